What follows belongs to an exercise in optimizing a design on an open flow for small area; a production flow would make more cautious choices. Function was checked by simulation only, so behaviour that the tests miss may differ from the original. Runs are listed by start time; runs that overlapped did not see each other's results, and the first one shown may already differ from the original design. Some runs may be left out. An edit can pass the tests and still lose a function that they never use. The clock port is modelled as an ideal driver; clocking choices that lean on that would not hold on a real chip. No activity file was given, so power comes from the tool's default toggle rates.

File: flow/run.sh
#!/bin/bash
# synth_recipe.tcl (not shown) runs the flow's synth.tcl, then flattens the netlist and writes it again
# the make line also repeats each setting of config.mk as NAME=value (left out here)
make -C /OpenROAD-flow-scripts/flow DESIGN_CONFIG=/design/flow/config.mk WORK_HOME=/design/flow/orfs CLKGATE_MAP_FILE= SYNTH_SCRIPT=/design/flow/synth_recipe.tcl finish
File: flow/config.mk
export PLATFORM = sky130hd
export DESIGN_NAME = random_burst_motion_scheduler
export DESIGN_NICKNAME = random_burst_motion_scheduler
export VERILOG_FILES = /design/flow/design.v
export SDC_FILE = /design/flow/constraint.sdc
export NUM_CORES = 4
export LEC_CHECK = 0
export CAP_MARGIN = 20
export CORE_MARGIN = 2
export CORE_UTILIZATION = 40
export SLEW_MARGIN = 20
File: flow/design.v
package rbms_pkg;
  localparam logic [15:0] INTERVAL_RESET = 16'd5000;
  localparam logic [31:0] LCG_SEED       = 32'd12345;
  localparam logic [31:0] LCG_KADD       = 32'hBFC0210D;
endpackage
module random_burst_motion_scheduler (
  input  logic              clk,
  input  logic              rst,
  input  logic              psel,
  input  logic              penable,
  input  logic              pwrite,
  input  logic [2:0]        paddr,
  input  logic [31:0]       pwdata,
  output logic [31:0]       prdata,
  output logic              pready,
  input  logic              in_valid,
  output logic              in_stall,
  input  logic [31:0]       now_ms,
  input  logic              report_ready,
  output logic              out_valid,
  input  logic              out_stall,
  output logic              send_move,
  output logic signed [4:0] delta_x,
  output logic signed [4:0] delta_y
);
  typedef enum logic [4:0] {
    S_IDLE, S_INIT, S_P0,
    S_LEN1, S_LEN2, S_ADD,
    S_DX1F, S_DX1, S_DX2, S_DY1, S_DY2,
    S_RX1, S_RX2, S_RY1, S_RY2,
    S_GP1F, S_GP1N, S_GP1Y, S_GP1R, S_GAP2,
    S_FING
  } state_t;
  state_t      st;
  logic [4:0]  t;
  logic [31:0] L, N, CS;
  logic [15:0] BLK, OFF;
  logic [15:0] interval;
  logic [10:0] R;
  logic        rdy, ba, sat;
  logic [4:1]  mc;
  logic        cD, gI, gB, gO, cW, cE;
  logic pass1, pass2, st_add, fst, t31, t0;
  logic c_blk, c_dxm, c_dym, c_dxp, c_dyp, c_off, c_any, c_dx, c_dy;
  assign t31    = (t == 5'd31);
  assign t0     = (t == 5'd0);
  assign pass1  = (st == S_LEN1) || (st == S_DX1F) || (st == S_DX1) || (st == S_DY1) ||
                  (st == S_RX1) || (st == S_RY1) || (st == S_GP1F) || (st == S_GP1N) ||
                  (st == S_GP1Y) || (st == S_GP1R);
  assign pass2  = (st == S_LEN2) || (st == S_DX2) || (st == S_DY2) || (st == S_RX2) ||
                  (st == S_RY2) || (st == S_GAP2);
  assign st_add = (st == S_ADD);
  assign fst    = (st == S_LEN1) || (st == S_DX1F) || (st == S_GP1F);
  assign c_blk  = (st == S_ADD);
  assign c_dxm  = (st == S_DY1);
  assign c_dym  = (st == S_RX1) || (st == S_GP1Y);
  assign c_dxp  = (st == S_RY1);
  assign c_dyp  = (st == S_GP1R);
  assign c_off  = (st == S_FING);
  assign c_dx   = c_dxm || c_dxp;
  assign c_dy   = c_dym || c_dyp;
  assign c_any  = c_blk || c_dx || c_dy || c_off;
  logic apb_wr;
  assign apb_wr = psel && penable && pwrite && !paddr[2];
  assign pready = 1'b1;
  assign prdata = {16'b0, interval};
  logic acc;
  assign in_stall = !((st == S_IDLE) && t31 && !out_valid && !apb_wr);
  assign acc      = in_valid && !in_stall && !rst;
  logic src0, b1, b2, b3, b4, y;
  logic s1, s2, s3, s4;
  logic m1, m2, m3, m4;
  assign src0 = pass2 ? N[0] : L[0];
  assign m1   = pass2 ? (t >= 5'd19) : (t >= 5'd6);
  assign m2   = (t >= 5'd15);
  assign m3   = pass2 ? (t >= 5'd2) : (t >= 5'd4);
  assign m4   = pass2 ? (t >= 5'd8) : (t >= 5'd22);
  assign b1   = st_add ? CS[0] : pass2 ? (m1 & N[13]) : (pass1 & m1 & L[26]);
  assign b2   = pass2 ? rbms_pkg::LCG_KADD[t] : (pass1 & m2 & L[17]);
  assign b3   = pass2 ? (m3 & ~N[30]) : (pass1 & m3 & ~L[28]);
  assign b4   = pass2 ? (m4 & ~N[24]) : (pass1 & m4 & ~L[10]);
  assign s1   = src0 ^ b1 ^ mc[1];
  assign s2   = s1 ^ b2 ^ mc[2];
  assign s3   = s2 ^ b3 ^ mc[3];
  assign s4   = s3 ^ b4 ^ mc[4];
  assign y    = s4;
  always_ff @(posedge clk) begin
    mc[1] <= !t31 & ((src0 & b1) | (src0 & mc[1]) | (b1 & mc[1]));
    mc[2] <= !t31 & ((s1 & b2) | (s1 & mc[2]) | (b2 & mc[2]));
    mc[3] <= !t31 & ((s2 & b3) | (s2 & mc[3]) | (b3 & mc[3]));
    mc[4] <= !t31 & ((s3 & b4) | (s3 & mc[4]) | (b4 & mc[4]));
  end
  logic cDe, gIe, gBe, gOe, cWe, diff, blk_t, off_t;
  logic cD_n, gI_n, gB_n, gO_n, cW_n;
  assign cDe   = t0 | cD;
  assign gIe   = t0 | gI;
  assign gBe   = t0 | gB;
  assign gOe   = t0 | gO;
  assign cWe   = !t0 & cW;
  assign blk_t = !t[4] & BLK[0];
  assign off_t = !t[4] & OFF[0];
  assign diff  = N[0] ^ !CS[0] ^ cDe;
  assign cD_n  = (N[0] & !CS[0]) | (N[0] & cDe) | (!CS[0] & cDe);
  assign gI_n  = (diff & !R[0])  | (diff & gIe) | (!R[0] & gIe);
  assign gB_n  = (diff & !blk_t) | (diff & gBe) | (!blk_t & gBe);
  assign gO_n  = (diff & !off_t) | (diff & gOe) | (!off_t & gOe);
  assign cW_n  = (CS[0] & off_t) | (CS[0] & cWe) | (off_t & cWe);
  always_ff @(posedge clk) begin
    cD <= cD_n;
    gI <= gI_n;
    gB <= gB_n;
    gO <= gO_n;
    cW <= cW_n;
  end
  logic el, wrap_now, ge_nm, mv, ba_n;
  assign el       = gI_n;
  assign wrap_now = !cD_n;
  assign ge_nm    = (cW_n & !wrap_now) | ((cW_n == wrap_now) & gO_n);
  assign mv       = el | (ba & ge_nm);
  assign ba_n     = el | (ba & !gB_n);
  logic ea, eb, cEe, sE;
  logic [3:0] tl;
  assign tl  = t[3:0];
  assign cEe = (tl != 4'd0) & cE;
  always_comb begin
    ea = 1'b0;
    eb = 1'b0;
    if (!t[4]) begin
      if (fst) begin
        ea = (st != S_LEN1) & diff;
        eb = 16'd50 >> tl;
      end
    end else begin
      ea = R[0] & !(sat & !c_blk);
      if (c_blk)      eb = (sat ? 16'd64535 : 16'd1000) >> tl;
      else if (c_off) eb = OFF[0];
      else if (c_dxm || c_dym) eb = 16'd17 >> tl;
      else if (c_dxp || c_dyp) eb = (tl == 4'd0);
      if (!c_any) ea = 1'b0;
    end
  end
  assign sE = ea ^ eb ^ cEe;
  always_ff @(posedge clk) cE <= (ea & eb) | (ea & cEe) | (eb & cEe);
  logic        it_on, rb, odd;
  logic [11:0] K, sumR;
  logic [10:0] span, cmul;
  logic        ren;
  always_comb begin
    span = 11'd2001;
    cmul = 11'd13;
    case (st)
      S_DX2, S_DY2: begin span = 11'd31;  cmul = 11'd1; end
      S_RX2, S_RY2: begin span = 11'd3;   cmul = 11'd1; end
      S_GAP2:       begin span = 11'd151; cmul = 11'd1; end
      default:      begin span = 11'd2001; cmul = 11'd13; end
    endcase
  end
  always_comb begin
    it_on = 1'b0;
    if (pass2 && t[4]) begin
      if (!t31) it_on = 1'b1;
      else it_on = (st == S_LEN2) || (st == S_RX2) || (st == S_RY2);
    end
    if (st_add && (t < 5'd2)) it_on = 1'b1;
  end
  assign rb  = pass2 & t[4] & !t31 & y;
  assign odd = R[0] ^ rb;
  always_comb begin
    K = 12'd0;
    if (st == S_P0) K = {delta_x[0], 11'b0};
    else if (it_on) K = (rb ? {1'b0, cmul} : 12'd0) + (odd ? {1'b0, span} : 12'd0);
  end
  assign sumR = {1'b0, R} + K;
  assign ren  = (st == S_P0) || (st == S_INIT) || it_on || (c_any && t[4]);
  logic sat_n;
  always_comb begin
    if (c_blk)      sat_n = (R[10:4] == 7'h7D) && (R[3:0] != 4'd0);
    else if (c_off) sat_n = R[7] & R[4] & R[2] & R[1] & R[0];
    else if (c_dxp || c_dyp) sat_n = R[1] & R[0];
    else            sat_n = &R[4:0];
  end
  logic dx_sh, dy_sh, win5;
  assign win5  = (tl < 4'd5);
  assign dx_sh = win5 & (((st == S_P0) & !t[4]) | (c_dx & t[4]));
  assign dy_sh = win5 & (((st == S_P0) & !t[4]) | (c_dy & t[4]));
  always_ff @(posedge clk) begin
    L  <= {(st == S_INIT) ? rbms_pkg::LCG_SEED[t] : (pass2 | st_add) ? y : L[0], L[31:1]};
    CS <= {(st == S_INIT) ? 1'b0 : (st == S_LEN1) ? N[0] : CS[0], CS[31:1]};
    if (acc) N <= now_ms;
    else     N <= {pass1 ? y : N[0], N[31:1]};
    BLK <= {(c_blk & t[4]) ? sE : BLK[0], BLK[15:1]};
    OFF <= {((fst & !t[4]) | (c_off & t[4])) ? sE : OFF[0], OFF[15:1]};
    if (acc) R <= interval[10:0];
    else if (ren) R <= sumR[11:1];
    if (tl == 4'd15) sat <= sat_n;
    if (acc) delta_x <= interval[15:11];
    else if (dx_sh) delta_x <= {sE, delta_x[4:1]};
    if (dy_sh) delta_y <= {sE, delta_y[4:1]};
    if (acc) rdy <= report_ready;
  end
  logic bz;
  assign bz = (delta_x == 5'd0) && (R[4:0] == 5'd15);
  always_ff @(posedge clk) begin
    if (rst) begin
      st        <= S_INIT;
      t         <= 5'd0;
      interval  <= rbms_pkg::INTERVAL_RESET;
      ba        <= 1'b0;
      out_valid <= 1'b0;
    end else begin
      t <= t + 5'd1;
      if (apb_wr) interval <= pwdata[15:0];
      if (out_valid && !out_stall) out_valid <= 1'b0;
      if (acc) st <= S_P0;
      else if (t31) begin
        case (st)
          S_INIT: st <= S_IDLE;
          S_P0: begin
            ba        <= ba_n;
            send_move <= mv & rdy;
            if (el)      st <= S_LEN1;
            else if (mv) st <= rdy ? S_DX1F : S_GP1F;
            else begin
              st        <= S_IDLE;
              out_valid <= 1'b1;
            end
          end
          S_LEN1: st <= S_LEN2;
          S_LEN2: st <= S_ADD;
          S_ADD:  st <= rdy ? S_DX1 : S_GP1N;
          S_DX1F, S_DX1: st <= S_DX2;
          S_DX2:  st <= S_DY1;
          S_DY1:  st <= S_DY2;
          S_DY2:  st <= bz ? S_RX1 : S_GP1Y;
          S_RX1:  st <= S_RX2;
          S_RX2:  st <= S_RY1;
          S_RY1:  st <= S_RY2;
          S_RY2:  st <= S_GP1R;
          S_GP1F, S_GP1N, S_GP1Y, S_GP1R: st <= S_GAP2;
          S_GAP2: st <= S_FING;
          S_FING: begin
            st        <= S_IDLE;
            out_valid <= 1'b1;
          end
          default: st <= st;
        endcase
      end
    end
  end
endmodule
File: flow/constraint.sdc
create_clock -name core_clock -period 8.0 [get_ports {clk}]
set_input_delay 1.6000 -clock core_clock [delete_from_list [all_inputs] [get_ports {clk}]]
set_output_delay 1.6000 -clock core_clock [all_outputs]
set_load 0.01 [all_outputs]
==> results.toml, run 1 <==
[yosys]
syn-mean-instance-area_um2 = 10.55
synthFlopType = "dfxtp_1"
synth_common_cells = "dfxtp_1 (166), nand2_1 (77), a21oi_1 (48), nor2_1 (37), o21ai_0 (36)"
ys_ff_latch = 190
yosysTopAreaCell = "dfxtp_1"
synth_edf_count = 24
synthesis.area_um2 = 7482
synth.area.top_cells = "dfxtp_1 (44%), edfxtp_1 (9.6%), mux2_1 (4.7%), nand2_1 (3.9%), ha_1 (3.8%)"
syn_inst = 709
synth_top_area_share_pct = 44.41
ys_warn_count = 1
synth.yosys.seq_area_share_pct = 54.05
ys_async_sr_fraction_pct = 0
yosysMostFrequentCell = "dfxtp_1"
yosysUniqueCellTypes = 78

[route]
drc = 0
wl_met1_mm = 7.417
wl_met2_mm = 7.091
routed_wl_mm = 15.97
wl_per_cell_um = 15.43
vias = 5373
route.antenna.remaining_nets = 0
drtIter0Drc = 309
viasPerCell = 5.191
route.met3.wl_um = 972
first_pass_iters = 5
maxUsedRoutingLayer = "met4"

[sta]
fin_crit_sh_pct = 94.52
maxSlewViolCount = 0
worstMarginPinSlew_ps = 1019
setup_viol = 0
period_minus_slack_ps = 7561
fmax_ghz = 0.1323
rsz0062_at_grt = "false"
slew_headroom_pct = 32.00
skew_ps = 13.09
hold_viol = 0
timing.setup.tns_ps = 0

[power]
max-vdd-ir-drop_v = 0.0001494
power.leakage_nw = 3.608
p_per_area_nw_per_um2 = 215.1

[setup_path]
crit_type = "reg2reg"
r2r_start = "st[2]$_SDFFE_PN0P_"
rr_endpoint = "R[10]$_DFFE_PP_"
crit_required_ps = 8180
arrival_ps = 7740
r2r_slack_ps = 440
r2r_cells = 24
cp-start-kind = "flop"
worstPathMaxFanout = 8
endpoint_kind = "flop"

[floorplan]
ios = 121
die-area_um2 = 19810
dieWidth_um = 140.8
coreArea_um2 = 18520
die_h_um = 140.8
initial_core_util_pct = 40.41
placementRows = 50

[cells_and_area]
drive_gt1_share_pct = 9.238
syn_to_final_growth_pct = 21.05
fin_util_pct = 48.91
final_nets = 893
stdcell_area_um2 = 9057
diodes = 0

[global_routing]
grt_max_degree = 55
antenna_found_initial = 0
grt_pass1_vias = 5295
grt_first_pass_wirelength_mm = 26.37
grt.total_usage_pct = 16.60
overflow = 0

[clocking]
cts_tree = "done"
cts_buffers = 17
clkSinkCount = 190
hold_buffers = 0
cts_buffer_depth = 2
worstSkewPairLatency_ps = 430
clk_pin_slew_ps = 80
htreeDepth = 4
postCtsSetupRepairBufs = 0
ctsResizeCount = 0
cts-root-buf = "clkbuf_16"

[place]
dp_hpwl_mm = 11.32
gp_congestion = 0.8487
io_buffers = 85
place_area_um2 = 8464

[outcome]
outcome = "complete, no violations"

[run]
max_cap_violations = 0

[hold_path]
min_path_type = "reg2reg"
holdPathEnd = "OFF[14]$_DFF_P_"
whs_path_depth = 0
min_from = "OFF[15]$_DFF_P_"
==> per-stage QoR <==
step | hold WS (ps) | power, W | setup slack (ps) | instances
final | 324.0 | 0.001948 | 438.8 | 1035
after detailed placement | 312.1 | 0.001132 | 468.0 | 1003
after floorplan | 309.6 | 0.001091 | 1068 | 724
after global placement | 312.6 | 0.001130 | 545.1 | 1003
after global routing | 333.4 | 0.002027 | 106.8 | 1035
after CTS | 325.5 | 0.001973 | 430.1 | 1035
==> placed cells by master (no fill, tap or decap), types with 5 or more instances in the layout <==
cell,n
dfxtp_1,166
clkdlybuf4s50_1,85
nand2_1,77
a21oi_1,48
nor2_1,37
o21ai_0,36
mux2_1,31
inv_1,25
edfxtp_1,24
ha_1,23
conb_1,17
clkbuf_16,17
nor3_1,15
buf_4,11
nand3_1,10
o31ai_1,10
nor2b_1,8
mux2_2,7
a31oi_1,7
fa_1,7
or3_1,6
xnor2_1,6
and3_1,6
o21ai_1,6
nand3b_1,6
nor4_1,5
nand4_1,5
nand2b_1,5
==> area by class of cell <==
class	count	area [µm²]
Timing Repair Buffer	96	933.4
Tap cell	234	292.8
Inverter	29	108.9
Sequential cell	190	4044
Clock buffer	18	429.2
Fill cell	1687	9460
Clock inverter	14	163.9
Multi-Input combinational cell	454	3085
==> sequential cells by signal, indices dropped and copies added, names as in the netlist, 4 cells and up <==
name      count
BLK          16
CS           32
L            32
N            32
OFF          16
R            11
delta_x       5
delta_y       5
interval     16
mc            4
st            5
t             5
==> worst max-delay path, cell delays in order, from the launching register on <==
cell and delay, ps:
dfxtp_1 610, and2b_1 270, o21ai_2 100, nand2_1 280
mux2_2 390, fa_1 530, fa_1 450, fa_1 510
inv_1 50, fa_1 550, a2111oi_4 350, ha_1 310
buf_4 170, nor3_1 220, ha_1 310, a21oi_1 170
xor2_1 160, nor2_1 70, ha_1 330, nand4_1 130
or3_1 340, o311a_4 400, o311ai_4 320, a211o_1 180
o211ai_2 90
==> power by group <==
part	internal (W)	switching, W
registers	0.00101	0.0000185
clock network	0.000423	0.000415
logic	0.0000460	0.0000343
==> cells by family after synthesis <==
group / after synthesis / synth area share, %
adder cells (fa/ha/maj): 30 / 5.719
XOR/XNOR: 11 / 1.388
multiplexers: 40 / 5.987
buffers and inverters: 80 / 5.468
other: 2 / 0.1004
AO/OA/AOI/OAI: 148 / 12.88
AND/OR/NAND/NOR: 208 / 14.42
flip-flops: 190 / 54.05
==> metal layers <==
metal  up-vias  GRT usage, %
li1       2612             -
met1      2512         22.25
met2       206         25.49
met3        43         4.450
met4         0         6.895
met5         -             0
==> worst max path at each step <==
| stage | from | to | slack, ps | cells past startpoint |
|---|---|---|---|---|
| after floorplan | st[3]$_SDFFE_PN0P_ | R[10]$_DFFE_PP_ | 1070 | 26 |
| after global placement | st[2]$_SDFFE_PN0P_ | R[10]$_DFFE_PP_ | 550 | 24 |
| after detailed placement | st[2]$_SDFFE_PN0P_ | R[10]$_DFFE_PP_ | 470 | 24 |
| after CTS | st[2]$_SDFFE_PN0P_ | R[10]$_DFFE_PP_ | 430 | 24 |
| after global routing | st[2]$_SDFFE_PN0P_ | R[10]$_DFFE_PP_ | 110 | 26 |
| final | st[2]$_SDFFE_PN0P_ | R[10]$_DFFE_PP_ | 440 | 24 |
==> run 2, diff against run 1 <==
==> flow/design.v (replaced) <==
package rbms_pkg;
  localparam logic [15:0] INTERVAL_RESET = 16'd5000;
  localparam logic [31:0] LCG_SEED       = 32'd12345;
  localparam logic [31:0] LCG_KADD       = 32'hBFC0210D;
endpackage
module random_burst_motion_scheduler (
  input  logic              clk,
  input  logic              rst,
  input  logic              psel,
  input  logic              penable,
  input  logic              pwrite,
  input  logic [2:0]        paddr,
  input  logic [31:0]       pwdata,
  output logic [31:0]       prdata,
  output logic              pready,
  input  logic              in_valid,
  output logic              in_stall,
  input  logic [31:0]       now_ms,
  input  logic              report_ready,
  output logic              out_valid,
  input  logic              out_stall,
  output logic              send_move,
  output logic signed [4:0] delta_x,
  output logic signed [4:0] delta_y
);
  localparam logic [4:0] S_IDLE = 5'b00000, S_INIT = 5'b00001, S_P0   = 5'b00010,
                         S_ADD  = 5'b00011, S_FING = 5'b00100;
  localparam logic [4:0] S_LEN1 = 5'b01000, S_GP1D = 5'b01001, S_DX1  = 5'b01010,
                         S_DY1  = 5'b01011, S_RX1  = 5'b01100, S_RY1  = 5'b01101,
                         S_GP1Y = 5'b01110, S_GP1R = 5'b01111;
  localparam logic [4:0] S_LEN2 = 5'b10000, S_GAP2 = 5'b10001, S_DX2  = 5'b10010,
                         S_DY2  = 5'b10011, S_RX2  = 5'b10100, S_RY2  = 5'b10101;
  logic [4:0]  st;
  logic [4:0]  t;
  logic [31:0] L, N, CS;
  logic [15:0] BLK, OFF;
  logic [15:0] interval;
  logic [11:0] R;
  logic        rdy, ba, sat, elr;
  logic [4:1]  mc;
  logic        cD, gI, gB, gO, cW, cE;
  function automatic logic ge5(input logic [4:0] a, input logic [4:0] k);
    logic r;
    r = 1'b1;
    for (int i = 0; i < 5; i++) r = k[i] ? (a[i] & r) : (a[i] | r);
    ge5 = r;
  endfunction
  logic sp, pass1, pass2, s_idle, s_init, s_p0, s_add, s_fing, s_len1, duty;
  logic c_blk, c_off, c_dx, c_dy, c_m15, c_p1, c_any, t31, t4;
  logic [3:0] tl;
  assign t31    = (t == 5'd31);
  assign t4     = t[4];
  assign tl     = t[3:0];
  assign sp     = !st[4] & !st[3];
  assign pass1  = !st[4] & st[3];
  assign pass2  = st[4];
  assign s_idle = sp & (st[2:0] == 3'd0);
  assign s_init = sp & (st[2:0] == 3'd1);
  assign s_p0   = sp & (st[2:0] == 3'd2);
  assign s_add  = sp & (st[2:0] == 3'd3);
  assign s_fing = sp & st[2];
  assign s_len1 = pass1 & (st[2:0] == 3'd0);
  assign duty   = pass1 & !st[2] & !(st[1] & st[0]);
  assign c_blk  = s_add;
  assign c_off  = s_fing;
  assign c_dx   = pass1 & ((st[2:0] == 3'b011) | (st[2:0] == 3'b101));
  assign c_dy   = pass1 & st[2] & !(st[1:0] == 2'b01);
  assign c_m15  = pass1 & ((st[2:0] == 3'b011) | (st[2:0] == 3'b100) | (st[2:0] == 3'b110));
  assign c_p1   = pass1 & st[2] & st[0];
  assign c_any  = c_blk | c_off | c_dx | c_dy;
  logic apb_wr;
  assign apb_wr = psel && penable && pwrite && !paddr[2];
  assign pready = 1'b1;
  assign prdata = {16'b0, interval};
  logic acc;
  assign in_stall = !(s_idle && t31 && !out_valid && !apb_wr);
  assign acc      = in_valid && !in_stall && !rst;
  logic src0, b1, b2, b3, b4, y;
  logic s1, s2, s3, s4;
  logic m1, m2, m3, m4;
  assign src0 = pass2 ? N[0] : L[0];
  assign m1   = pass2 ? ge5(t, 5'd19) : ge5(t, 5'd6);
  assign m2   = ge5(t, 5'd15);
  assign m3   = pass2 ? ge5(t, 5'd2) : ge5(t, 5'd4);
  assign m4   = pass2 ? ge5(t, 5'd8) : ge5(t, 5'd22);
  assign b1   = s_add ? CS[0] : pass2 ? (m1 & N[13]) : (pass1 & m1 & L[26]);
  assign b2   = pass2 ? rbms_pkg::LCG_KADD[t] : (pass1 & m2 & L[17]);
  assign b3   = pass2 ? (m3 & ~N[30]) : (pass1 & m3 & ~L[28]);
  assign b4   = pass2 ? (m4 & ~N[24]) : (pass1 & m4 & ~L[10]);
  assign s1   = src0 ^ b1 ^ mc[1];
  assign s2   = s1 ^ b2 ^ mc[2];
  assign s3   = s2 ^ b3 ^ mc[3];
  assign s4   = s3 ^ b4 ^ mc[4];
  assign y    = s4;
  always_ff @(posedge clk) begin
    mc[1] <= !t31 & ((src0 & b1) | (src0 & mc[1]) | (b1 & mc[1]));
    mc[2] <= !t31 & ((s1 & b2) | (s1 & mc[2]) | (b2 & mc[2]));
    mc[3] <= !t31 & ((s2 & b3) | (s2 & mc[3]) | (b3 & mc[3]));
    mc[4] <= !t31 & ((s3 & b4) | (s3 & mc[4]) | (b4 & mc[4]));
  end
  logic t0, cDe, gIe, gBe, gOe, cWe, diff, blk_t, off_t;
  logic cD_n, gI_n, gB_n, gO_n, cW_n;
  assign t0    = (t == 5'd0);
  assign cDe   = t0 | cD;
  assign gIe   = t0 | gI;
  assign gBe   = t0 | gB;
  assign gOe   = t0 | gO;
  assign cWe   = !t0 & cW;
  assign blk_t = !t4 & BLK[0];
  assign off_t = !t4 & OFF[0];
  assign diff  = N[0] ^ !CS[0] ^ cDe;
  assign cD_n  = (N[0] & !CS[0]) | (N[0] & cDe) | (!CS[0] & cDe);
  assign gI_n  = (diff & !R[0])  | (diff & gIe) | (!R[0] & gIe);
  assign gB_n  = (diff & !blk_t) | (diff & gBe) | (!blk_t & gBe);
  assign gO_n  = (diff & !off_t) | (diff & gOe) | (!off_t & gOe);
  assign cW_n  = (CS[0] & off_t) | (CS[0] & cWe) | (off_t & cWe);
  always_ff @(posedge clk) begin
    cD <= cD_n;
    gI <= gI_n;
    gB <= gB_n;
    gO <= gO_n;
    cW <= cW_n;
  end
  logic el, wrap_now, ge_nm, mv, ba_n;
  assign el       = gI_n;
  assign wrap_now = !cD_n;
  assign ge_nm    = (cW_n & !wrap_now) | ((cW_n == wrap_now) & gO_n);
  assign mv       = el | (ba & ge_nm);
  assign ba_n     = el | (ba & !gB_n);
  logic ea, eb, cEe, sE;
  assign cEe = (tl != 4'd0) & cE;
  always_comb begin
    ea = 1'b0;
    eb = 1'b0;
    if (!t4) begin
      if (duty) begin
        ea = !elr & diff;
        eb = 16'd50 >> tl;
      end else if (c_any) begin
        ea = R[0] & !(sat_e & c_off);
        if (c_blk)      eb = (sat_e ? 16'd64535 : 16'd1000) >> tl;
        else if (c_off) eb = OFF[0];
        else if (c_m15) eb = (sat_e ? 16'd18 : 16'd17) >> tl;
        else            eb = (sat_e ? 16'd30 : 16'd1) >> tl;
      end
    end
  end
  assign sE = ea ^ eb ^ cEe;
  always_ff @(posedge clk) cE <= (ea & eb) | (ea & cEe) | (eb & cEe);
  logic        it_on, rb, odd;
  logic [1:0]  spn;            
  logic [12:0] K, Kred, sumR, Rx;
  assign Rx = {1'b0, R};
  always_comb begin
    if (st[2])                 spn = 2'd3;
    else if (st[1])            spn = 2'd2;
    else                       spn = {1'b0, st[0]};
  end
  assign it_on = pass2 & t4 & (tl != 4'd0);
  assign rb    = it_on & L[31];
  assign odd   = R[0] ^ (rb & (spn[1] ^ spn[0]));
  always_comb begin
    case ({spn, rb, odd})
      4'b0001: Kred = 13'd2001;
      4'b0010: Kred = 13'd752;
      4'b0011: Kred = 13'd2753;
      4'b0101: Kred = 13'd151;
      4'b0110: Kred = 13'd1;
      4'b0111: Kred = 13'd152;
      4'b1001: Kred = 13'd31;
      4'b1010: Kred = 13'd1;
      4'b1011: Kred = 13'd32;
      4'b1101: Kred = 13'd3;
      4'b1110: Kred = 13'd2;
      4'b1111: Kred = 13'd5;
      default: Kred = 13'd0;
    endcase
  end
  always_comb begin
    K = 13'd0;
    if (acc)        K = {interval[11:0], 1'b0};
    else if (s_p0)  K = {delta_x[0], 12'b0};
    else if (it_on) K = Kred;
  end
  always_comb begin
    logic c;
    c = 1'b0;
    for (int i = 0; i < 13; i++) begin
      sumR[i] = Rx[i] ^ K[i] ^ c;
      c = (Rx[i] & K[i]) | (Rx[i] & c) | (K[i] & c);
    end
  end
  logic [11:0] Rn;
  logic        sat_n;
  assign Rn = sumR[12:1];
  logic        sat_e;
  always_comb begin
    if (c_blk)      sat_n = (R >= 12'd2001);
    else if (c_off) sat_n = R[7] & R[4] & R[2] & R[1] & R[0];
    else if (c_p1)  sat_n = R[2] | (R[1] & R[0]);
    else            sat_n = &R[4:0];
  end
  assign sat_e = t0 ? sat_n : sat;
  logic dx_sh, dy_sh, win5;
  assign win5  = (tl < 4'd5);
  assign dx_sh = win5 & !t4 & (s_p0 | c_dx);
  assign dy_sh = win5 & !t4 & (s_p0 | c_dy);
  always_ff @(posedge clk) begin
    L  <= {s_init ? rbms_pkg::LCG_SEED[t] : (pass2 | s_add) ? y : L[0], L[31:1]};
    CS <= {s_init ? 1'b0 : s_len1 ? N[0] : CS[0], CS[31:1]};
    N  <= ({32{acc}} & now_ms) | {pass1 ? y : (s_p0 | pass2) ? N[0] : 1'b0, N[31:1]};
    BLK <= {(c_blk & !t4) ? sE : BLK[0], BLK[15:1]};
    OFF <= {((duty | c_off) & !t4) ? sE : OFF[0], OFF[15:1]};
    R <= sumR[12:1];
    if (t0) sat <= sat_n;
    if (acc) delta_x <= {1'b0, interval[15:12]};
    else if (dx_sh) delta_x <= {sE, delta_x[4:1]};
    if (dy_sh) delta_y <= {sE, delta_y[4:1]};
    if (acc) rdy <= report_ready;
  end
  logic bz;
  assign bz = (delta_x == 5'd0) && (Rn[4:0] == 5'd15);
  logic [4:0] t_inc;
  always_comb begin
    logic c;
    c = 1'b1;
    for (int i = 0; i < 5; i++) begin
      t_inc[i] = t[i] ^ c;
      c = t[i] & c;
    end
  end
  always_ff @(posedge clk) begin
    if (rst) begin
      st        <= S_INIT;
      t         <= 5'd0;
      interval  <= rbms_pkg::INTERVAL_RESET;
      ba        <= 1'b0;
      out_valid <= 1'b0;
    end else begin
      t <= t_inc;
      if (apb_wr) interval <= pwdata[15:0];
      if (out_valid && !out_stall) out_valid <= 1'b0;
      if (acc) st <= S_P0;
      else if (t31) begin
        if (pass1) begin
          st <= {2'b10, (st[2:1] == 2'b11) ? 3'b001 : st[2:0]};
        end else if (pass2) begin
          case (st[2:0])
            3'b000:  st <= S_ADD;
            3'b001:  st <= S_FING;
            3'b010:  st <= S_DY1;
            3'b011:  st <= bz ? S_RX1 : S_GP1Y;
            3'b100:  st <= S_RY1;
            default: st <= S_GP1R;
          endcase
        end else if (s_init) begin
          st <= S_IDLE;
        end else if (s_p0) begin
          ba        <= ba_n;
          elr       <= el;
          send_move <= mv & rdy;
          if (el)      st <= S_LEN1;
          else if (mv) st <= rdy ? S_DX1 : S_GP1D;
          else         st <= S_FING;
        end else if (s_add) begin
          st <= rdy ? S_DX1 : S_GP1D;
        end else if (s_fing) begin
          st        <= S_IDLE;
          out_valid <= 1'b1;
        end
      end
    end
  end
endmodule
==> flow/flow/run.sh (new file) <==
#!/bin/bash
# The standard ORFS layout, changed in two ways only: the port buffers use
# the smallest buffer cell, and CTS inserts no dummy loads.
set -uo pipefail
bash standard.sh \
  "BUFFER_PORTS_ARGS=-buffer_cell sky130_fd_sc_hd__buf_1" \
  "CTS_ARGS=-sink_clustering_enable -repair_clock_nets -dont_use_dummy_load -buf_list sky130_fd_sc_hd__clkbuf_8" \
  finish > standard_sh.log 2>&1
status=$?
cp orfs/logs/*/random_burst_motion_scheduler/base/*.log . 2>/dev/null || true
exit $status
==> flow/standard.sh (new file) <==
#!/bin/bash
# synth_recipe.tcl (not shown) runs the flow's synth.tcl, then flattens the netlist and writes it again
# the make line also repeats each setting of config.mk as NAME=value (left out here)
make -C /OpenROAD-flow-scripts/flow DESIGN_CONFIG=/design/flow/config.mk WORK_HOME=/design/flow/orfs CLKGATE_MAP_FILE= SYNTH_SCRIPT=/design/flow/synth_recipe.tcl "${@:-finish}"
--- a/flow/config.mk
+++ b/flow/config.mk
@@ -5,7 +5,8 @@
 export SDC_FILE = /design/flow/constraint.sdc
 export NUM_CORES = 4
 export LEC_CHECK = 0
+export ABC_AREA = 1
 export CAP_MARGIN = 20
 export CORE_MARGIN = 2
-export CORE_UTILIZATION = 40
+export CORE_UTILIZATION = 70
 export SLEW_MARGIN = 20
removed: flow/run.sh
==> run 2 against run 1 <==
Area after synthesis down 10%. Worst setup slack improved by 970 ps. Count of clock-buffer cells in the layout decreased by 1. First-iteration DRC count decreased by 23%. Still clean. Die area shrank 47%. Flip-flop and latch count increased by 2. Sequential power about the same. Critical endpoint is now R[11]$_DFF_P_. Power decreased by 21%.
==> results.toml, run 2 <==
[route]
viasPerCell = 5.406
routed_wl_mm = 13.89
first_pass_iters = 5
wl_per_cell_um = 15.52
drtIter0Drc = 239
drc = 0
route.antenna.remaining_nets = 0
vias = 4838

[floorplan]
initial_core_util_pct = 72.47
dieWidth_um = 102.0
coreArea_um2 = 9284
die_h_um = 102.0
placementRows = 35
die-area_um2 = 10410
ios = 121

[setup_path]
critPathLaunch = "rst"
rr_endpoint = "R[11]$_DFF_P_"
endpoint_kind = "flop"
arrival_ps = 6930
crit_type = "in2reg"
worstPathMaxFanout = 20
r2r_start = "st[4]$_SDFFE_PP0N_"
r2r_slack_ps = 1670
cp-start-kind = "primary input"
r2r_cells = 21
endpoint = "R[11]$_DFF_P_"
crit_required_ps = 8330

[sta]
rsz0062_at_grt = "false"
fin_crit_sh_pct = 82.45
fmax_ghz = 0.1516
maxSlewViolCount = 0
worstMarginPinSlew_ps = 688.8
setup_viol = 0
timing.setup.tns_ps = 0
skew_ps = 38.70
hold_viol = 0
period_minus_slack_ps = 6596
slew_headroom_pct = 54.08

[yosys]
synth_common_cells = "dfxtp_1 (180), nand2_1 (99), inv_1 (72), nor2_1 (71), o21ai_0 (39)"
synth_top_area_share_pct = 53.56
yosysUniqueCellTypes = 47
synthesis.area_um2 = 6728
ys_async_sr_fraction_pct = 0
ys_ff_latch = 192
syn_inst = 685
synth.yosys.seq_area_share_pct = 58.92
ys_warn_count = 1
synth_edf_count = 12
yosysTopAreaCell = "dfxtp_1"
syn-mean-instance-area_um2 = 9.821
yosysMostFrequentCell = "dfxtp_1"
synthFlopType = "dfxtp_1"
synth.area.top_cells = "dfxtp_1 (54%), nand2_1 (5.5%), edfxtp_1 (5.4%), fa_1 (5.1%), inv_1 (4.0%)"

[power]
max-vdd-ir-drop_v = 0.0001707
power_w = 0.001547
p_per_area_nw_per_um2 = 212.8
power.leakage_nw = 3.335

[global_routing]
antenna_found_initial = 0
grt.total_usage_pct = 28.35
grt_pass1_vias = 4707
grt_max_degree = 43
overflow = 0
grt_first_pass_wirelength_mm = 22.53

[clocking]
hold_buffers = 0
htreeDepth = 4
postCtsSetupRepairBufs = 0
cts_buffer_depth = 2
clk_pin_slew_ps = 100
clkSinkCount = 192
cts_buffers = 17
worstSkewPairLatency_ps = 460
cts-root-buf = "clkbuf_8"
ctsResizeCount = 0
cts_tree = "done"

[outcome]
outcome = "complete, no violations"

[place]
io_buffers = 85
dp_hpwl_mm = 9.886
dp.cells = 878
gp_congestion = 0.8584

[cells_and_area]
drive_gt1_share_pct = 5.091
syn_to_final_growth_pct = 8.071
mostFrequentLayoutCells = "dfxtp_1 (180), nand2_1 (99), buf_1 (85)"
largestRegisters = "CS x32, L x32, N x32"
diodes = 0
fin_cells = 895
final_common_cell = "dfxtp_1"
final_nets = 873

[run]
max_cap_violations = 0

[hold_path]
min_path_type = "reg2reg"
==> run 2: worst max-delay path, cell delays in order <==
cell	delay [ps]
buf_1	270
inv_1	540
nand3_2	380
inv_2	190
nand2_1	70
o21ai_0	130
fa_1	240
fa_1	180
fa_1	180
fa_1	170
inv_1	50
fa_1	370
fa_1	390
fa_1	400
fa_1	410
fa_1	400
fa_1	390
fa_1	380
xor2_1	160
==> run 2: per-layer routing <==
layer	up-vias	part of all wire [%]	GRT usage (%)
met1	2245	42	35.47
met4	0	3.0	12.51
met2	242	47	46.81
met3	39	8.0	7.114
met5	-	0	0
li1	2312	-	-
==> run 2: stage by stage <==
step	hold slack, ps	instance area, µm²	setup slack, ps	utilization [%]
6_report	298.4	7271	1404	78.32
3_5_place_dp	312.1	7037	1006	75.80
2_1_floorplan	309.6	6784	1573	-
5_1_grt	295.0	7271	1106	78.32
3_3_place_gp	310.5	7037	1220	75.80
4_1_cts	294.7	7271	1443	78.32
==> run 2: power by group <==
part	internal [W]	total, W	switching [W]
logic	0.0000205	0.0000575	0.0000371
clock network	0.000188	0.000466	0.000278
registers	0.00100	0.00102	0.0000190
==> run 2: final cells by class <==
cell class / count / area [µm²]
Sequential cell: 192 / 3964
Multi-Input combinational cell: 392 / 2287
Timing Repair Buffer: 86 / 326.6
Fill cell: 619 / 2013
Tap cell: 129 / 161.4
Inverter: 79 / 297.8
Clock buffer: 17 / 234.0
==> run 2: worst min-delay path by stage <==
stage | startpoint | end | slack, ps | cells after the start
floorplan | BLK[1]$_DFF_P_ | BLK[0]$_DFF_P_ | 310 | 0
global placement | L[8]$_DFF_P_ | L[7]$_DFF_P_ | 310 | 0
detailed placement | BLK[10]$_DFF_P_ | BLK[9]$_DFF_P_ | 310 | 0
CTS | CS[18]$_DFF_P_ | CS[17]$_DFF_P_ | 290 | 0
global route | CS[18]$_DFF_P_ | CS[17]$_DFF_P_ | 300 | 0
finish | CS[18]$_DFF_P_ | CS[17]$_DFF_P_ | 300 | 0
==> run 2: kinds of logic (layout without fill, tap and decap cells) <==
group | after synthesis | after routing | share of synthesized area [%]
adders and majority gates | 30 | 30 | 7.476
DFF | 192 | 192 | 58.92
muxes | 1 | 1 | 0.1488
xor gates and xnor gates | 1 | 1 | 0.1302
other | 2 | 17 | 0.1116
buffers and inverters | 116 | 182 | 7.922
AOI/OAI and AO/OA | 122 | 122 | 11.08
and+or+nand+nor | 221 | 221 | 14.21
==> run 3, diff against run 2 <==
==> flow/flow/run.sh (replaced) <==
#!/bin/bash
# The standard ORFS layout, changed in two ways only: the port buffers use
# the smallest buffer cell, and CTS inserts no dummy loads.
set -uo pipefail
bash standard.sh \
  "BUFFER_PORTS_ARGS=-buffer_cell sky130_fd_sc_hd__buf_1" \
  "CTS_ARGS=-sink_clustering_enable -repair_clock_nets -dont_use_dummy_load -buf_list sky130_fd_sc_hd__clkbuf_8 -sink_clustering_size 30 -sink_clustering_max_diameter 100" \
  finish > standard_sh.log 2>&1
status=$?
cp orfs/logs/*/random_burst_motion_scheduler/base/*.log . 2>/dev/null || true
exit $status
==> run 3 against run 2 <==
Non-clock buffer count stayed put. Largest power group unchanged. Wire length stayed put. Clock power hardly changed. First-iteration DRC count stayed put. Area after synthesis stayed put. Via count stayed put. Count of clock-buffer cells in the layout stayed put.
==> results.toml, run 3 <==
[outcome]
outcome = "complete, no violations"

[yosys]
syn_inst = 685
synth.area.top_cells = "dfxtp_1 (54%), nand2_1 (5.5%), edfxtp_1 (5.4%), fa_1 (5.1%), inv_1 (4.0%)"
synth_common_cells = "dfxtp_1 (180), nand2_1 (99), inv_1 (72), nor2_1 (71), o21ai_0 (39)"
ys_ff_latch = 192
synth_edf_count = 12
syn-mean-instance-area_um2 = 9.821
synth_top_area_share_pct = 53.56
synth.yosys.seq_area_share_pct = 58.92
synthesis.area_um2 = 6728
synthFlopType = "dfxtp_1"
yosysTopAreaCell = "dfxtp_1"
ys_async_sr_fraction_pct = 0
yosysMostFrequentCell = "dfxtp_1"
ys_warn_count = 1
yosysUniqueCellTypes = 47

[place]
pre_cts_ws_ps = 1006
io_buffers = 85
dp_hpwl_mm = 9.886
gp_congestion = 0.8584
dp.cells = 878

[sta]
rsz0062_at_grt = "false"
setup_viol = 0
timing.setup.tns_ps = 0
worstMarginPinSlew_ps = 688.8
skew_ps = 38.70
maxSlewViolCount = 0
hold_slack_ps = 298.4
period_minus_slack_ps = 6596
slew_headroom_pct = 54.08
fmax_ghz = 0.1516
fin_crit_sh_pct = 82.45
hold_viol = 0
final.setup.worst_slack_ps = 1404

[setup_path]
arrival_ps = 6930
cp_common_cell = "fa_1"
critPathLaunch = "rst"
max_stage_delay_ps = 540
worstPathMaxFanout = 20
cp-start-kind = "primary input"
crit_type = "in2reg"
r2r_start = "st[4]$_SDFFE_PP0N_"
slowest_stage = "inv_1"
crit_required_ps = 8330
cp_top_family = "adder cells"
critical_path_buf_inv_count = 4
endpoint_kind = "flop"
crit_chain = "buf_1, inv_1, nand3_2, inv_2, nand2_1, o21ai_0, fa_1, fa_1, fa_1, fa_1, inv_1, fa_1, fa_1, fa_1, fa_1, fa_1, fa_1, fa_1, xor2_1"

[clocking]
cts_buffers = 17
htreeDepth = 4
worstSkewPairLatency_ps = 460
cts_buffer_depth = 2
cts_tree = "done"
ctsResizeCount = 0
clk_pin_slew_ps = 100
cts-root-buf = "clkbuf_8"
clkSinkCount = 192
postCtsSetupRepairBufs = 0
hold_buffers = 0

[floorplan]
die-area_um2 = 10410
initial_core_util_pct = 72.47
placementRows = 35
coreArea_um2 = 9284
die_h_um = 102.0
ios = 121
dieWidth_um = 102.0

[cells_and_area]
fillers = 619
final_nets = 873
syn_to_final_growth_pct = 8.071
mostFrequentLayoutCells = "dfxtp_1 (180), nand2_1 (99), buf_1 (85)"
final_common_cell = "dfxtp_1"
drive_gt1_share_pct = 5.091
fin_cells = 895
diodes = 0
largestRegisters = "CS x32, L x32, N x32"

[global_routing]
grt.total_usage_pct = 28.35
antenna_found_initial = 0
grt_pass1_vias = 4707
overflow = 0
grt_first_pass_wirelength_mm = 22.53
grt_max_degree = 43

[route]
drtIter0Drc = 239
drc = 0
wl_per_cell_um = 15.52
vias = 4838
first_pass_iters = 5
route.antenna.remaining_nets = 0
routed_wl_mm = 13.89
viasPerCell = 5.406

[run]
max_cap_violations = 0

[power]
power.leakage_nw = 3.335
max-vdd-ir-drop_v = 0.0001707
p_per_area_nw_per_um2 = 212.8

[hold_path]
min_from = "CS[18]$_DFF_P_"
min_path_type = "reg2reg"
==> run 3: cell counts in the layout (fill, tap and decap cells not counted) <==
Identical to the previous run, type by type.
==> run 3: logic make-up (layout without fill, tap and decap cells) <==
group                      count (synthesis)  in the layout  synth area share, %
and+or+nand+nor                          221            221                14.21
DFF                                      192            192                58.92
AOI/OAI and AO/OA                        122            122                11.08
buffers and inverters                    116            182                7.922
adders and majority gates                 30             30                7.476
other                                      2             17               0.1116
xor gates and xnor gates                   1              1               0.1302
muxes                                      1              1               0.1488
==> run 3: final timing paths <==
check	to	slack [ps]	cells past startpoint
worst max-delay path	R[11]$_DFF_P_	1400	19
worst min-delay path	CS[17]$_DFF_P_	300	0
worst max register to register	R[11]$_DFF_P_	1670	21
worst min register to register	CS[17]$_DFF_P_	300	0
==> run 3: area by class of cell <==
| class | count | area (µm²) | share of cell area [%] |
|---|---|---|---|
| well taps | 129 | 161.4 | 2.220 |
| repair buffers | 86 | 326.6 | 4.491 |
| clock buffers | 17 | 234.0 | 3.218 |
| multi-input cells | 392 | 2287 | 31.46 |
| inverters | 79 | 297.8 | 4.096 |
| flip-flops and latches | 192 | 3964 | 54.52 |
==> run 3: stage by stage <==
stage          total power (W)  utilization [%]  area (µm²)
3_5_place_dp          0.001100            75.80        7037
2_1_floorplan         0.001078                -        6784
3_3_place_gp          0.001095            75.80        7037
6_report              0.001547            78.32        7271
4_1_cts               0.001549            78.32        7271
5_1_grt               0.001596            78.32        7271
==> run 3: power by group <==
part	internal, W	switching [W]	leakage (nW)
logic	0.0000205	0.0000371	1.64
clock network	0.000188	0.000278	0.122
registers	0.00100	0.0000190	1.57
total	0.00121	0.000334	3.33
==> run 3: metal layers <==
layer / share of wire [%] / track usage (%)
met1: 42 / 35.47
met2: 47 / 46.81
met3: 8.0 / 7.114
met4: 3.0 / 12.51
met5: 0 / 0
==> run 4, diff against run 3 <==
==> flow/flow/run.sh (replaced) <==
#!/bin/bash
# The standard ORFS layout, changed in two ways only: the port buffers use
# the smallest buffer cell, and CTS inserts no dummy loads.
set -uo pipefail
bash standard.sh \
  "BUFFER_PORTS_ARGS=-buffer_cell sky130_fd_sc_hd__buf_1" \
  "CTS_ARGS=-sink_clustering_enable -repair_clock_nets -dont_use_dummy_load -buf_list sky130_fd_sc_hd__clkbuf_16 -sink_clustering_size 50 -sink_clustering_max_diameter 150" \
  finish > standard_sh.log 2>&1
status=$?
cp orfs/logs/*/random_burst_motion_scheduler/base/*.log . 2>/dev/null || true
exit $status
==> run 4 against run 3 <==
Still clean. Non-clock buffer count did not move. Clock power rose by 47%. First-iteration DRC count rose by 68%. Core utilization rose by 2.1 points. Flip-flop and latch count did not move. Critical endpoint unchanged. Highest routed layer unchanged.
==> results.toml, run 4 <==
[clocking]
cts_buffer_depth = 2
cts_buffers = 17
postCtsSetupRepairBufs = 0
worstSkewPairLatency_ps = 430
cts-root-buf = "clkbuf_16"
clkSinkCount = 192
htreeDepth = 4
hold_buffers = 0
ctsResizeCount = 0
cts_tree = "done"
clk_pin_slew_ps = 70

[yosys]
synth_common_cells = "dfxtp_1 (180), nand2_1 (99), inv_1 (72), nor2_1 (71), o21ai_0 (39)"
synth.yosys.seq_area_share_pct = 58.92
syn-mean-instance-area_um2 = 9.821
synth_top_area_share_pct = 53.56
synth_edf_count = 12
syn_inst = 685
ys_warn_count = 1
yosysMostFrequentCell = "dfxtp_1"
synthFlopType = "dfxtp_1"
synth.area.top_cells = "dfxtp_1 (54%), nand2_1 (5.5%), edfxtp_1 (5.4%), fa_1 (5.1%), inv_1 (4.0%)"
yosysUniqueCellTypes = 47
ys_ff_latch = 192
ys_async_sr_fraction_pct = 0
synthesis.area_um2 = 6728
yosysTopAreaCell = "dfxtp_1"

[global_routing]
antenna_found_initial = 0
busiest_layer = "met2"
grt.total_usage_pct = 30.10
grt_pass1_vias = 4816
grt_max_degree = 43
use_met1_pct = 37.49
grtUsageMet2_pct = 50.51
overflow = 0
met3_usage_pct = 7.524
grt_first_pass_wirelength_mm = 23.63

[cells_and_area]
stdcell_area_um2 = 7462
diodes = 0
largestRegisters = "CS x32, L x32, N x32"
mostFrequentLayoutCells = "dfxtp_1 (180), nand2_1 (99), buf_1 (85)"
final_nets = 873
final_common_cell = "dfxtp_1"
syn_to_final_growth_pct = 10.92
drive_gt1_share_pct = 5.091

[setup_path]
worstPathMaxFanout = 20
max_stage_delay_ps = 540
crit_chain = "buf_1, inv_1, nand3_2, inv_2, nand2_1, o21ai_0, fa_1, fa_1, fa_1, fa_1, inv_1, fa_1, fa_1, fa_1, fa_1, fa_1, fa_1, fa_1, xor2_1"
cp-start-kind = "primary input"
arrival_ps = 6940
cp_top_family = "adder cells"
crit_required_ps = 8290
crit_type = "in2reg"
critical_path_buf_inv_count = 4
cp_common_cell = "fa_1"
endpoint_kind = "flop"
slowest_stage = "inv_1"
r2r_start = "t[0]$_SDFF_PP0_"
critPathLaunch = "rst"

[power]
seqPwrFrac_pct = 58.0
power.leakage_nw = 3.422
max-vdd-ir-drop_v = 0.0001509
p_per_area_nw_per_um2 = 236.9
p_comb_share_pct = 3.3
switching_share_pct = 21.04
p_switching_w = 0.0003721
p_int_w = 0.001396
clockPowerShare_pct = 38.6

[run]
max_cap_violations = 0

[place]
gp_congestion = 0.8584
io_buffers = 85
dp_hpwl_mm = 9.886
place_area_um2 = 7037

[sta]
rsz0062_at_grt = "false"
timing.setup.tns_ps = 0
skew_ps = 26.83
fin_crit_sh_pct = 83.18
worstMarginPinSlew_ps = 723.0
period_minus_slack_ps = 6654
maxSlewViolCount = 0
hold_viol = 0
setup_viol = 0
slew_headroom_pct = 51.80
fmax_ghz = 0.1503

[route]
drc = 0
wl_per_cell_um = 16.58
drtIter0Drc = 402
routed_wl_mm = 14.84
vias = 4910
viasPerCell = 5.486
route.antenna.remaining_nets = 0
first_pass_iters = 7

[floorplan]
die_h_um = 102.0
placementRows = 35
dieWidth_um = 102.0
ios = 121
initial_core_util_pct = 72.47
die-area_um2 = 10410
coreArea_um2 = 9284

[hold_path]
min_path_type = "reg2reg"
min_from = "CS[18]$_DFF_P_"

[outcome]
outcome = "complete, no violations"
[run 4: final timing paths]
check / slack (ps) / to / cells after the start
max: 1350 / R[11]$_DFF_P_ / 19
min: 310 / CS[17]$_DFF_P_ / 0
max reg2reg: 1630 / R[11]$_DFF_P_ / 24
min reg2reg: 310 / CS[17]$_DFF_P_ / 0
[run 4: kinds of logic after synthesis]
group | after synthesis | share of synthesized area, %
and+or+nand+nor | 221 | 14.21
DFF | 192 | 58.92
AOI/OAI and AO/OA | 122 | 11.08
buffers and inverters | 116 | 7.922
adders and majority gates | 30 | 7.476
other | 2 | 0.1116
xor gates and xnor gates | 1 | 0.1302
muxes | 1 | 0.1488
[run 4: final cells by class]
type / instances / area [µm²]
tap: 129 / 161.4
multi-input combinational: 392 / 2287
sequential: 192 / 3964
timing repair buffer: 86 / 326.6
fill: 583 / 1822
inverter: 79 / 297.8
clock buffer: 17 / 425.4
[run 4: power groups by stage]
stage	Combinational [W]	Clock (W)	Sequential [W]
2_1_floorplan	0.0000398	0	0.00104
3_3_place_gp	0.0000520	0	0.00104
3_5_place_dp	0.0000546	0	0.00105
4_1_cts	0.0000574	0.000684	0.00103
5_1_grt	0.0000653	0.000721	0.00103
6_report	0.0000591	0.000683	0.00103
[run 4: metrics by stage]
step | util [%] | cells | hold WS (ps) | power [W] | worst slack [ps]
after detailed placement | 75.80 | 878 | 312.1 | 0.001100 | 1006
after CTS | 80.38 | 895 | 307.7 | 0.001767 | 1432
final | 80.38 | 895 | 309.8 | 0.001768 | 1346
after floorplan | - | 700 | 309.6 | 0.001078 | 1573
after global routing | 80.38 | 895 | 308.1 | 0.001815 | 1092
after global placement | 75.80 | 878 | 310.5 | 0.001095 | 1220
[run 4: metal layers]
metal	vias to the layer above	share of wire [%]
met4	0	2.7
met5	-	0
met1	2278	41
li1	2306	-
met3	42	7.6
met2	284	48
==> run 5, diff against run 4 <==
==> flow/flow/run.sh (replaced) <==
#!/bin/bash
# The standard ORFS layout, changed in two ways only: the port buffers use
# the smallest buffer cell, and CTS inserts no dummy loads.
set -uo pipefail
bash standard.sh \
  "BUFFER_PORTS_ARGS=-buffer_cell sky130_fd_sc_hd__buf_1" \
  "CTS_ARGS=-repair_clock_nets -dont_use_dummy_load -buf_list sky130_fd_sc_hd__clkbuf_16" \
  finish > standard_sh.log 2>&1
status=$?
cp orfs/logs/*/random_burst_motion_scheduler/base/*.log . 2>/dev/null || true
exit $status
==> run 5 against run 4 <==
Worst hold slack unchanged. Final area is the same. Sequential power about the same. Still clean. Final cell count unchanged. Sequential share of layout area unchanged. Worst setup slack unchanged. Non-clock buffer count did not move. Combinational power about the same. Global-route usage unchanged.
==> results.toml, run 5 <==
[outcome]
outcome = "complete, no violations"

[setup_path]
crit_chain = "buf_1, inv_1, nand3_2, inv_2, nand2_1, o21ai_0, fa_1, fa_1, fa_1, fa_1, inv_1, fa_1, fa_1, fa_1, fa_1, fa_1, fa_1, fa_1, xor2_1"
cp_common_cell = "fa_1"
critPathLaunch = "rst"
endpoint = "R[11]$_DFF_P_"
crit_required_ps = 8290
r2r_slack_ps = 1630
rr_endpoint = "R[11]$_DFF_P_"
endpoint_kind = "flop"
max_stage_delay_ps = 540
slowest_stage = "inv_1"
worstPathMaxFanout = 20
r2r_cells = 24
cp-start-kind = "primary input"
arrival_ps = 6940
r2r_start = "t[0]$_SDFF_PP0_"
crit_type = "in2reg"

[clocking]
htreeDepth = 4
cts_tree = "done"
cts_buffer_depth = 2
cts_buffers = 17
ctsResizeCount = 0
postCtsSetupRepairBufs = 0
hold_buffers = 0
cts-root-buf = "clkbuf_16"
clkSinkCount = 192
worstSkewPairLatency_ps = 430
clk_pin_slew_ps = 70

[sta]
rsz0062_at_grt = "false"
maxSlewViolCount = 0
hold_viol = 0
fin_crit_sh_pct = 83.18
skew_ps = 26.83
slew_headroom_pct = 51.80
worstMarginPinSlew_ps = 723.0
fmax_ghz = 0.1503
period_minus_slack_ps = 6654
setup_viol = 0
timing.setup.tns_ps = 0

[cells_and_area]
final_common_cell = "dfxtp_1"
stdcell_area_um2 = 7462
diodes = 0
final_nets = 873
multiInputGateArea_um2 = 2287
syn_to_final_growth_pct = 10.92
largestRegisters = "CS x32, L x32, N x32"
fillers = 583
seq_area_um2 = 3964
drive_gt1_share_pct = 5.091
fin_util_pct = 80.38
mostFrequentLayoutCells = "dfxtp_1 (180), nand2_1 (99), buf_1 (85)"

[yosys]
syn_inst = 685
synthesis.area_um2 = 6728
synth-simple-area-share_pct = 14.21
synth.area.top_cells = "dfxtp_1 (54%), nand2_1 (5.5%), edfxtp_1 (5.4%), fa_1 (5.1%), inv_1 (4.0%)"
yosysMostFrequentCell = "dfxtp_1"
yosysTopAreaCell = "dfxtp_1"
synth_common_cells = "dfxtp_1 (180), nand2_1 (99), inv_1 (72), nor2_1 (71), o21ai_0 (39)"
yosysUniqueCellTypes = 47
synthFlopType = "dfxtp_1"
synth.yosys.seq_area_share_pct = 58.92
synth_top_area_share_pct = 53.56
synth_comb_area_leader = "simple AND/OR/NAND/NOR gates"
ys_async_sr_fraction_pct = 0
synth-xor-area-share_pct = 0.1302
ys_warn_count = 1
synth_compound_area_share_pct = 11.08
syn-mean-instance-area_um2 = 9.821
synth_fa_ha_area_share_pct = 7.476
ys_ff_latch = 192
muxShareOfSynthArea_pct = 0.1488
synth_edf_count = 12

[floorplan]
dieWidth_um = 102.0
die_h_um = 102.0
die-area_um2 = 10410
coreArea_um2 = 9284
placementRows = 35
initial_core_util_pct = 72.47
ios = 121

[route]
wl_per_cell_um = 16.58
route.antenna.remaining_nets = 0
viasPerCell = 5.486
drc = 0
routed_wl_mm = 14.84
drtIter0Drc = 402
vias = 4910
first_pass_iters = 7

[place]
place_area_um2 = 7037
io_buffers = 85
dp_hpwl_mm = 9.886
gp_congestion = 0.8584

[power]
clockPowerShare_pct = 38.6
p_comb_share_pct = 3.3
switching_share_pct = 21.04
p_switching_w = 0.0003721
p_int_w = 0.001396
p_per_area_nw_per_um2 = 236.9
max-vdd-ir-drop_v = 0.0001509
seqPwrFrac_pct = 58.0
power.leakage_nw = 3.422

[global_routing]
grt_pass1_vias = 4816
grt_max_degree = 43
grt.total_usage_pct = 30.10
grt_first_pass_wirelength_mm = 23.63
overflow = 0
antenna_found_initial = 0

[hold_path]
min_path_type = "reg2reg"

[run]
max_cap_violations = 0
## run 5: area by class of cell
cell class	instances	area share (%)
Timing Repair Buffer	86	4.376
Tap cell	129	2.163
Multi-Input combinational cell	392	30.65
Inverter	79	3.991
Clock buffer	17	5.701
Sequential cell	192	53.12
## run 5: how the worst min path moves through the flow
stage	start	end	slack, ps	depth (start not counted)
finish	CS[18]$_DFF_P_	CS[17]$_DFF_P_	310	0
global route	CS[18]$_DFF_P_	CS[17]$_DFF_P_	310	0
CTS	CS[18]$_DFF_P_	CS[17]$_DFF_P_	310	0
detailed placement	BLK[10]$_DFF_P_	BLK[9]$_DFF_P_	310	0
global placement	L[8]$_DFF_P_	L[7]$_DFF_P_	310	0
floorplan	BLK[1]$_DFF_P_	BLK[0]$_DFF_P_	310	0
## run 5: cell families after synthesis
logic type / Yosys count
XOR/XNOR: 1
AND/OR/NAND/NOR: 221
multiplexers: 1
other: 2
AO/OA/AOI/OAI: 122
buffers and inverters: 116
flip-flops: 192
adder cells (fa/ha/maj): 30
## run 5: power groups by stage
stage | Combinational (W) | Sequential, W | Clock [W]
final | 0.0000591 | 0.00103 | 0.000683
after global routing | 0.0000653 | 0.00103 | 0.000721
after CTS | 0.0000574 | 0.00103 | 0.000684
after detailed placement | 0.0000546 | 0.00105 | 0
after global placement | 0.0000520 | 0.00104 | 0
after floorplan | 0.0000398 | 0.00104 | 0
## run 5: per-layer routing
metal	vias up	share of wire [%]	wire length (µm)	global-route usage [%]
li1	2306	-	-	-
met5	-	0	0	0
met1	2278	41	6128	37.49
met3	42	7.6	1127	7.524
met4	0	2.7	403	12.10
met2	284	48	7179	50.51
## run 5: stage by stage
step / power [W] / hold WS, ps / std cells / setup WS (ps)
CTS: 0.001767 / 307.7 / 895 / 1432
global placement: 0.001095 / 310.5 / 878 / 1220
detailed placement: 0.001100 / 312.1 / 878 / 1006
floorplan: 0.001078 / 309.6 / 700 / 1573
finish: 0.001768 / 309.8 / 895 / 1346
global route: 0.001815 / 308.1 / 895 / 1092
## run 5: critical path, delay by kind of cell
kind,cells,cell delay [ps]
AOI/OAI and AO/OA,1,130
buffers and inverters,4,1060
adders and majority gates,11,3530
xor gates and xnor gates,1,170
and+or+nand+nor,2,450
==> run 6, diff against run 5 <==
--- a/flow/design.v
+++ b/flow/design.v
@@ -28,6 +28,7 @@
   localparam logic [4:0] S_LEN1 = 5'b01000, S_GP1D = 5'b01001, S_DX1  = 5'b01010,
                          S_DY1  = 5'b01011, S_RX1  = 5'b01100, S_RY1  = 5'b01101,
                          S_GP1Y = 5'b01110, S_GP1R = 5'b01111;
+  localparam logic [4:0] S_GP1A = 5'b11001, S_DX1A = 5'b11010;
   localparam logic [4:0] S_LEN2 = 5'b10000, S_GAP2 = 5'b10001, S_DX2  = 5'b10010,
                          S_DY2  = 5'b10011, S_RX2  = 5'b10100, S_RY2  = 5'b10101;
   logic [4:0]  st;
@@ -36,7 +37,8 @@
   logic [15:0] BLK, OFF;
   logic [15:0] interval;
   logic [11:0] R;
-  logic        rdy, ba, sat, elr;
+  logic        rdy, ba, sat;
+  assign ba = L[0];
   logic [4:1]  mc;
   logic        cD, gI, gB, gO, cW, cE;
   function automatic logic ge5(input logic [4:0] a, input logic [4:0] k);
@@ -52,15 +54,15 @@
   assign t4     = t[4];
   assign tl     = t[3:0];
   assign sp     = !st[4] & !st[3];
-  assign pass1  = !st[4] & st[3];
-  assign pass2  = st[4];
+  assign pass1  = st[3];
+  assign pass2  = st[4] & !st[3];
   assign s_idle = sp & (st[2:0] == 3'd0);
   assign s_init = sp & (st[2:0] == 3'd1);
   assign s_p0   = sp & (st[2:0] == 3'd2);
   assign s_add  = sp & (st[2:0] == 3'd3);
   assign s_fing = sp & st[2];
-  assign s_len1 = pass1 & (st[2:0] == 3'd0);
-  assign duty   = pass1 & !st[2] & !(st[1] & st[0]);
+  assign s_len1 = pass1 & !st[4] & (st[2:0] == 3'd0);
+  assign duty   = pass1 & !st[4] & !st[2] & !(st[1] & st[0]);
   assign c_blk  = s_add;
   assign c_off  = s_fing;
   assign c_dx   = pass1 & ((st[2:0] == 3'b011) | (st[2:0] == 3'b101));
@@ -134,7 +136,7 @@
     eb = 1'b0;
     if (!t4) begin
       if (duty) begin
-        ea = !elr & diff;
+        ea = !s_len1 & diff;
         eb = 16'd50 >> tl;
       end else if (c_any) begin
         ea = R[0] & !(sat_e & c_off);
@@ -206,7 +208,8 @@
   assign dx_sh = win5 & !t4 & (s_p0 | c_dx);
   assign dy_sh = win5 & !t4 & (s_p0 | c_dy);
   always_ff @(posedge clk) begin
-    L  <= {s_init ? rbms_pkg::LCG_SEED[t] : (pass2 | s_add) ? y : L[0], L[31:1]};
+    L  <= {s_init ? rbms_pkg::LCG_SEED[t] : t31 ? (s_p0 ? ba_n : L[0]) :
+           (pass2 | s_add) ? y : L[0], L[31:1]};
     CS <= {s_init ? 1'b0 : s_len1 ? N[0] : CS[0], CS[31:1]};
     N  <= ({32{acc}} & now_ms) | {pass1 ? y : (s_p0 | pass2) ? N[0] : 1'b0, N[31:1]};
     BLK <= {(c_blk & !t4) ? sE : BLK[0], BLK[15:1]};
@@ -234,7 +237,6 @@
       st        <= S_INIT;
       t         <= 5'd0;
       interval  <= rbms_pkg::INTERVAL_RESET;
-      ba        <= 1'b0;
       out_valid <= 1'b0;
     end else begin
       t <= t_inc;
@@ -256,14 +258,12 @@
         end else if (s_init) begin
           st <= S_IDLE;
         end else if (s_p0) begin
-          ba        <= ba_n;
-          elr       <= el;
           send_move <= mv & rdy;
           if (el)      st <= S_LEN1;
           else if (mv) st <= rdy ? S_DX1 : S_GP1D;
           else         st <= S_FING;
         end else if (s_add) begin
-          st <= rdy ? S_DX1 : S_GP1D;
+          st <= rdy ? S_DX1A : S_GP1A;
         end else if (s_fing) begin
           st        <= S_IDLE;
           out_valid <= 1'b1;
==> flow/flow/run.sh (replaced) <==
#!/bin/bash
# The standard ORFS layout, changed in two ways only: the port buffers use
# the smallest buffer cell, and CTS inserts no dummy loads.
set -uo pipefail
bash standard.sh \
  "BUFFER_PORTS_ARGS=-buffer_cell sky130_fd_sc_hd__buf_1" \
  "CTS_ARGS=-sink_clustering_enable -repair_clock_nets -dont_use_dummy_load -buf_list sky130_fd_sc_hd__clkbuf_8" \
  finish > standard_sh.log 2>&1
status=$?
cp orfs/logs/*/random_burst_motion_scheduler/base/*.log . 2>/dev/null || true
exit $status
==> run 6 against run 5 <==
Still clean. Core utilization down 2.2 points. Clock skew grew 8.6 ps. Maximum frequency rose by 3.9%. Non-clock buffer count unchanged. Via count is 2.0% lower. Critical path type unchanged.
==> results.toml, run 6 <==
[power]
p_per_area_nw_per_um2 = 212.0
power.leakage_nw = 3.313
max-vdd-ir-drop_v = 0.0001337

[setup_path]
arrival_ps = 6730
r2r_start = "t[0]$_SDFF_PP0_"
r2r_slack_ps = 1840
endpoint_kind = "flop"
rr_endpoint = "R[11]$_DFF_P_"
r2r_cells = 26
crit_type = "in2reg"
crit_required_ps = 8330
cp-start-kind = "primary input"
worstPathMaxFanout = 18

[floorplan]
coreArea_um2 = 9284
dieWidth_um = 101.9
die-area_um2 = 10390
initial_core_util_pct = 72.32
ios = 121
placementRows = 35
die_h_um = 101.9

[sta]
hold_viol = 0
setup_viol = 0
fmax_ghz = 0.1562
final.setup.worst_slack_ps = 1598
rsz0062_at_grt = "false"
slew_headroom_pct = 55.18
maxSlewViolCount = 0
period_minus_slack_ps = 6402
worstMarginPinSlew_ps = 672.4
skew_ps = 35.39
fin_crit_sh_pct = 80.02
timing.setup.tns_ps = 0

[yosys]
ys_async_sr_fraction_pct = 0
yosysMostFrequentCell = "dfxtp_1"
synth_edf_count = 11
synth.area.top_cells = "dfxtp_1 (53%), nand2_1 (5.8%), fa_1 (5.1%), edfxtp_1 (4.9%), inv_1 (3.9%)"
synth.yosys.seq_area_share_pct = 58.29
yosysTopAreaCell = "dfxtp_1"
ys_warn_count = 1
syn-mean-instance-area_um2 = 9.888
synth_common_cells = "dfxtp_1 (179), nand2_1 (104), inv_1 (69), nor2_1 (61), o21ai_0 (38)"
ys_ff_latch = 190
syn_inst = 679
synthFlopType = "dfxtp_1"
yosysUniqueCellTypes = 45
synth_top_area_share_pct = 53.37
synthesis.area_um2 = 6714

[cells_and_area]
mostFrequentLayoutCells = "dfxtp_1 (179), nand2_1 (104), buf_1 (85)"
stdcell_area_um2 = 7259
largestRegisters = "CS x32, L x32, N x32"
fillers = 643
drive_gt1_share_pct = 5.890
diodes = 0
syn_to_final_growth_pct = 8.125
multiInputGateArea_um2 = 2328
seq_area_um2 = 3914
final_nets = 871
final_common_cell = "dfxtp_1"
fin_cells = 893

[place]
dp_hpwl_mm = 10.22
dp.cells = 876
place_area_um2 = 7025
gp_congestion = 0.9304
pre_cts_ws_ps = 1137
io_buffers = 85

[route]
wl_per_cell_um = 15.67
drtIter0Drc = 330
routed_wl_mm = 14.00
drc = 0
first_pass_iters = 7
route.antenna.remaining_nets = 0
viasPerCell = 5.386
vias = 4810

[clocking]
htreeDepth = 4
ctsResizeCount = 0
cts_buffers = 17
hold_buffers = 0
clk_pin_slew_ps = 90
cts_tree = "done"
clkSinkCount = 190
cts-root-buf = "clkbuf_8"
worstSkewPairLatency_ps = 450
cts_buffer_depth = 2
postCtsSetupRepairBufs = 0

[run]
max_cap_violations = 0

[global_routing]
grt_max_degree = 42
grt.total_usage_pct = 28.66
grt_first_pass_wirelength_mm = 22.78
antenna_found_initial = 0
grt_pass1_vias = 4679
overflow = 0

[outcome]
outcome = "complete, no violations"

[hold_path]
holdPathEnd = "CS[19]$_DFF_P_"
min_path_type = "reg2reg"
min_from = "CS[20]$_DFF_P_"
whs_path_depth = 0
## run 6: cell count changes after synthesis, moves of 3 or more
| cell | delta |
|---|---|
| nand3_1 | -4 |
| nand2_1 | +5 |
| buf_4 | -5 |
| clkbuf_1 | -4 |
| inv_1 | -3 |
| buf_6 | +4 |
| nand4_1 | +3 |
| a21o_1 | +3 |
| nor2_1 | -10 |
| o31ai_1 | +3 |
## run 6: how the worst max path moves through the flow
stage               startpoint       endpoint  slack [ps]  depth (start not counted)
floorplan               pwrite  R[11]$_DFF_P_        1610                         23
global placement        pwrite  R[11]$_DFF_P_        1310                         22
detailed placement      pwrite  R[11]$_DFF_P_        1140                         22
CTS                     pwrite  R[11]$_DFF_P_        1620                         22
global route            pwrite  R[11]$_DFF_P_        1300                         22
finish                  pwrite  R[11]$_DFF_P_        1600                         22
## run 6: final cells by class
type / instances / share of cell area, %
tap: 129 / 2.223
clock buffer: 17 / 3.223
multi-input combinational: 393 / 32.08
inverter: 78 / 4.068
sequential: 190 / 53.91
timing repair buffer: 86 / 4.498
## run 6: critical path: stages
cell and delay, ps:
buf_1 70, inv_1 40, nor2_1 30, and3_1 320, nor4_4 270, nand3_2 290
clkinv_2 170, nand2_1 70, o21ai_0 120, fa_1 240, fa_1 190, fa_1 190
fa_1 160, inv_1 50, fa_1 370, fa_1 400, fa_1 410, fa_1 400
fa_1 390, fa_1 400, fa_1 390, xor2_1 170
## run 6: metrics by stage
stage                     power [W]  utilization (%)  hold WS [ps]
after global routing       0.001594            78.19         307.3
after CTS                  0.001545            78.19         298.9
after floorplan            0.001071                -         309.6
after global placement     0.001089            75.67         311.1
final                      0.001539            78.19         299.1
after detailed placement   0.001095            75.67         312.1
## run 6: power by group
| part | internal (W) | switching (W) | total, W |
|---|---|---|---|
| combinational | 0.0000216 | 0.0000392 | 0.0000608 |
| sequential | 0.000995 | 0.0000200 | 0.00102 |
| clock | 0.000188 | 0.000275 | 0.000463 |
| total | 0.00120 | 0.000334 | 0.00154 |
## run 6: logic make-up after synthesis
logic type	Yosys count	share of synthesized area (%)
flip-flops	190	58.29
AND/OR/NAND/NOR	216	14.24
AO/OA/AOI/OAI	129	11.87
XOR/XNOR	1	0.1305
buffers and inverters	111	7.864
other	2	0.1119
adder cells (fa/ha/maj)	30	7.492
## run 6: layer usage
metal  GRT usage, %  up-vias  routed length (µm)
met2          45.65      228                6599
met4          11.49        0                 376
met1          38.12     2233                6041
met5              0        -                   0
li1               -     2312                   -
met3          6.772       37                 978
==> run 7, diff against run 6 <==
==> flow/flow/run.sh (replaced) <==
#!/bin/bash
# The standard ORFS layout, changed in two ways only: the port buffers use
# the smallest buffer cell, and the clock tree is built by flow/mct.tcl (a root
# clkbuf_8 on the clock port driving 12 clkbuf_8 leaves, each at the centroid
# of an equal share of the flip-flops) instead of TritonCTS's H-tree.
set -uo pipefail
here=$(pwd)
bash standard.sh \
  "BUFFER_PORTS_ARGS=-buffer_cell sky130_fd_sc_hd__buf_1" \
  "PRE_CTS_TCL=$here/flow/mct.tcl" \
  "CTS_ARGS=-clk_nets clk -dont_use_dummy_load" \
  finish > standard_sh.log 2>&1
status=$?
cp orfs/logs/*/random_burst_motion_scheduler/base/*.log . 2>/dev/null || true
exit $status
==> flow/flow/mct.tcl (new file) <==
# Manual clock tree: the flip-flops are split into n groups by recursive
# median bisection of their positions (alternating x and y); each group gets a
# leaf clock buffer at its centroid. Leaves hang off one root buffer driven by
# the clock port, so the port drives a single cell pin.
proc mct_split {mem axis ngroups} {
  if {$ngroups <= 1} { return [list $mem] }
  set idx [expr {$axis == 0 ? 1 : 2}]
  set s [lsort -integer -index $idx $mem]
  set ga [expr $ngroups / 2]
  set gb [expr $ngroups - $ga]
  set h [expr ([llength $s] * $ga) / $ngroups]
  set a [lrange $s 0 [expr $h - 1]]
  set b [lrange $s $h end]
  return [concat [mct_split $a [expr 1 - $axis] $ga] [mct_split $b [expr 1 - $axis] $gb]]
}
proc build_manual_clock_tree {levels leafcell rootcell} {
  set block [ord::get_db_block]
  set db [ord::get_db]
  set clknet [$block findNet clk]
  set lmaster [$db findMaster $leafcell]
  set rmaster [$db findMaster $rootcell]
  set mem {}
  foreach it [$clknet getITerms] {
    set b [[$it getInst] getBBox]
    lappend mem [list $it [expr ([$b xMin]+[$b xMax])/2] [expr ([$b yMin]+[$b yMax])/2]]
  }
  set groups [mct_split $mem 0 $levels]
  set rnet [odb::dbNet_create $block "clknet_root"]
  $rnet setSigType CLOCK
  set k 0; set ax 0; set ay 0
  foreach g $groups {
    set cx 0; set cy 0
    foreach m $g { incr cx [lindex $m 1]; incr cy [lindex $m 2] }
    set n [llength $g]
    set cx [expr $cx / $n]; set cy [expr $cy / $n]
    incr ax $cx; incr ay $cy
    set inst [odb::dbInst_create $block $lmaster "clkbuf_leaf_$k"]
    set net [odb::dbNet_create $block "clknet_leaf_$k"]
    $net setSigType CLOCK
    $inst setLocation $cx $cy
    $inst setPlacementStatus PLACED
    foreach m $g { set it [lindex $m 0]; $it disconnect; $it connect $net }
    [$inst findITerm A] connect $rnet
    [$inst findITerm X] connect $net
    puts "leaf clock buffer $k: $n sinks at $cx $cy"
    incr k
  }
  set root [odb::dbInst_create $block $rmaster "clkbuf_root"]
  $root setLocation [expr $ax / $k] [expr $ay / $k]
  $root setPlacementStatus PLACED
  [$root findITerm A] connect $clknet
  [$root findITerm X] connect $rnet
}

# ORFS sources this file before its CTS step (PRE_CTS_TCL); clock_tree_synthesis
# is then told to handle only the port net, which now has a single sink.
build_manual_clock_tree 12 sky130_fd_sc_hd__clkbuf_8 sky130_fd_sc_hd__clkbuf_8
==> run 7 against run 6 <==
Global-route usage down 1.9 points. First-iteration DRC count down 11%. Wire length down 0.99%. Die area unchanged. Combinational power about the same.
==> results.toml, run 7 <==
[run]
max_cap_violations = 0

[setup_path]
crit_chain = "buf_1, inv_1, nor2_1, and3_1, nor4_4, nand3_2, clkinv_2, nand2_1, o21ai_0, fa_1, fa_1, fa_1, fa_1, inv_1, fa_1, fa_1, fa_1, fa_1, fa_1, fa_1, fa_1, xor2_1"
cp_top_family = "adder cells"
worstPathMaxFanout = 18
arrival_ps = 6750
r2r_cells = 26
crit_type = "in2reg"
critical_path_buf_inv_count = 4
slowest_stage = "fa_1"
rr_endpoint = "R[11]$_DFF_P_"
r2r_slack_ps = 1810
cp-start-kind = "primary input"
max_stage_delay_ps = 410
endpoint_kind = "flop"
crit_required_ps = 8330
r2r_start = "t[0]$_SDFF_PP0_"
cp_common_cell = "fa_1"

[global_routing]
overflow = 0
grt_pass1_vias = 4657
grt_first_pass_wirelength_mm = 22.42
antenna_found_initial = 0
grt.total_usage_pct = 26.79
grt_max_degree = 42

[clocking]
hold_buffers = 0
ctsResizeCount = 0
postCtsSetupRepairBufs = 0
clk_pin_slew_ps = 100
worstSkewPairLatency_ps = 440

[power]
p_comb_share_pct = 4.1
seqPwrFrac_pct = 68.3
switching_share_pct = 21.81
p_per_area_nw_per_um2 = 206.3
clockPowerShare_pct = 27.6
power.leakage_nw = 3.284
p_switching_w = 0.0003242
p_int_w = 0.001162
max-vdd-ir-drop_v = 0.0001574

[floorplan]
coreArea_um2 = 9284
placementRows = 35
ios = 121
dieWidth_um = 101.9
die_h_um = 101.9
initial_core_util_pct = 72.32
die-area_um2 = 10390

[cells_and_area]
drive_gt1_share_pct = 5.395
largestRegisters = "CS x32, L x32, N x32"
fillers = 650
diodes = 0
final_common_cell = "dfxtp_1"
syn_to_final_growth_pct = 7.305
mostFrequentLayoutCells = "dfxtp_1 (179), nand2_1 (104), buf_1 (85)"
final_nets = 867
fin_util_pct = 77.60

[yosys]
synth.yosys.seq_area_share_pct = 58.29
synthesis.area_um2 = 6714
ys_warn_count = 1
synth.area.top_cells = "dfxtp_1 (53%), nand2_1 (5.8%), fa_1 (5.1%), edfxtp_1 (4.9%), inv_1 (3.9%)"
syn-mean-instance-area_um2 = 9.888
synth_edf_count = 11
ys_async_sr_fraction_pct = 0
synth_top_area_share_pct = 53.37
yosysUniqueCellTypes = 45
ys_ff_latch = 190
synthFlopType = "dfxtp_1"
yosysMostFrequentCell = "dfxtp_1"
synth_common_cells = "dfxtp_1 (179), nand2_1 (104), inv_1 (69), nor2_1 (61), o21ai_0 (38)"
yosysTopAreaCell = "dfxtp_1"
syn_inst = 679

[hold_path]
holdPathEnd = "BLK[0]$_DFF_P_"
whs_path_depth = 0
min_path_type = "reg2reg"
min_from = "BLK[1]$_DFF_P_"

[route]
vias = 4809
first_pass_iters = 6
wl_met2_mm = 6.516
drc = 0
route.antenna.remaining_nets = 0
wl_met1_mm = 6.013
maxUsedRoutingLayer = "met4"
route.met3.wl_um = 910
viasPerCell = 5.409
wl_per_cell_um = 15.59
routed_wl_mm = 13.86
drtIter0Drc = 294

[outcome]
outcome = "complete, no violations"

[sta]
fin_crit_sh_pct = 80.26
fmax_ghz = 0.1557
timing.setup.tns_ps = 0
setup_viol = 0
worstMarginPinSlew_ps = 696.2
final.setup.worst_slack_ps = 1579
hold_viol = 0
rsz0062_at_grt = "false"
slew_headroom_pct = 53.59
hold_slack_ps = 330.1
maxSlewViolCount = 0
skew_ps = 12.72
period_minus_slack_ps = 6421

[place]
io_buffers = 85
dp_hpwl_mm = 10.22
gp_congestion = 0.9304
pre_cts_ws_ps = 1137
[run 7: cell count changes in the layout (fill, tap and decap cells not counted), sizes merged]
cell | previous run | this run
clkbuf | 17 | 13
[run 7: cell families (layout without fill, tap and decap cells)]
| group | count (synthesis) | count (layout) | synth area share, % |
|---|---|---|---|
| AND/OR/NAND/NOR | 216 | 216 | 14.24 |
| flip-flops | 190 | 190 | 58.29 |
| AO/OA/AOI/OAI | 129 | 129 | 11.87 |
| buffers and inverters | 111 | 177 | 7.864 |
| adder cells (fa/ha/maj) | 30 | 30 | 7.492 |
| other | 2 | 17 | 0.1119 |
| XOR/XNOR | 1 | 1 | 0.1305 |
[run 7: stage by stage]
step | std cells | power (W) | cell area, µm²
final | 889 | 0.001486 | 7204
after global placement | 876 | 0.001089 | 7025
after floorplan | 694 | 0.001071 | 6770
after detailed placement | 876 | 0.001095 | 7025
after CTS | 889 | 0.001409 | 7204
after global routing | 889 | 0.001534 | 7204
[run 7: worst max-delay path by stage]
stage / endpoint / depth (start not counted) / slack, ps / start
after global routing: R[11]$_DFF_P_ / 22 / 1280 / pwrite
after CTS: R[11]$_DFF_P_ / 22 / 1130 / pwrite
final: R[11]$_DFF_P_ / 22 / 1580 / pwrite
after floorplan: R[11]$_DFF_P_ / 23 / 1610 / pwrite
after global placement: R[11]$_DFF_P_ / 22 / 1310 / pwrite
after detailed placement: R[11]$_DFF_P_ / 22 / 1140 / pwrite
[run 7: layout make-up]
cell class,instances,area (µm²),share of cell area [%]
timing repair buffer,86,326.6,4.533
tap,129,161.4,2.240
multi-input combinational,393,2328,32.32
sequential,190,3914,54.32
inverter,78,295.3,4.099
buffer,13,178.9,2.484
[run 7: power by group through the flow]
stage	Sequential [W]	Clock (W)	Combinational [W]
after floorplan	0.00103	0	0.0000431
after global placement	0.00103	0	0.0000550
after detailed placement	0.00104	0	0.0000588
after CTS	0.00104	0.000312	0.0000594
after global routing	0.00102	0.000448	0.0000676
final	0.00101	0.000411	0.0000607
[run 7: layer usage]
metal  track usage [%]  vias up
li1                  -     2308
met1             37.09     2263
met2             44.94      201
met3             3.488       37
met4             7.077        0
met5                 0        -
[run 7: worst register-to-register path, delay by kind of cell, from the launching register on]
family | cells | cell delay [ps]
AO/OA/AOI/OAI | 2 | 300
adder cells (fa/ha/maj) | 13 | 4080
flip-flops | 1 | 480
AND/OR/NAND/NOR | 7 | 710
buffers and inverters | 3 | 360
XOR/XNOR | 1 | 170
==> run 8, diff against run 7 <==
--- a/flow/design.v
+++ b/flow/design.v
@@ -34,7 +34,8 @@
   logic [4:0]  st;
   logic [4:0]  t;
   logic [31:0] L, N, CS;
-  logic [15:0] BLK, OFF;
+  logic [15:0] BLK;
+  logic [7:0]  OFF;
   logic [15:0] interval;
   logic [11:0] R;
   logic        rdy, ba, sat;
@@ -108,8 +109,11 @@
   assign gBe   = t0 | gB;
   assign gOe   = t0 | gO;
   assign cWe   = !t0 & cW;
-  assign blk_t = !t4 & BLK[0];
-  assign off_t = !t4 & OFF[0];
+  logic t_lt8, t_lt12;
+  assign t_lt8  = !t4 & !t[3];
+  assign t_lt12 = !t4 & !(t[3] & t[2]);
+  assign blk_t = t_lt12 & BLK[0];
+  assign off_t = t_lt8 ? OFF[0] : (t_lt12 & BLK[4]);
   assign diff  = N[0] ^ !CS[0] ^ cDe;
   assign cD_n  = (N[0] & !CS[0]) | (N[0] & cDe) | (!CS[0] & cDe);
   assign gI_n  = (diff & !R[0])  | (diff & gIe) | (!R[0] & gIe);
@@ -141,7 +145,7 @@
       end else if (c_any) begin
         ea = R[0] & !(sat_e & c_off);
         if (c_blk)      eb = (sat_e ? 16'd64535 : 16'd1000) >> tl;
-        else if (c_off) eb = OFF[0];
+        else if (c_off) eb = off_t;
         else if (c_m15) eb = (sat_e ? 16'd18 : 16'd17) >> tl;
         else            eb = (sat_e ? 16'd30 : 16'd1) >> tl;
       end
@@ -212,8 +216,9 @@
            (pass2 | s_add) ? y : L[0], L[31:1]};
     CS <= {s_init ? 1'b0 : s_len1 ? N[0] : CS[0], CS[31:1]};
     N  <= ({32{acc}} & now_ms) | {pass1 ? y : (s_p0 | pass2) ? N[0] : 1'b0, N[31:1]};
-    BLK <= {(c_blk & !t4) ? sE : BLK[0], BLK[15:1]};
-    OFF <= {((duty | c_off) & !t4) ? sE : OFF[0], OFF[15:1]};
+    BLK <= {(c_blk & t_lt12) ? sE : BLK[0], BLK[15:5],
+            ((duty | c_off) & !t_lt8 & t_lt12) ? sE : BLK[4], BLK[3:1]};
+    OFF <= {((duty | c_off) & t_lt8) ? sE : OFF[0], OFF[7:1]};
     R <= sumR[12:1];
     if (t0) sat <= sat_n;
     if (acc) delta_x <= {1'b0, interval[15:12]};
==> run 8 against run 7 <==
Maximum frequency shrank 1.2%. Clock power shrank 4%. Combinational power grew 15%. Flip-flop and latch count shrank 8. Die area shrank 1.8%. Area after synthesis shrank 1.9%. Wire length shrank 3.3%. Synthesized cell count grew 3.1%. Clock skew grew 3.1 ps. Via count grew 1.1%. Critical path type unchanged. Largest power group unchanged.
==> results.toml, run 8 <==
[hold_path]
min_from = "OFF[4]$_DFF_P_"
whs_path_depth = 0
holdPathEnd = "OFF[3]$_DFF_P_"
min_path_type = "reg2reg"

[sta]
worstMarginPinSlew_ps = 607.9
timing.setup.tns_ps = 0
rsz0062_at_grt = "false"
slew_headroom_pct = 59.47
period_minus_slack_ps = 6501
hold_viol = 0
maxSlewViolCount = 0
setup_viol = 0
fin_crit_sh_pct = 81.26
fmax_ghz = 0.1538
skew_ps = 15.86

[yosys]
yosysMostFrequentCell = "dfxtp_1"
synthesis.area_um2 = 6588
synth.yosys.seq_area_share_pct = 56.98
synth_top_area_share_pct = 51.97
synthFlopType = "dfxtp_1"
synth_common_cells = "dfxtp_1 (171), nand2_1 (127), inv_1 (66), nor2_1 (66), a21oi_1 (32)"
syn_inst = 700
syn-mean-instance-area_um2 = 9.411
yosysTopAreaCell = "dfxtp_1"
yosysUniqueCellTypes = 41
synth_edf_count = 11
ys_warn_count = 1
ys_async_sr_fraction_pct = 0
ys_ff_latch = 182
synth.area.top_cells = "dfxtp_1 (52%), nand2_1 (7.2%), fa_1 (5.2%), edfxtp_1 (5.0%), inv_1 (3.8%)"

[global_routing]
grt_pass1_vias = 4676
overflow = 0
grt_max_degree = 47
antenna_found_initial = 0
grt.total_usage_pct = 26.43
grt_first_pass_wirelength_mm = 21.76

[cells_and_area]
final_common_cell = "dfxtp_1"
drive_gt1_share_pct = 5.875
mostFrequentLayoutCells = "dfxtp_1 (171), nand2_1 (127), buf_1 (85)"
diodes = 0
final_nets = 890
seq_area_um2 = 3754
syn_to_final_growth_pct = 7.407
multiInputGateArea_um2 = 2344
fillers = 692
largestRegisters = "CS x32, L x32, N x32"

[setup_path]
crit_type = "in2reg"
endpoint_kind = "flop"
max_stage_delay_ps = 500
critical_path_buf_inv_count = 7
r2r_slack_ps = 1760
slowest_stage = "fa_1"
crit_chain = "buf_1, inv_1, nor2_1, and3_1, nor4_4, nand3_1, buf_4, inv_2, buf_4, nand2_1, o21ai_0, fa_1, fa_1, fa_1, inv_1, fa_1, fa_1, fa_1, fa_1, fa_1, fa_1, fa_1, inv_1"
cp_common_cell = "fa_1"
cp_top_family = "adder cells"
r2r_start = "st[3]$_SDFFE_PP0N_"
cp-start-kind = "primary input"
worstPathMaxFanout = 46
arrival_ps = 6840
rr_endpoint = "R[10]$_DFF_P_"
crit_required_ps = 8340
r2r_cells = 24

[power]
power_w = 0.001438
p_per_area_nw_per_um2 = 203.2
power.leakage_nw = 3.311
max-vdd-ir-drop_v = 0.0001637

[route]
wl_per_cell_um = 14.99
viasPerCell = 5.440
drtIter0Drc = 306
vias = 4863
routed_wl_mm = 13.40
drc = 0
route.antenna.remaining_nets = 0
first_pass_iters = 5

[clocking]
ctsResizeCount = 0
postCtsSetupRepairBufs = 0
hold_buffers = 0
worstSkewPairLatency_ps = 430
clk_pin_slew_ps = 100

[floorplan]
initial_core_util_pct = 71.63
placementRows = 35
ios = 121
die-area_um2 = 10200
die_h_um = 101.0
coreArea_um2 = 9196
dieWidth_um = 101.0

[place]
io_buffers = 85
dp_hpwl_mm = 10.14
gp_congestion = 0.9627

[run]
max_cap_violations = 0

[outcome]
outcome = "complete, no violations"
## run 8: cell types whose count changed in the layout (fill, tap and decap cells not counted), sizes merged, moves of 4 or more
cell	delta
clkinv	-4
dfxtp	-8
inv	+13
nand2	+19
nand3	+6
nor2	+5
o21ai	-6
## run 8: per-layer routing
layer | track usage (%) | routed length [µm] | up-vias
met4 | 6.445 | 358 | 0
met5 | 0 | 0 | -
li1 | - | - | 2351
met2 | 45.33 | 6267 | 221
met3 | 4.716 | 1047 | 35
met1 | 34.97 | 5728 | 2256
## run 8: how the worst max path moves through the flow
stage,from,endpoint,cells past startpoint
after floorplan,pwrite,R[11]$_DFF_P_,24
after global placement,pwrite,R[11]$_DFF_P_,23
after detailed placement,pwrite,R[10]$_DFF_P_,23
after CTS,pwrite,R[10]$_DFF_P_,23
after global routing,pwrite,R[11]$_DFF_P_,23
final,pwrite,R[10]$_DFF_P_,23
## run 8: logic make-up (layout without fill, tap and decap cells)
kind of cell / count (synthesis) / count (layout) / synth area share, %
adders and majority gates: 30 / 30 / 7.635
buffers and inverters: 119 / 187 / 8.300
other: 2 / 17 / 0.1140
DFF: 182 / 182 / 56.98
AOI/OAI and AO/OA: 119 / 119 / 10.86
and+or+nand+nor: 246 / 246 / 15.82
muxes: 1 / 1 / 0.1520
xor gates and xnor gates: 1 / 1 / 0.1330
## run 8: power by group
part           switching (W)  leakage, nW  internal (W)
Clock               0.000248       0.0935      0.000145
Combinational      0.0000455         1.73     0.0000246
Sequential         0.0000189         1.49      0.000956
Total               0.000312         3.31       0.00113
## run 8: stage by stage
| step | instance area, µm² | hold slack [ps] | instances | setup WS [ps] | util [%] |
|---|---|---|---|---|---|
| final | 7076 | 326.8 | 894 | 1499 | 76.94 |
| after global routing | 7076 | 337.7 | 894 | 1147 | 76.94 |
| after CTS | 7076 | 312.1 | 894 | 1044 | 76.94 |
| after detailed placement | 6897 | 312.1 | 881 | 1040 | 74.99 |
| after global placement | 6897 | 310.2 | 881 | 1222 | 74.99 |
| after floorplan | 6644 | 309.6 | 715 | 1608 | - |
## run 8: layout make-up
class | instances | share of cell area [%]
Timing Repair Buffer | 87 | 4.721
Sequential cell | 182 | 53.05
Multi-Input combinational cell | 414 | 33.12
Buffer | 13 | 2.529
Inverter | 87 | 4.615
Tap cell | 111 | 1.963
==> run 9, diff against run 8 <==
==> flow/flow/run.sh (replaced) <==
#!/bin/bash
# The standard ORFS layout, changed in three ways only: the port buffers use
# the smallest buffer cell; the clock tree is built by flow/mct.tcl (a root
# clkbuf_8 on the clock port driving 12 clkbuf_8 leaves, each at the centroid
# of an equal share of the flip-flops) instead of TritonCTS's H-tree; and the
# constant outputs keep one shared tie cell (no tie fanout repair).
set -uo pipefail
here=$(pwd)
bash standard.sh \
  "BUFFER_PORTS_ARGS=-buffer_cell sky130_fd_sc_hd__buf_1" \
  "SKIP_REPAIR_TIE_FANOUT=1" \
  "PRE_CTS_TCL=$here/flow/mct.tcl" \
  "CTS_ARGS=-clk_nets clk -dont_use_dummy_load" \
  finish > standard_sh.log 2>&1
status=$?
cp orfs/logs/*/random_burst_motion_scheduler/base/*.log . 2>/dev/null || true
exit $status
==> run 9 against run 8 <==
Critical path depth is the same. Clock skew is essentially flat. Combinational power about the same. Core utilization is 0.53 points lower. Flip-flop and latch count unchanged. Sequential power about the same. Register-to-register slack got worse by 60 ps. Clock power rose by 1%. Maximum frequency is 2.0% higher. Critical path type unchanged. Final cell count down 1.6%.
==> results.toml, run 9 <==
[sta]
timing.setup.tns_ps = 0
setup_viol = 0
skew_ps = 15.37
slew_headroom_pct = 57.95
fin_crit_sh_pct = 79.67
period_minus_slack_ps = 6374
hold_viol = 0
fmax_ghz = 0.1569
maxSlewViolCount = 0
worstMarginPinSlew_ps = 630.8
rsz0062_at_grt = "false"

[floorplan]
placementRows = 35
dieWidth_um = 101.0
ios = 121
coreArea_um2 = 9196
die_h_um = 101.0
initial_core_util_pct = 71.63
die-area_um2 = 10200

[power]
p_comb_share_pct = 4.9
switching_share_pct = 21.91
p_switching_w = 0.0003162
clockPowerShare_pct = 27.6
p_per_area_nw_per_um2 = 205.3
max-vdd-ir-drop_v = 0.0001680
seqPwrFrac_pct = 67.6
power.leakage_nw = 3.268
p_int_w = 0.001127

[route]
wl_per_cell_um = 14.96
first_pass_iters = 6
route.antenna.remaining_nets = 0
routed_wl_mm = 13.16
vias = 4757
viasPerCell = 5.406
drc = 0
drtIter0Drc = 324

[setup_path]
arrival_ps = 6700
cp-start-kind = "primary input"
critPathLaunch = "pwrite"
endpoint_kind = "flop"
crit_type = "in2reg"
worstPathMaxFanout = 18
cp_common_cell = "fa_1"
slowest_stage = "fa_1"
max_stage_delay_ps = 500
crit_chain = "buf_1, inv_1, nor2_1, and3_1, nor4_4, nand3_1, buf_4, inv_2, nand2_1, o21ai_0, fa_1, fa_1, fa_1, fa_1, inv_1, fa_1, fa_1, fa_1, fa_1, fa_1, fa_1, fa_1, inv_1"
r2r_start = "st[3]$_SDFFE_PP0N_"
crit_required_ps = 8330

[global_routing]
grt_pass1_vias = 4593
grt_max_degree = 40
antenna_found_initial = 0
grt.total_usage_pct = 25.63
grt_first_pass_wirelength_mm = 21.10
overflow = 0

[yosys]
syn_inst = 700
synthFlopType = "dfxtp_1"
synth_edf_count = 11
synth.area.top_cells = "dfxtp_1 (52%), nand2_1 (7.2%), fa_1 (5.2%), edfxtp_1 (5.0%), inv_1 (3.8%)"
syn-mean-instance-area_um2 = 9.411
yosysMostFrequentCell = "dfxtp_1"
yosysUniqueCellTypes = 41
synthesis.area_um2 = 6588
yosysTopAreaCell = "dfxtp_1"
synth_common_cells = "dfxtp_1 (171), nand2_1 (127), inv_1 (66), nor2_1 (66), a21oi_1 (32)"
ys_async_sr_fraction_pct = 0
ys_ff_latch = 182
ys_warn_count = 1
synth_top_area_share_pct = 51.97
synth.yosys.seq_area_share_pct = 56.98

[cells_and_area]
seq_area_um2 = 3754
largestRegisters = "CS x32, L x32, N x32"
stdcell_area_um2 = 7027
drive_gt1_share_pct = 6.112
final_common_cell = "dfxtp_1"
syn_to_final_growth_pct = 6.667
final_nets = 876
multiInputGateArea_um2 = 2287
mostFrequentLayoutCells = "dfxtp_1 (171), nand2_1 (127), buf_1 (85)"
diodes = 0
fillers = 665

[place]
io_buffers = 85
dp_hpwl_mm = 9.812
gp_congestion = 0.9807
place_area_um2 = 6848

[run]
max_cap_violations = 0

[clocking]
postCtsSetupRepairBufs = 0
worstSkewPairLatency_ps = 430
ctsResizeCount = 0
clk_pin_slew_ps = 90
hold_buffers = 0

[hold_path]
min_from = "CS[22]$_DFF_P_"
min_path_type = "reg2reg"

[outcome]
outcome = "complete, no violations"
## run 9: per-stage QoR
| stage | total power (W) | setup slack (ps) | utilization [%] | cells | hold slack [ps] |
|---|---|---|---|---|---|
| final | 0.001443 | 1626 | 76.41 | 880 | 332.0 |
| after global routing | 0.001495 | 1331 | 76.41 | 880 | 335.7 |
| after CTS | 0.001373 | 1193 | 76.41 | 880 | 312.1 |
| after detailed placement | 0.001065 | 1199 | 74.46 | 867 | 312.1 |
| after global placement | 0.001059 | 1363 | 74.46 | 867 | 310.6 |
| after floorplan | 0.001039 | 1608 | - | 700 | 309.6 |
## run 9: logic make-up after synthesis
logic type	after synthesis	synth area share (%)
DFF	182	56.98
and+or+nand+nor	246	15.82
muxes	1	0.1520
AOI/OAI and AO/OA	119	10.86
buffers and inverters	119	8.300
other	2	0.1140
adders and majority gates	30	7.635
xor gates and xnor gates	1	0.1330
## run 9: area by class of cell
type / instances / area share, %
Tap cell: 111 / 1.976
Multi-Input combinational cell: 399 / 32.55
Sequential cell: 182 / 53.42
Inverter: 87 / 4.647
Buffer: 13 / 2.546
Timing Repair Buffer: 88 / 4.861
## run 9: worst max-delay path, delay by kind of cell
family / cells / cell delay [ps]
compound gates: 1 / 120
buf+inv: 6 / 530
simple gates: 5 / 790
fa+ha+maj: 11 / 3650
## run 9: final timing paths
check / end / slack (ps) / depth (start not counted)
min reg2reg: CS[21]$_DFF_P_ / 330 / 0
max: R[10]$_DFF_P_ / 1630 / 23
max reg2reg: R[10]$_DFF_P_ / 1700 / 24
min: CS[21]$_DFF_P_ / 330 / 0
## run 9: layer usage
| metal | track usage (%) | wire length, µm |
|---|---|---|
| met4 | 6.965 | 333 |
| met5 | 0 | 0 |
| met2 | 43.85 | 6217 |
| met1 | 34.19 | 5617 |
| met3 | 3.814 | 993 |
## run 9: power by group through the flow
stage / Sequential (W) / Clock [W] / Combinational [W]
3_3_place_gp: 0.000993 / 0 / 0.0000658
6_report: 0.000975 / 0.000398 / 0.0000700
3_5_place_dp: 0.000996 / 0 / 0.0000687
5_1_grt: 0.000979 / 0.000436 / 0.0000794
4_1_cts: 0.000998 / 0.000306 / 0.0000696
2_1_floorplan: 0.000989 / 0 / 0.0000492
==> run 10, diff against run 9 <==
--- a/flow/design.v
+++ b/flow/design.v
@@ -39,6 +39,7 @@
   logic [15:0] interval;
   logic [11:0] R;
   logic        rdy, ba, sat;
+  assign rdy = send_move;
   assign ba = L[0];
   logic [4:1]  mc;
   logic        cD, gI, gB, gO, cW, cE;
@@ -224,7 +225,6 @@
     if (acc) delta_x <= {1'b0, interval[15:12]};
     else if (dx_sh) delta_x <= {sE, delta_x[4:1]};
     if (dy_sh) delta_y <= {sE, delta_y[4:1]};
-    if (acc) rdy <= report_ready;
   end
   logic bz;
   assign bz = (delta_x == 5'd0) && (Rn[4:0] == 5'd15);
@@ -247,7 +247,10 @@
       t <= t_inc;
       if (apb_wr) interval <= pwdata[15:0];
       if (out_valid && !out_stall) out_valid <= 1'b0;
-      if (acc) st <= S_P0;
+      if (acc) begin
+        st        <= S_P0;
+        send_move <= report_ready;
+      end
       else if (t31) begin
         if (pass1) begin
           st <= {2'b10, (st[2:1] == 2'b11) ? 3'b001 : st[2:0]};
==> run 10 against run 9 <==
Die area fell by 0.45%. Final cell count shrank 1.1%. Sequential share of layout area fell by 0.13 points. Sequential power down 0.5%. Worst setup slack lost 340 ps. Via count is 1.6% higher. Core utilization decreased by 0.058 points. Clock power is 1% higher. Final area shrank 0.55%. Synthesized cell count shrank 1.1%. Critical endpoint is now R[11]$_DFF_P_. Highest routed layer unchanged.
==> results.toml, run 10 <==
[global_routing]
grt_pass1_vias = 4805
grt_first_pass_wirelength_mm = 22.88
grt.total_usage_pct = 28.34
grt_max_degree = 41
overflow = 0
antenna_found_initial = 0

[cells_and_area]
final_common_cell = "dfxtp_1"
fin_cells = 870
drive_gt1_share_pct = 4.084
largestRegisters = "CS x32, L x32, N x32"
stdcell_area_um2 = 6988
fillers = 658
mostFrequentLayoutCells = "dfxtp_1 (171), nand2_1 (124), buf_1 (85)"
syn_to_final_growth_pct = 6.584
diodes = 0
final_nets = 866

[clocking]
ctsResizeCount = 0
clk_pin_slew_ps = 100
postCtsSetupRepairBufs = 0
worstSkewPairLatency_ps = 450
hold_buffers = 0

[setup_path]
endpoint_kind = "flop"
critical_path_buf_inv_count = 5
crit_type = "reg2reg"
cp_common_cell = "fa_1"
cp_top_family = "adder cells"
worstPathMaxFanout = 11
max_stage_delay_ps = 540
cp-start-kind = "flop"
crit_required_ps = 8370
slowest_stage = "dfxtp_1"
arrival_ps = 7090

[place]
dp_hpwl_mm = 10.63
place_area_um2 = 6809
gp_congestion = 0.8966
dp.cells = 857
io_buffers = 85

[floorplan]
coreArea_um2 = 9153
die-area_um2 = 10160
placementRows = 35
ios = 121
die_h_um = 100.8
initial_core_util_pct = 71.63
dieWidth_um = 100.8

[yosys]
synth.yosys.seq_area_share_pct = 56.79
ys_ff_latch = 181
syn_inst = 692
syn-mean-instance-area_um2 = 9.474
synth_top_area_share_pct = 52.21
yosysTopAreaCell = "dfxtp_1"
synth_common_cells = "dfxtp_1 (171), nand2_1 (124), inv_1 (74), nor2_1 (67), o21ai_0 (36)"
synthesis.area_um2 = 6556
synth_edf_count = 10
yosysUniqueCellTypes = 39
ys_warn_count = 1
yosysMostFrequentCell = "dfxtp_1"
ys_async_sr_fraction_pct = 0
synthFlopType = "dfxtp_1"
synth.area.top_cells = "dfxtp_1 (52%), nand2_1 (7.1%), fa_1 (5.2%), edfxtp_1 (4.6%), inv_1 (4.2%)"

[route]
drtIter0Drc = 357
drc = 0
wl_per_cell_um = 16.36
vias = 4832
first_pass_iters = 5
viasPerCell = 5.554
route.antenna.remaining_nets = 0
routed_wl_mm = 14.23

[sta]
fmax_ghz = 0.1489
timing.setup.tns_ps = 0
hold_viol = 0
rsz0062_at_grt = "false"
skew_ps = 16.98
fin_crit_sh_pct = 83.92
period_minus_slack_ps = 6714
setup_viol = 0
worstMarginPinSlew_ps = 627.8
hold_slack_ps = 327.8
maxSlewViolCount = 0
slew_headroom_pct = 57.70

[power]
power.leakage_nw = 3.222
max-vdd-ir-drop_v = 0.0001663
p_per_area_nw_per_um2 = 205.6

[outcome]
outcome = "complete, no violations"

[hold_path]
min_path_type = "reg2reg"

[run]
max_cap_violations = 0
run 10: final timing paths:
| kind | startpoint | endpoint | slack [ps] | cells after the start |
|---|---|---|---|---|
| min reg2reg | L[7]$_DFF_P_ | L[6]$_DFF_P_ | 330 | 0 |
| max reg2reg | st[3]$_SDFFE_PP0N_ | R[11]$_DFF_P_ | 1290 | 25 |
| min | L[7]$_DFF_P_ | L[6]$_DFF_P_ | 330 | 0 |
| max | st[3]$_SDFFE_PP0N_ | R[11]$_DFF_P_ | 1290 | 25 |
run 10: final cells by class:
type	count	area, µm²	share of cell area (%)
multi-input cells	398	2308	33.03
inverters	79	296.5	4.244
flip-flops and latches	181	3724	53.29
well taps	111	138.9	1.987
repair buffers	88	341.6	4.888
plain buffers	13	178.9	2.560
run 10: metrics by stage:
step	power (W)	util, %	setup WS (ps)
final	0.001437	76.35	1286
after detailed placement	0.001054	74.40	1289
after global routing	0.001494	76.35	906.1
after global placement	0.001048	74.40	1508
after floorplan	0.001026	-	1545
after CTS	0.001362	76.35	1282
run 10: routing by layer:
metal | vias up | wire (µm) | GRT usage [%]
met3 | 50 | 941 | 4.300
met1 | 2227 | 5863 | 35.67
met5 | - | 0 | 0
met2 | 221 | 6869 | 49.33
met4 | 0 | 559 | 10.54
li1 | 2334 | - | -
run 10: report_power, final:
part	switching (W)	internal (W)	leakage [nW]
clock network	0.000256	0.000145	0.0935
registers	0.0000191	0.000951	1.48
logic	0.0000421	0.0000226	1.65
run 10: worst reg2reg max path, stage by stage, from the launching register on:
cell	delay, ps
dfxtp_1	540
clkinv_1	390
nand2_1	460
inv_1	260
nand3_1	220
inv_1	130
nand2_1	130
inv_1	100
nand4_1	80
nand2_1	80
ha_1	310
a21oi_1	70
o21ai_2	150
fa_1	220
fa_1	190
fa_1	180
fa_1	170
inv_1	50
fa_1	380
fa_1	400
fa_1	400
fa_1	390
fa_1	390
fa_1	400
fa_1	390
xnor2_1	180
run 10: cells by family after synthesis:
group,after synthesis,share of synthesized area [%]
AO/OA/AOI/OAI,126,11.93
XOR/XNOR,1,0.1336
adder cells (fa/ha/maj),30,7.672
buffers and inverters,113,7.996
flip-flops,181,56.79
multiplexers,1,0.1527
other,2,0.1145
AND/OR/NAND/NOR,238,15.21
==> run 11, diff against run 10 <==
--- a/flow/design.v
+++ b/flow/design.v
@@ -1,7 +1,7 @@
 package rbms_pkg;
   localparam logic [15:0] INTERVAL_RESET = 16'd5000;
   localparam logic [31:0] LCG_SEED       = 32'd12345;
-  localparam logic [31:0] LCG_KADD       = 32'hBFC0210D;
+  localparam logic [31:0] LCG_INC        = 32'd12345;
 endpackage
 module random_burst_motion_scheduler (
   input  logic              clk,
@@ -88,9 +88,9 @@
   assign m3   = pass2 ? ge5(t, 5'd2) : ge5(t, 5'd4);
   assign m4   = pass2 ? ge5(t, 5'd8) : ge5(t, 5'd22);
   assign b1   = s_add ? CS[0] : pass2 ? (m1 & N[13]) : (pass1 & m1 & L[26]);
-  assign b2   = pass2 ? rbms_pkg::LCG_KADD[t] : (pass1 & m2 & L[17]);
-  assign b3   = pass2 ? (m3 & ~N[30]) : (pass1 & m3 & ~L[28]);
-  assign b4   = pass2 ? (m4 & ~N[24]) : (pass1 & m4 & ~L[10]);
+  assign b2   = pass2 ? rbms_pkg::LCG_INC[t] : (pass1 & m2 & L[17]);
+  assign b3   = !(pass2 ? (m3 & N[30]) : (pass1 & m3 & L[28]));
+  assign b4   = !(pass2 ? (m4 & N[24]) : (pass1 & m4 & L[10]));
   assign s1   = src0 ^ b1 ^ mc[1];
   assign s2   = s1 ^ b2 ^ mc[2];
   assign s3   = s2 ^ b3 ^ mc[3];
@@ -99,8 +99,8 @@
   always_ff @(posedge clk) begin
     mc[1] <= !t31 & ((src0 & b1) | (src0 & mc[1]) | (b1 & mc[1]));
     mc[2] <= !t31 & ((s1 & b2) | (s1 & mc[2]) | (b2 & mc[2]));
-    mc[3] <= !t31 & ((s2 & b3) | (s2 & mc[3]) | (b3 & mc[3]));
-    mc[4] <= !t31 & ((s3 & b4) | (s3 & mc[4]) | (b4 & mc[4]));
+    mc[3] <= t31 | ((s2 & b3) | (s2 & mc[3]) | (b3 & mc[3]));
+    mc[4] <= t31 | ((s3 & b4) | (s3 & mc[4]) | (b4 & mc[4]));
   end
   logic t0, cDe, gIe, gBe, gOe, cWe, diff, blk_t, off_t;
   logic cD_n, gI_n, gB_n, gO_n, cW_n;
==> run 11 against run 10 <==
Core utilization is 0.37 points lower. Power is 0.87% lower. Worst setup slack better by 280 ps. Global-route usage is 2.1 points lower. Wire length is 6.6% lower. Combinational power is 8.0% lower. Sequential power hardly changed. Synthesized cell count is 0.72% lower. Highest routed layer unchanged.
==> results.toml, run 11 <==
[outcome]
outcome = "complete, no violations"

[yosys]
yosysUniqueCellTypes = 40
synth.area.top_cells = "dfxtp_1 (53%), nand2_1 (7.1%), fa_1 (5.2%), inv_1 (4.8%), edfxtp_1 (4.6%)"
synthFlopType = "dfxtp_1"
syn_inst = 687
synth_top_area_share_pct = 52.73
synth.yosys.seq_area_share_pct = 57.35
ys_async_sr_fraction_pct = 0
synth_common_cells = "dfxtp_1 (171), nand2_1 (122), inv_1 (83), nor2_1 (59), o21ai_0 (42)"
yosysMostFrequentCell = "dfxtp_1"
ys_warn_count = 1
synthesis.area_um2 = 6492
synth_edf_count = 10
ys_ff_latch = 181
syn-mean-instance-area_um2 = 9.450
yosysTopAreaCell = "dfxtp_1"

[floorplan]
die_h_um = 100.3
initial_core_util_pct = 71.28
placementRows = 35
ios = 121
dieWidth_um = 100.3
die-area_um2 = 10060
coreArea_um2 = 9109

[setup_path]
arrival_ps = 6770
worstPathMaxFanout = 48
cp-start-kind = "primary input"
crit_type = "in2reg"
crit_required_ps = 8350
endpoint_kind = "flop"

[power]
p_switching_w = 0.0003069
p_per_area_nw_per_um2 = 205.8
p_int_w = 0.001117
clockPowerShare_pct = 27.8
power.leakage_nw = 3.234
switching_share_pct = 21.55
p_comb_share_pct = 4.2
seqPwrFrac_pct = 68.1
max-vdd-ir-drop_v = 0.0001738

[cells_and_area]
drive_gt1_share_pct = 4.111
mostFrequentLayoutCells = "dfxtp_1 (171), nand2_1 (122), buf_1 (85)"
final_common_cell = "dfxtp_1"
largestRegisters = "CS x32, L x32, N x32"
syn_to_final_growth_pct = 6.591
diodes = 0
stdcell_area_um2 = 6920
final_nets = 858

[clocking]
ctsResizeCount = 0
worstSkewPairLatency_ps = 430
postCtsSetupRepairBufs = 0
hold_buffers = 0
clk_pin_slew_ps = 100

[place]
dp_hpwl_mm = 9.959
place_area_um2 = 6741
io_buffers = 85
gp_congestion = 0.9416

[route]
routed_wl_mm = 13.29
vias = 4751
first_pass_iters = 5
drc = 0
viasPerCell = 5.492
wl_per_cell_um = 15.36
drtIter0Drc = 253
route.antenna.remaining_nets = 0

[sta]
worstMarginPinSlew_ps = 800.8
slew_headroom_pct = 46.14
maxSlewViolCount = 0
setup_viol = 0
hold_viol = 0
fmax_ghz = 0.1555
timing.setup.tns_ps = 0
skew_ps = 16.92
fin_crit_sh_pct = 80.37
period_minus_slack_ps = 6429
rsz0062_at_grt = "false"

[global_routing]
overflow = 0
grt_first_pass_wirelength_mm = 21.32
antenna_found_initial = 0
grt.total_usage_pct = 26.22
grt_pass1_vias = 4586
grt_max_degree = 49

[run]
max_cap_violations = 0

[hold_path]
min_path_type = "reg2reg"
## run 11: cell types whose count changed in the layout (fill, tap and decap cells not counted), moves of 3 or more
| cell | before | now |
|---|---|---|
| a21oi_1 | 29 | 24 |
| a31oi_1 | 6 | 2 |
| a32oi_1 | 1 | 4 |
| ha_1 | 13 | 10 |
| inv_1 | 74 | 83 |
| nand2_2 | 0 | 3 |
| nor2_1 | 67 | 59 |
| nor2_4 | 0 | 3 |
| o21ai_0 | 36 | 42 |
| o21ai_1 | 0 | 5 |
| o21ai_2 | 4 | 0 |
| o22ai_1 | 5 | 2 |
## run 11: layer usage
metal  share of wire [%]  routed length (µm)  GRT usage [%]  vias to the layer above
li1                    -                   -              -                     2294
met1                  42                5572          34.57                     2185
met2                  46                6126          44.66                      223
met3                 7.7                1019          3.482                       49
met4                 4.3                 568          9.168                        0
met5                   0                   0              0                        -
## run 11: cell type report
type / instances / area, µm²
buffer: 13 / 178.9
fill: 664 / 2188
timing repair buffer: 86 / 326.6
multi-input combinational: 385 / 2218
tap: 111 / 138.9
inverter: 89 / 334.1
sequential: 181 / 3724
## run 11: worst paths after layout
check	start	end	slack, ps	depth (start not counted)
max	pwrite	R[10]$_DFF_P_	1570	22
min	BLK[11]$_DFF_P_	BLK[10]$_DFF_P_	330	0
max reg2reg	st[3]$_SDFFE_PP0N_	R[10]$_DFF_P_	1610	24
min reg2reg	BLK[11]$_DFF_P_	BLK[10]$_DFF_P_	330	0
## run 11: power groups by stage
stage	clock network, W	logic, W	registers, W
floorplan	0	0.0000400	0.000984
global placement	0	0.0000547	0.000989
detailed placement	0	0.0000578	0.000990
CTS	0.000305	0.0000583	0.000991
global route	0.000438	0.0000659	0.000974
finish	0.000396	0.0000595	0.000969
## run 11: critical path, cell delays in order
cell and delay, ps:
buf_1 70, inv_1 40, nor2_1 30, and3_1 320
nor4_4 320, nand2_2 130, nor2_4 100, buf_4 410
nand2_1 90, o21ai_0 130, fa_1 240, fa_1 190
fa_1 160, inv_1 50, fa_1 370, fa_1 390
fa_1 390, fa_1 400, fa_1 390, fa_1 400
fa_1 490, inv_1 40
## run 11: through the flow
stage          worst slack [ps]  instances  hold WS [ps]  total power, W  utilization [%]
5_1_grt                    1214        865         336.4        0.001478            75.98
2_1_floorplan              1515        687         309.6        0.001024                -
3_5_place_dp               1121        852         312.1        0.001048            74.01
3_3_place_gp               1264        852         309.7        0.001043            74.01
4_1_cts                    1126        865         312.1        0.001355            75.98
6_report                   1571        865         331.1        0.001424            75.98
## run 11: cells by family (layout without fill, tap and decap cells)
family / Yosys count / count (layout) / share of synthesized area [%]
DFF: 181 / 181 / 57.35
adders and majority gates: 27 / 27 / 7.169
other: 2 / 2 / 0.1157
AOI/OAI and AO/OA: 119 / 119 / 11.10
and+or+nand+nor: 236 / 236 / 15.65
xor gates and xnor gates: 1 / 1 / 0.1349
buffers and inverters: 121 / 188 / 8.479
==> run 12, diff against run 11 <==
--- a/flow/flow/run.sh
+++ b/flow/flow/run.sh
@@ -1,7 +1,7 @@
 #!/bin/bash
 # The standard ORFS layout, changed in three ways only: the port buffers use
 # the smallest buffer cell; the clock tree is built by flow/mct.tcl (a root
-# clkbuf_8 on the clock port driving 12 clkbuf_8 leaves, each at the centroid
+# clkbuf_8 on the clock port driving 11 clkbuf_8 leaves, each at the centroid
 # of an equal share of the flip-flops) instead of TritonCTS's H-tree; and the
 # constant outputs keep one shared tie cell (no tie fanout repair).
 set -uo pipefail
--- a/flow/flow/mct.tcl
+++ b/flow/flow/mct.tcl
@@ -54,4 +54,4 @@
 
 # ORFS sources this file before its CTS step (PRE_CTS_TCL); clock_tree_synthesis
 # is then told to handle only the port net, which now has a single sink.
-build_manual_clock_tree 12 sky130_fd_sc_hd__clkbuf_8 sky130_fd_sc_hd__clkbuf_8
+build_manual_clock_tree 11 sky130_fd_sc_hd__clkbuf_8 sky130_fd_sc_hd__clkbuf_8
==> run 12 against run 11 <==
Register-to-register slack about the same. Combinational power barely moved. Flip-flop and latch count unchanged. Worst setup slack worse by 19 ps. Final area is 0.20% lower. Critical path depth did not move. Power down 0.70%. Sequential power about the same.
==> results.toml, run 12 <==
[yosys]
yosysTopAreaCell = "dfxtp_1"
synth_top_area_share_pct = 52.73
ys_async_sr_fraction_pct = 0
syn-mean-instance-area_um2 = 9.450
yosysUniqueCellTypes = 40
synth.area.top_cells = "dfxtp_1 (53%), nand2_1 (7.1%), fa_1 (5.2%), inv_1 (4.8%), edfxtp_1 (4.6%)"
synth.yosys.seq_area_share_pct = 57.35
synth_edf_count = 10
synthesis.area_um2 = 6492
synth_common_cells = "dfxtp_1 (171), nand2_1 (122), inv_1 (83), nor2_1 (59), o21ai_0 (42)"
synthFlopType = "dfxtp_1"
ys_warn_count = 1
yosysMostFrequentCell = "dfxtp_1"
ys_ff_latch = 181
syn_inst = 687

[sta]
hold_viol = 0
period_minus_slack_ps = 6448
skew_ps = 14.65
fin_crit_sh_pct = 80.60
slew_headroom_pct = 47.09
maxSlewViolCount = 0
hold_slack_ps = 328.8
setup_viol = 0
rsz0062_at_grt = "false"
timing.setup.tns_ps = 0
fmax_ghz = 0.1551
worstMarginPinSlew_ps = 786.6

[route]
viasPerCell = 5.502
drc = 0
drtIter0Drc = 260
vias = 4754
first_pass_iters = 5
wl_per_cell_um = 15.64
routed_wl_mm = 13.51
route.antenna.remaining_nets = 0

[setup_path]
critical_path_buf_inv_count = 5
r2r_start = "st[3]$_SDFFE_PP0N_"
cp-start-kind = "primary input"
arrival_ps = 6790
cp_common_cell = "fa_1"
slowest_stage = "fa_1"
r2r_cells = 24
worstPathMaxFanout = 48
crit_chain = "buf_1, inv_1, nor2_1, and3_1, nor4_4, nand2_2, nor2_4, buf_4, nand2_1, o21ai_0, fa_1, fa_1, fa_1, inv_1, fa_1, fa_1, fa_1, fa_1, fa_1, fa_1, fa_1, inv_1"
endpoint_kind = "flop"
max_stage_delay_ps = 490
rr_endpoint = "R[10]$_DFF_P_"
cp_top_family = "adder cells"
r2r_slack_ps = 1600
crit_type = "in2reg"
crit_required_ps = 8340

[floorplan]
initial_core_util_pct = 71.28
coreArea_um2 = 9109
dieWidth_um = 100.3
die_h_um = 100.3
placementRows = 35
ios = 121
die-area_um2 = 10060

[place]
dp.cells = 852
dp_hpwl_mm = 9.959
io_buffers = 85
gp_congestion = 0.9416
place_area_um2 = 6741

[global_routing]
antenna_found_initial = 0
grt_max_degree = 49
grt_pass1_vias = 4644
grt.total_usage_pct = 26.87
grt_first_pass_wirelength_mm = 21.78
overflow = 0

[clocking]
worstSkewPairLatency_ps = 430
hold_buffers = 0
postCtsSetupRepairBufs = 0
clk_pin_slew_ps = 110
ctsResizeCount = 0

[hold_path]
min_path_type = "reg2reg"
min_from = "L[9]$_DFF_P_"
whs_path_depth = 0
holdPathEnd = "L[8]$_DFF_P_"

[cells_and_area]
diodes = 0
final_common_cell = "dfxtp_1"
mostFrequentLayoutCells = "dfxtp_1 (171), nand2_1 (122), buf_1 (85)"
largestRegisters = "CS x32, L x32, N x32"
fin_cells = 864
final_nets = 857
syn_to_final_growth_pct = 6.379
drive_gt1_share_pct = 3.984
stdcell_area_um2 = 6907

[power]
p_per_area_nw_per_um2 = 204.8
power_w = 0.001414
max-vdd-ir-drop_v = 0.0001507
power.leakage_nw = 3.227

[outcome]
outcome = "complete, no violations"

[run]
max_cap_violations = 0
==> run 12: cell counts after synthesis <==
Identical to the previous run, type by type.
==> run 12: logic make-up after synthesis <==
group           Yosys count  share of synthesized area [%]
buf+inv                 121                          8.479
fa+ha+maj                27                          7.169
xor+xnor                  1                         0.1349
other cells               2                         0.1157
compound gates          119                          11.10
flops                   181                          57.35
simple gates            236                          15.65
==> run 12: routing by layer <==
| layer | track usage [%] | vias to the layer above | share of wire (%) |
|---|---|---|---|
| li1 | - | 2290 | - |
| met1 | 34.75 | 2209 | 42 |
| met5 | 0 | - | 0 |
| met2 | 46.41 | 214 | 48 |
| met4 | 8.535 | 0 | 3.3 |
| met3 | 4.318 | 41 | 7.4 |
==> run 12: area by class of cell <==
type                    count  area [µm²]
fillers                   662        2202
repair buffers             86       326.6
flip-flops and latches    181        3724
plain buffers              12       165.2
well taps                 111       138.9
multi-input cells         385        2218
inverters                  89       334.1
==> run 12: worst max path at each step <==
stage | startpoint | endpoint | depth (start not counted)
after global placement | pwrite | R[11]$_DFF_P_ | 22
after CTS | pwrite | R[10]$_DFF_P_ | 22
final | pwrite | R[10]$_DFF_P_ | 22
after detailed placement | pwrite | R[10]$_DFF_P_ | 22
after floorplan | pwrite | R[11]$_DFF_P_ | 24
after global routing | st[3]$_SDFFE_PP0N_ | R[11]$_DFF_P_ | 24
==> run 12: metrics by stage <==
step	util, %	setup WS [ps]
global route	75.82	1232
detailed placement	74.01	1121
floorplan	-	1515
CTS	75.82	1124
global placement	74.01	1264
finish	75.82	1552
==> run 12: worst reg2reg max path, cell delays in order (launching register included) <==
cell     delay, ps
dfxtp_1        450
inv_1          210
nand2_1        280
inv_1          260
nand3_1        220
nor2_2         270
nand3_1        100
nand2_1         70
nand2_1         70
ha_1           300
a21oi_1         60
o21ai_0        290
fa_1           250
fa_1           190
fa_1           190
fa_1           160
inv_1           50
fa_1           370
fa_1           400
fa_1           400
fa_1           410
fa_1           390
fa_1           400
fa_1           490
inv_1           40
==> run 12: power breakdown <==
group,internal [W],total (W),switching [W]
clock network,0.000135,0.000385,0.000250
logic,0.0000205,0.0000595,0.0000390
registers,0.000952,0.000970,0.0000185

## afterwards: timing with drivers on the ports
In the flow no input, the clock included, has a driving cell. The finished layouts below were timed again as built, in two steps.
Step 1 sets driving cells, clkbuf_16 on the clock port and buf_2 on the other inputs (assumed; they add their load-dependent delay and slew).
Step 2 adds t to the input delays and takes it off the output delays; t is the mean of the earliest and latest rising clock arrival at the registers after step 1. Input paths then give back, and output paths get back, about the clock's delay inside the block.
a / b / c = no drivers / after step 1 / after step 2; a / b = the first two.
run	t (ns)	slack for setup (ns)	latest minus earliest clock arrival (ns)
run 1	0.471	0.439 / 0.439 / 0.439	0.016 / 0.015
run 2	0.478	1.404 / 1.411 / 0.933	0.039 / 0.040
run 3	0.478	1.404 / 1.411 / 0.933	0.039 / 0.040
run 4	0.456	1.346 / 1.358 / 0.902	0.028 / 0.027
run 5	0.456	1.346 / 1.358 / 0.902	0.028 / 0.027
run 6	0.466	1.598 / 1.615 / 1.149	0.037 / 0.036
run 7	0.467	1.579 / 1.596 / 1.129	0.013 / 0.013
run 8	0.462	1.499 / 1.513 / 1.051	0.017 / 0.016
run 9	0.459	1.626 / 1.641 / 1.182	0.016 / 0.016
run 10	0.477	1.286 / 1.286 / 1.277	0.018 / 0.017
run 11	0.463	1.571 / 1.588 / 1.126	0.017 / 0.017
run 12	0.461	1.552 / 1.569 / 1.108	0.014 / 0.014
After both steps every run listed still meets setup and hold.
